Source: an optimization exercise on an open RTL-to-GDS flow (aim: small area). Production flows keep margins and buffers that such runs may drop. At most, simulation tests tie the RTL to the original design; equivalence was not proved. Order is by start time. A run may have started before the one above it ended, and the first run may already hold edits. Some runs may be left out. An edit can pass the tests and still lose a function that they never use. The RTL of runs 1 to 6, 14 and 15 was laid out without a check of its function. The flow treats the clock pin as an ideal source, which a real chip does not have.

==> design.v <==
`default_nettype none
package sccb_pkg;
  localparam logic [6:0] SCCB_DEV_ID = 7'h21;
  function automatic logic [7:0] sccb_wr_id(input logic [6:0] dev_id);
    sccb_wr_id = {dev_id, 1'b0};
  endfunction
  function automatic logic [7:0] sccb_rd_id(input logic [6:0] dev_id);
    sccb_rd_id = {dev_id, 1'b1};
  endfunction
  localparam logic [7:0] SCCB_WR_ID = sccb_wr_id(SCCB_DEV_ID);
  localparam logic [7:0] SCCB_RD_ID = sccb_rd_id(SCCB_DEV_ID);
  typedef enum logic [3:0] {
    ST_IDLE      = 4'd0,
    ST_ID        = 4'd1,
    ST_ID_ACK    = 4'd2,
    ST_SUB       = 4'd3,
    ST_SUB_ACK   = 4'd4,
    ST_WDATA     = 4'd5,
    ST_WDATA_ACK = 4'd6,
    ST_RDATA     = 4'd7,
    ST_RD_NACK   = 4'd8,
    ST_IGNORE    = 4'd9
  } sccb_state_e;
endpackage
`default_nettype wire
`default_nettype none
module sccb_line_filter #(
  parameter int FILT_LEN = 4
) (
  input  logic i_clk,
  input  logic i_rst,
  input  logic i_line,
  output logic o_level,
  output logic o_rise,
  output logic o_fall
);
  logic [1:0] sync_q, sync_d;
  logic [3:0] cnt_q, cnt_d;
  logic       level_q, level_d;
  logic       rise_q, rise_d;
  logic       fall_q, fall_d;
  always_comb begin
    sync_d  = {sync_q[0], i_line};
    cnt_d   = 4'd0;
    level_d = level_q;
    rise_d  = 1'b0;
    fall_d  = 1'b0;
    if (sync_q[1] != level_q) begin
      if (cnt_q == 4'(FILT_LEN - 1)) begin
        level_d = sync_q[1];
        rise_d  = sync_q[1];
        fall_d  = ~sync_q[1];
      end else begin
        cnt_d = cnt_q + 4'd1;
      end
    end
  end
  always_ff @(posedge i_clk or posedge i_rst) begin
    if (i_rst) begin
      sync_q  <= 2'b11;
      cnt_q   <= 4'd0;
      level_q <= 1'b1;
      rise_q  <= 1'b0;
      fall_q  <= 1'b0;
    end else begin
      sync_q  <= sync_d;
      cnt_q   <= cnt_d;
      level_q <= level_d;
      rise_q  <= rise_d;
      fall_q  <= fall_d;
    end
  end
  assign o_level = level_q;
  assign o_rise  = rise_q;
  assign o_fall  = fall_q;
endmodule
`default_nettype wire
`default_nettype none
import sccb_pkg::*;
module sccb_responder #(
  parameter logic [6:0] DEV_ID   = SCCB_DEV_ID,
  parameter int         FILT_LEN = 4
) (
  input  logic       i_clk,
  input  logic       i_rst,
  input  logic       i_SCL,
  input  logic       i_SDA,
  output logic       o_SDA_oe,
  output logic       o_wr_valid,
  output logic [7:0] o_wr_addr,
  output logic [7:0] o_wr_data,
  input  logic [7:0] i_dbg_addr,
  output logic [7:0] o_dbg_data,
  output logic       o_busy,
  output logic       o_err
);
  localparam logic [7:0] WR_ID = {DEV_ID, 1'b0};
  localparam logic [7:0] RD_ID = {DEV_ID, 1'b1};
  logic scl_lvl, scl_rise, scl_fall;
  logic sda_lvl, sda_rise, sda_fall;
  sccb_line_filter #(.FILT_LEN(FILT_LEN)) u_scl_filt (
    .i_clk   (i_clk),
    .i_rst   (i_rst),
    .i_line  (i_SCL),
    .o_level (scl_lvl),
    .o_rise  (scl_rise),
    .o_fall  (scl_fall)
  );
  sccb_line_filter #(.FILT_LEN(FILT_LEN)) u_sda_filt (
    .i_clk   (i_clk),
    .i_rst   (i_rst),
    .i_line  (i_SDA),
    .o_level (sda_lvl),
    .o_rise  (sda_rise),
    .o_fall  (sda_fall)
  );
  logic start_evt, stop_evt;
  assign start_evt = sda_fall & scl_lvl;
  assign stop_evt  = sda_rise & scl_lvl;
  sccb_pkg::sccb_state_e state_q, state_d;
  logic [3:0]  bit_cnt_q, bit_cnt_d;
  logic [7:0]  shift_q, shift_d;
  logic [7:0]  sub_q, sub_d;
  logic [7:0]  sub_inc;
  logic        sda_oe_q, sda_oe_d;
  logic        wr_valid_q, wr_valid_d;
  logic [7:0]  wr_addr_q, wr_addr_d;
  logic [7:0]  wr_data_q, wr_data_d;
  logic        busy_q, busy_d;
  logic        err_q, err_d;
  logic        wr_en;
  logic [7:0]  dbg_data_q, dbg_data_d;
  logic        rd_mode_q, rd_mode_d;
  logic [7:0] regs_q [256];
  assign sub_inc = sub_q + 8'd1;
  always_comb begin
    state_d    = state_q;
    bit_cnt_d  = bit_cnt_q;
    shift_d    = shift_q;
    sub_d      = sub_q;
    sda_oe_d   = sda_oe_q;
    wr_valid_d = 1'b0;
    wr_addr_d  = wr_addr_q;
    wr_data_d  = wr_data_q;
    busy_d     = busy_q;
    err_d      = err_q;
    wr_en      = 1'b0;
    dbg_data_d = regs_q[i_dbg_addr];
    rd_mode_d  = rd_mode_q;
    if (start_evt) begin
      if (state_q == ST_WDATA && bit_cnt_q != 4'd0) err_d = 1'b1;
      state_d   = ST_ID;
      bit_cnt_d = 4'd0;
      sda_oe_d  = 1'b0;
      busy_d    = 1'b1;
    end else if (stop_evt) begin
      state_d   = ST_IDLE;
      bit_cnt_d = 4'd0;
      sda_oe_d  = 1'b0;
      busy_d    = 1'b0;
    end else begin
      case (state_q)
        ST_ID, ST_SUB, ST_WDATA: begin
          if (scl_rise) begin
            shift_d   = {shift_q[6:0], sda_lvl};
            bit_cnt_d = bit_cnt_q + 4'd1;
          end else if (scl_fall && bit_cnt_q == 4'd8) begin
            bit_cnt_d = 4'd0;
            sda_oe_d  = 1'b1;
            if (state_q == ST_ID) begin
              if (shift_q == WR_ID) begin
                state_d = ST_ID_ACK;
                rd_mode_d = 1'b0;
              end else if (shift_q == RD_ID) begin
                state_d   = ST_ID_ACK;
                rd_mode_d = 1'b1;
              end else begin
                state_d  = ST_IGNORE;
                sda_oe_d = 1'b0;
              end
            end else if (state_q == ST_SUB) begin
              sub_d   = shift_q;
              state_d = ST_SUB_ACK;
            end else begin
              state_d = ST_WDATA_ACK;
            end
          end
        end
        ST_ID_ACK: begin
          if (scl_fall) begin
            bit_cnt_d = 4'd0;
            if (rd_mode_q) begin
              state_d  = ST_RDATA;
              shift_d  = regs_q[sub_q];
              sda_oe_d = ~regs_q[sub_q][7];
            end else begin
              state_d  = ST_SUB;
              sda_oe_d = 1'b0;
            end
          end
        end
        ST_SUB_ACK: begin
          if (scl_fall) begin
            state_d   = ST_WDATA;
            bit_cnt_d = 4'd0;
            sda_oe_d  = 1'b0;
          end
        end
        ST_WDATA_ACK: begin
          if (scl_fall) begin
            wr_en      = 1'b1;
            wr_valid_d = 1'b1;
            wr_addr_d  = sub_q;
            wr_data_d  = shift_q;
            sub_d      = sub_inc;
            state_d    = ST_WDATA;
            bit_cnt_d  = 4'd0;
            sda_oe_d   = 1'b0;
          end
        end
        ST_RDATA: begin
          if (scl_rise) begin
            bit_cnt_d = bit_cnt_q + 4'd1;
          end else if (scl_fall) begin
            if (bit_cnt_q == 4'd8) begin
              state_d   = ST_RD_NACK;
              bit_cnt_d = 4'd0;
              sda_oe_d  = 1'b0;
            end else begin
              shift_d  = {shift_q[6:0], 1'b0};
              sda_oe_d = ~shift_q[6];
            end
          end
        end
        ST_RD_NACK: begin
          if (scl_rise) begin
            shift_d = {shift_q[6:0], sda_lvl};
          end else if (scl_fall) begin
            bit_cnt_d = 4'd0;
            if (shift_q[0]) begin
              state_d = ST_IGNORE;
            end else begin
              state_d  = ST_RDATA;
              sub_d    = sub_inc;
              shift_d  = regs_q[sub_inc];
              sda_oe_d = ~regs_q[sub_inc][7];
            end
          end
        end
        default: ;
      endcase
    end
  end
  always_ff @(posedge i_clk or posedge i_rst) begin
    if (i_rst) begin
      state_q    <= ST_IDLE;
      bit_cnt_q  <= 4'd0;
      shift_q    <= 8'h00;
      sub_q      <= 8'h00;
      sda_oe_q   <= 1'b0;
      wr_valid_q <= 1'b0;
      wr_addr_q  <= 8'h00;
      wr_data_q  <= 8'h00;
      busy_q     <= 1'b0;
      err_q      <= 1'b0;
      rd_mode_q  <= 1'b0;
    end else begin
      state_q    <= state_d;
      bit_cnt_q  <= bit_cnt_d;
      shift_q    <= shift_d;
      sub_q      <= sub_d;
      sda_oe_q   <= sda_oe_d;
      wr_valid_q <= wr_valid_d;
      wr_addr_q  <= wr_addr_d;
      wr_data_q  <= wr_data_d;
      busy_q     <= busy_d;
      err_q      <= err_d;
      rd_mode_q  <= rd_mode_d;
    end
  end
  always_ff @(posedge i_clk) begin
    if (wr_en) regs_q[sub_q] <= shift_q;
    dbg_data_q <= dbg_data_d;
  end
  assign o_SDA_oe   = sda_oe_q;
  assign o_wr_valid = wr_valid_q;
  assign o_wr_addr  = wr_addr_q;
  assign o_wr_data  = wr_data_q;
  assign o_dbg_data = dbg_data_q;
  assign o_busy     = busy_q;
  assign o_err      = err_q;
endmodule
`default_nettype wire
==> run.sh <==
#!/bin/bash
# synth_recipe.tcl (not shown) runs the flow's synth.tcl, then flattens the netlist and writes it again
# the make line also repeats each setting of config.mk as NAME=value (left out here)
make -C /OpenROAD-flow-scripts/flow DESIGN_CONFIG=/design/flow/config.mk WORK_HOME=/design/flow/orfs CLKGATE_MAP_FILE= SYNTH_SCRIPT=/design/flow/synth_recipe.tcl finish
==> config.mk <==
export PLATFORM = sky130hd
export DESIGN_NAME = sccb_responder
export DESIGN_NICKNAME = sccb_responder
export VERILOG_FILES = /design/flow/design.v
export SDC_FILE = /design/flow/constraint.sdc
export NUM_CORES = 4
export LEC_CHECK = 0
export CAP_MARGIN = 20
export CORE_MARGIN = 2
export CORE_UTILIZATION = 40
export SLEW_MARGIN = 20
==> constraint.sdc <==
create_clock -name core_clock -period 10.0 [get_ports {i_clk}]
set_input_delay 2.0000 -clock core_clock [delete_from_list [all_inputs] [get_ports {i_clk}]]
set_output_delay 2.0000 -clock core_clock [all_outputs]
set_load 0.01 [all_outputs]
==> results of run 1 <==
routing by layer:
metal,vias up,share of wire (%),global-route usage (%)
met2,5950,44,46.9
li1,27000,-,-
met1,40200,35,40.8
met5,-,0.078,0.592
met4,20,7.4,19.0
met3,1209,13,10.9
final cells by class:
type / instances / area (sq um)
multi-input combinational: 3391 / 50200
fill: 24300 / 158000
inverter: 22 / 90.1
clock inverter: 152 / 1650
sequential: 2119 / 63300
tap: 3781 / 4730
clock buffer: 271 / 5950
antenna: 30 / 75.1
timing repair buffer: 399 / 3510
metrics by stage:
| stage | utilization, % | hold WS, ps |
|---|---|---|
| 2_1_floorplan | - | 345 |
| 3_3_place_gp | 42.2 | 351 |
| 3_5_place_dp | 42.3 | 348 |
| 4_1_cts | 44.9 | 360 |
| 5_1_grt | 45.0 | 361 |
| 6_report | 45.0 | 355 |
sequential cells by signal, indices dropped and copies added, names as in the netlist, 2 cells and up:
register / flops
wr_data_q: 8
regs_q: 2048
wr_addr_q: 8
u_scl_filt.sync_q: 2
dbg_data_q: 8
bit_cnt_q: 4
u_sda_filt.cnt_q: 4
u_sda_filt.sync_q: 2
shift_q: 8
u_scl_filt.cnt_q: 4
state_q: 4
sub_q: 8
layout by cell type (no fill, tap or decap), types with 17 or more instances in the layout:
cell             netlist  final
a31oi_1               20     20
buf_12                 1     26
a22o_1                18     18
clkbuf_16              0    232
clkbuf_1             218     39
inv_1                 20     17
edfxtp_1            2048   2048
o21ai_0               44     43
clkdlybuf4s50_1        0     33
mux4_2              1778   1778
nor2_1               351    260
mux2_2                44     44
buf_4                 57    328
clkinv_2               0     46
nand3_1              134    128
clkinvlp_4             0     19
a22oi_1               65     65
nand2_1              310    310
bufinv_16              0     31
mux2i_1              146    144
nand4_1               35     35
o211ai_1              19     19
nor3_1                32     32
and3_1                18     18
clkinv_1               2     45
dfrtp_1               57     41
diode_2                0     30
a21oi_1               70     70
o22ai_1               29     29
nor2_2                 0     86
final timing paths:
path                                                 from                              to  slack (ps)  cells after the start
setup reg to reg                     sub_q[1]$_DFFE_PP0P_          shift_q[1]$_DFFE_PP0P_        3870                     11
setup / recovery                     sub_q[1]$_DFFE_PP0P_          shift_q[1]$_DFFE_PP0P_        3870                     11
hold reg to reg            u_sda_filt.sync_q[0]$_DFF_PP1_  u_sda_filt.sync_q[1]$_DFF_PP1_         350                      0
min in group asynchronous                           i_rst        wr_data_q[3]$_DFFE_PP0P_        1690                      3
hold / removal             u_sda_filt.sync_q[0]$_DFF_PP1_  u_sda_filt.sync_q[1]$_DFF_PP1_         350                      0
max in group asynchronous                           i_rst          shift_q[4]$_DFFE_PP0P_        7500                      3
cell families after synthesis:
kind of cell,synth area share [%]
compound gates,2.48
flops,54.7
buf+inv,2.37
simple gates,3.83
mux,36.5
fa+ha+maj,0.0865
xor+xnor,0.129
worst max-delay path, delay by kind of cell, from the launching register on:
kind | cells | cell delay (ps)
adder cells (fa/ha/maj) | 1 | 750
AO/OA/AOI/OAI | 2 | 220
AND/OR/NAND/NOR | 3 | 1580
multiplexers | 2 | 1090
buffers and inverters | 3 | 1480
flip-flops | 1 | 760
==> impl_metrics.yaml, run 1 <==
cts:
  cts-root-buf: "clkbuf_16"
  clk_pin_slew_ps: 60
  clock_path_buffers: 4
  cts_inserted_buffers: 231
  cts_hold_buffers: 0
  clk-insertion-delay-late_ps: 950
  cts_tree: "done"
  clock-sinks: 2119
  postCtsSetupBuffers: 0
  htree_levels: 4
  post_cts_resized: 0
critical_path:
  crit_slowest_cell: "nand4_1"
  crit_type: "reg2reg"
  crit_fanout: 35
  start_kind: "flip-flop"
  max_stage_delay_ps: 840
  cp_data_required_time_ps: 10810
  cp.arrival_ps: 6940
  end_kind: "flip-flop"
  path_cells: "inv_1 > ha_4 > buf_4 > buf_4 > mux4_2 > mux4_2 > nand3_1 > nand4_1 > and3_1 > o21ai_1 > a31oi_1"
yosys:
  ys_async_sr_fraction_pct: 2.97
  synth_ff_type: "edfxtp_1"
  synth_top_area_share_pct: 53.1
  ys_seq_area_share_pct: 54.7
  synth_seq_cells: 2119
  syn_nets: 6117
  avgSynthCellArea_sq_um: 19.0
  yosysMostFrequentCell: "edfxtp_1"
  synth_top_area_cell: "edfxtp_1"
  synth_edf_count: 2048
  netlist_area_sq_mm: 0.116
  synth_common_cells: "edfxtp_1 (2048), mux4_2 (1778), nor2_1 (351)"
  yosys_warnings: 2
  synthTopCellsByArea: "edfxtp_1 (53%), mux4_2 (35%), mux2i_1 (1.3%)"
  netlist_instances: 6097
  yosysUniqueCellTypes: 81
sta:
  setup_ws_ps: 3870
  fin_setup_tns_ps: 0
  grt_setup_unrepaired: "no"
  worst_slew_pin_slew_ps: 1330
  post-route-period-util_pct: 61.3
  hold_viol_final: 0
  setup_viol: 0
  layout_min_cycle_time_ps: 6130
  slew_headroom_pct: 10.7
  slew_violations: 0
  skew_ps: 60.7
  fmax_ghz: 0.163
layout:
  area_growth_pct: 11.9
  stdcell_count: 10200
  drive_gt1_share_pct: 42.5
  final_nets: 6184
  stdcell_area_sq_mm: 0.130
drt:
  final_antenna_net_count: 0
  first_pass_iters: 7
  post-route-drc-count: 0
  dr.first_iter.drc_count: 12400
  wirelength_mm: 472
  wl_per_cell_microns: 46.4
  vias: 74400
  vias_per_cell: 7.32
grt:
  grt_max_degree: 227
  gr-total-overflow: 0
  gr-usage-all-layers_pct: 31.8
  antenna_found_initial: 35
  grt_pass1_vias: 71200
  grt_pass1_wl_mm: 633
min_path:
  min_path_type: "reg2reg"
placement:
  dp_hpwl_mm: 313
  portBuffers: 39
  place_area_sq_mm: 0.122
  dp_cells: 9707
  place_congestion: 1.09
  pre_cts_ws_ps: 3940
floorplanning:
  die_h_microns: 542
  dieArea_sq_mm: 0.294
  ioPinCount: 40
  fp-row-count: 197
  coreArea_sq_mm: 0.288
  initial_core_util_pct: 40.2
  die_w_microns: 542
run:
  maxCapViolations: 0
run_status:
  status: "timing/DRC/antenna clean"
Power of run 1 is not shown: the default activity estimate is doubtful for this run.
==> run 2, diff against run 1 <==
--- a/design.v
+++ b/design.v
@@ -34,36 +34,36 @@
   output logic o_rise,
   output logic o_fall
 );
-  logic [1:0] sync_q, sync_d;
-  logic [3:0] cnt_q, cnt_d;
-  logic       level_q, level_d;
-  logic       rise_q, rise_d;
-  logic       fall_q, fall_d;
+  localparam int CW = (FILT_LEN > 2) ? $clog2(FILT_LEN) : 1;
+  logic [1:0]    sync_q;
+  logic [CW-1:0] cnt_q, cnt_d;
+  logic          level_q, level_d;
+  logic          rise_q, rise_d;
+  logic          fall_q, fall_d;
   always_comb begin
-    sync_d  = {sync_q[0], i_line};
-    cnt_d   = 4'd0;
+    cnt_d   = '0;
     level_d = level_q;
     rise_d  = 1'b0;
     fall_d  = 1'b0;
     if (sync_q[1] != level_q) begin
-      if (cnt_q == 4'(FILT_LEN - 1)) begin
+      if (cnt_q == CW'(FILT_LEN - 1)) begin
         level_d = sync_q[1];
         rise_d  = sync_q[1];
         fall_d  = ~sync_q[1];
       end else begin
-        cnt_d = cnt_q + 4'd1;
+        cnt_d = cnt_q + CW'(1);
       end
     end
   end
   always_ff @(posedge i_clk or posedge i_rst) begin
     if (i_rst) begin
       sync_q  <= 2'b11;
-      cnt_q   <= 4'd0;
+      cnt_q   <= '0;
       level_q <= 1'b1;
       rise_q  <= 1'b0;
       fall_q  <= 1'b0;
     end else begin
-      sync_q  <= sync_d;
+      sync_q  <= {sync_q[0], i_line};
       cnt_q   <= cnt_d;
       level_q <= level_d;
       rise_q  <= rise_d;
@@ -124,14 +124,55 @@
   logic [7:0]  sub_inc;
   logic        sda_oe_q, sda_oe_d;
   logic        wr_valid_q, wr_valid_d;
-  logic [7:0]  wr_addr_q, wr_addr_d;
-  logic [7:0]  wr_data_q, wr_data_d;
+  logic        wr_seen_q;
   logic        busy_q, busy_d;
   logic        err_q, err_d;
   logic        wr_en;
   logic [7:0]  dbg_data_q, dbg_data_d;
   logic        rd_mode_q, rd_mode_d;
-  logic [7:0] regs_q [256];
+  logic [5:0]    ph_q;
+  logic [2047:0] ring_q;
+  logic [31:0]   top_w, ins_w;
+  logic [7:0]    pend_addr_q, pend_data_q;
+  logic [7:0]    pf_q;
+  logic [7:0]    pf_addr;
+  logic          pf_hit;
+  assign top_w = ring_q[2047:2016];
+  always_comb begin
+    ins_w = top_w;
+    if (pend_addr_q[7:2] == ~ph_q) begin
+      case (pend_addr_q[1:0])
+        2'd0: ins_w[7:0]   = pend_data_q;
+        2'd1: ins_w[15:8]  = pend_data_q;
+        2'd2: ins_w[23:16] = pend_data_q;
+        default: ins_w[31:24] = pend_data_q;
+      endcase
+    end
+  end
+  assign pf_addr = (state_q == ST_RDATA || state_q == ST_RD_NACK) ? sub_inc : sub_q;
+  assign pf_hit  = (pf_addr[7:2] == ~ph_q);
+  logic [5:0] dbg_pos;
+  logic [7:0] dbg_ring;
+  assign dbg_pos = i_dbg_addr[7:2] + ph_q;
+  logic [7:0] rsel;
+  logic [255:0] oh;
+  assign rsel = {dbg_pos, i_dbg_addr[1:0]};
+  always_comb for (int i = 0; i < 256; i++) oh[i] = (rsel == 8'(i));
+  always_comb begin
+    dbg_ring = 8'h00;
+    for (int i = 0; i < 256; i++) dbg_ring = dbg_ring | ({8{oh[i]}} & ring_q[i*8 +: 8]);
+  end
+  assign dbg_data_d = (pend_addr_q == i_dbg_addr) ? pend_data_q : dbg_ring;
+  always_ff @(posedge i_clk) begin
+    ph_q   <= ph_q + 6'd1;
+    ring_q <= {ring_q[2015:0], ins_w};
+    if (wr_en) begin
+      pend_addr_q <= sub_q;
+      pend_data_q <= shift_q;
+    end
+    if (pf_hit) pf_q <= ins_w[{pf_addr[1:0], 3'b000} +: 8];
+    dbg_data_q <= dbg_data_d;
+  end
   assign sub_inc = sub_q + 8'd1;
   always_comb begin
     state_d    = state_q;
@@ -140,12 +181,9 @@
     sub_d      = sub_q;
     sda_oe_d   = sda_oe_q;
     wr_valid_d = 1'b0;
-    wr_addr_d  = wr_addr_q;
-    wr_data_d  = wr_data_q;
     busy_d     = busy_q;
     err_d      = err_q;
     wr_en      = 1'b0;
-    dbg_data_d = regs_q[i_dbg_addr];
     rd_mode_d  = rd_mode_q;
     if (start_evt) begin
       if (state_q == ST_WDATA && bit_cnt_q != 4'd0) err_d = 1'b1;
@@ -191,8 +229,8 @@
             bit_cnt_d = 4'd0;
             if (rd_mode_q) begin
               state_d  = ST_RDATA;
-              shift_d  = regs_q[sub_q];
-              sda_oe_d = ~regs_q[sub_q][7];
+              shift_d  = pf_q;
+              sda_oe_d = ~pf_q[7];
             end else begin
               state_d  = ST_SUB;
               sda_oe_d = 1'b0;
@@ -210,8 +248,6 @@
           if (scl_fall) begin
             wr_en      = 1'b1;
             wr_valid_d = 1'b1;
-            wr_addr_d  = sub_q;
-            wr_data_d  = shift_q;
             sub_d      = sub_inc;
             state_d    = ST_WDATA;
             bit_cnt_d  = 4'd0;
@@ -242,8 +278,8 @@
             end else begin
               state_d  = ST_RDATA;
               sub_d    = sub_inc;
-              shift_d  = regs_q[sub_inc];
-              sda_oe_d = ~regs_q[sub_inc][7];
+              shift_d  = pf_q;
+              sda_oe_d = ~pf_q[7];
             end
           end
         end
@@ -259,8 +295,7 @@
       sub_q      <= 8'h00;
       sda_oe_q   <= 1'b0;
       wr_valid_q <= 1'b0;
-      wr_addr_q  <= 8'h00;
-      wr_data_q  <= 8'h00;
+      wr_seen_q  <= 1'b0;
       busy_q     <= 1'b0;
       err_q      <= 1'b0;
       rd_mode_q  <= 1'b0;
@@ -271,21 +306,16 @@
       sub_q      <= sub_d;
       sda_oe_q   <= sda_oe_d;
       wr_valid_q <= wr_valid_d;
-      wr_addr_q  <= wr_addr_d;
-      wr_data_q  <= wr_data_d;
+      if (wr_en) wr_seen_q <= 1'b1;
       busy_q     <= busy_d;
       err_q      <= err_d;
       rd_mode_q  <= rd_mode_d;
     end
   end
-  always_ff @(posedge i_clk) begin
-    if (wr_en) regs_q[sub_q] <= shift_q;
-    dbg_data_q <= dbg_data_d;
-  end
   assign o_SDA_oe   = sda_oe_q;
   assign o_wr_valid = wr_valid_q;
-  assign o_wr_addr  = wr_addr_q;
-  assign o_wr_data  = wr_data_q;
+  assign o_wr_addr  = wr_seen_q ? pend_addr_q : 8'h00;
+  assign o_wr_data  = wr_seen_q ? pend_data_q : 8'h00;
   assign o_dbg_data = dbg_data_q;
   assign o_busy     = busy_q;
   assign o_err      = err_q;
==> impl_metrics.yaml, run 2 <==
yosys:
  synth_common_cells: "dfxtp_1 (2062), a22oi_1 (486), a21oi_1 (338)"
  ys_seq_area_share_pct: 70.9
  yosys_warnings: 2
  synth_top_area_share_pct: 67.9
  yosysMostFrequentCell: "dfxtp_1"
  netlist_area_sq_mm: 0.0608
  synthTopCellsByArea: "dfxtp_1 (68%), a22oi_1 (6.0%), a21oi_1 (2.8%)"
  synth_top_area_cell: "dfxtp_1"
  synth_ff_type: "dfxtp_1"
  ys_async_sr_fraction_pct: 2.07
  synth_edf_count: 24
  netlist_instances: 4899
  synth_seq_cells: 2130
  syn_nets: 4923
  yosysUniqueCellTypes: 88
  avgSynthCellArea_sq_um: 12.4
drt:
  vias: 48300
  post-route-drc-count: 0
  dr.first_iter.drc_count: 9975
  final_antenna_net_count: 0
  vias_per_cell: 6.73
  wl_per_cell_microns: 40.4
  first_pass_iters: 7
  wirelength_mm: 290
layout:
  final_nets: 5002
  area_growth_pct: 17.5
  drive_gt1_share_pct: 12.7
  stdcell_area_sq_mm: 0.0714
  final_util_pct: 47.2
  nFillCells: 13600
  final_cell_mix: "dfxtp_1 (2062), a22oi_1 (486), a21oi_1 (276), nand2_1 (233), clkbuf_16 (199)"
  layout_commonest_cell: "dfxtp_1"
  regMostFlops: "ring_q"
  largest_reg_flops: 2048
floorplanning:
  die_h_microns: 394
  initial_core_util_pct: 40.1
  dieArea_sq_mm: 0.155
  fp-row-count: 143
  die_w_microns: 394
  ioPinCount: 40
  coreArea_sq_mm: 0.151
placement:
  place_congestion: 1.04
  pre_cts_ws_ps: 2610
  portBuffers: 39
  dp_hpwl_mm: 187
  place_area_sq_mm: 0.0647
critical_path:
  start_kind: "input pin"
  r2r_end: "dbg_data_q[1]$_DFF_P_"
  r2r-start: "ph_q[0]$_DFF_P_"
  end_kind: "flip-flop"
  crit_fanout: 18
  cp_data_required_time_ps: 10730
  cp.arrival_ps: 7580
  ff2ff_setup_slack_ps: 4290
  rr_worst_depth: 13
  crit_type: "in2reg"
min_path:
  hold_start: "ring_q[969]$_DFF_P_"
  worst_hold_path.endpoint: "ring_q[1001]$_DFF_P_"
  whs_path_depth: 0
  min_path_type: "reg2reg"
sta:
  skew_ps: 30.0
  fin_setup_tns_ps: 0
  setup_viol: 0
  layout_min_cycle_time_ps: 6840
  hold_viol_final: 0
  slew_violations: 0
  fmax_ghz: 0.146
  worst_slew_pin_slew_ps: 1300
  setup_ws_ps: 3160
  grt_setup_unrepaired: "no"
  post-route-period-util_pct: 68.4
  slew_headroom_pct: 13.6
cts:
  postCtsSetupBuffers: 0
  htree_levels: 4
  clock_path_buffers: 3
  cts_inserted_buffers: 197
  clk_pin_slew_ps: 70
  cts_tree: "done"
  cts_hold_buffers: 0
  clock-sinks: 2130
  cts-root-buf: "clkbuf_16"
  post_cts_resized: 0
  clk-insertion-delay-late_ps: 840
run:
  maxCapViolations: 0
grt:
  grt_max_degree: 110
  gr-total-overflow: 0
  grt_pass1_vias: 45900
  gr-usage-all-layers_pct: 35.9
  antenna_found_initial: 15
  grt_pass1_wl_mm: 385
run_status:
  status: "timing/DRC/antenna clean"
-- run 2: cell types whose count changed in the layout (fill, tap and decap cells not counted), moves of 168 or more --
cell	change
dfxtp_1	+2054
edfxtp_1	-2024
a22oi_1	+421
a21oi_1	+206
nor2_1	-182
mux4_2	-1770
buf_4	-168
-- run 2: cell type report --
class | count | area (sq um) | area share [%]
Sequential cell | 2130 | 43100 | 60.4
Multi-Input combinational cell | 2426 | 17300 | 24.2
Clock buffer | 289 | 5680 | 7.95
Tap cell | 2030 | 2540 | 3.56
Timing Repair Buffer | 210 | 1820 | 2.56
Clock inverter | 70 | 903 | 1.27
Inverter | 13 | 48.8 | 0.0684
Antenna cell | 11 | 27.5 | 0.0386
-- run 2: worst max-delay path by stage --
stage / slack (ps) / end / from
finish: 3160 / dbg_data_q[1]$_DFF_P_ / i_dbg_addr[5]
CTS: 3460 / dbg_data_q[3]$_DFF_P_ / i_dbg_addr[2]
global placement: 2610 / dbg_data_q[3]$_DFF_P_ / i_dbg_addr[2]
global route: 3150 / dbg_data_q[1]$_DFF_P_ / i_dbg_addr[5]
detailed placement: 2610 / dbg_data_q[3]$_DFF_P_ / i_dbg_addr[2]
floorplan: 4760 / dbg_data_q[7]$_DFF_P_ / i_dbg_addr[2]
-- run 2: cells by family (layout without fill, tap and decap cells) --
family	Yosys count	after routing	synth area share, %
DFF	2130	2130	70.9
AOI/OAI and AO/OA	1565	1565	18.6
and+or+nand+nor	751	751	6.09
buffers and inverters	343	582	2.29
muxes	60	60	1.25
xor gates and xnor gates	38	38	0.560
adders and majority gates	12	12	0.259
other	0	11	0
-- run 2: critical path: stages --
cell	delay (ps)
clkdlybuf4s50_1	470
ha_1	650
xnor2_1	260
nand2_2	460
buf_4	530
and2_1	990
buf_4	520
o2bb2ai_1	170
a21oi_1	170
o2111ai_1	220
a2111oi_0	540
nand4_1	190
o32a_1	380
-- run 2: layer usage --
metal / vias to the layer above / GRT usage (%) / part of all wire [%]
met4: 18 / 23.4 / 7.9
met5: - / 0 / 0.059
met3: 1340 / 15.1 / 16
met1: 23500 / 46.2 / 37
li1: 18500 / - / -
met2: 4895 / 49.1 / 39
-- run 2: metrics by stage --
stage	hold slack [ps]	instances
2_1_floorplan	323	4899
3_3_place_gp	329	6803
3_5_place_dp	335	6806
4_1_cts	338	7165
5_1_grt	342	7168
6_report	335	7179
Power of run 2 is not shown: the default activity estimate is doubtful for this run.
==> run 3, diff against run 2 <==
--- a/design.v
+++ b/design.v
@@ -154,13 +154,40 @@
   logic [5:0] dbg_pos;
   logic [7:0] dbg_ring;
   assign dbg_pos = i_dbg_addr[7:2] + ph_q;
-  logic [7:0] rsel;
-  logic [255:0] oh;
+  logic [7:0]  rsel;
+  logic [7:0]  sel_lo_n;
+  logic [31:0] sel_hi_n;
   assign rsel = {dbg_pos, i_dbg_addr[1:0]};
-  always_comb for (int i = 0; i < 256; i++) oh[i] = (rsel == 8'(i));
   always_comb begin
-    dbg_ring = 8'h00;
-    for (int i = 0; i < 256; i++) dbg_ring = dbg_ring | ({8{oh[i]}} & ring_q[i*8 +: 8]);
+    for (int i = 0; i < 8; i++)  sel_lo_n[i] = (rsel[2:0] != 3'(i));
+    for (int i = 0; i < 32; i++) sel_hi_n[i] = (rsel[7:3] != 5'(i));
+  end
+  for (genvar b = 0; b < 8; b++) begin : g_rd_bit
+    logic [31:0] grp;
+    logic [15:0] pair_n;
+    logic [3:0]  quad;
+    for (genvar j = 0; j < 32; j++) begin : g_grp
+      logic [3:0] t_n;
+      for (genvar k = 0; k < 4; k++) begin : g_t
+        sccb_oai22 u_t (
+          .i_a1 (ring_q[(j*8+2*k)*8+b]),   .i_a2 (sel_lo_n[2*k]),
+          .i_b1 (ring_q[(j*8+2*k+1)*8+b]), .i_b2 (sel_lo_n[2*k+1]),
+          .o_y  (t_n[k])
+        );
+      end
+      sccb_nor4 u_g (.i_a(t_n[0]), .i_b(t_n[1]), .i_c(t_n[2]), .i_d(t_n[3]), .o_y(grp[j]));
+    end
+    for (genvar k = 0; k < 16; k++) begin : g_pair
+      sccb_oai22 u_p (
+        .i_a1 (grp[2*k]),   .i_a2 (sel_hi_n[2*k]),
+        .i_b1 (grp[2*k+1]), .i_b2 (sel_hi_n[2*k+1]),
+        .o_y  (pair_n[k])
+      );
+    end
+    for (genvar k = 0; k < 4; k++) begin : g_quad
+      sccb_nor4 u_q (.i_a(pair_n[4*k]), .i_b(pair_n[4*k+1]), .i_c(pair_n[4*k+2]), .i_d(pair_n[4*k+3]), .o_y(quad[k]));
+    end
+    assign dbg_ring[b] = &quad;
   end
   assign dbg_data_d = (pend_addr_q == i_dbg_addr) ? pend_data_q : dbg_ring;
   always_ff @(posedge i_clk) begin
@@ -321,3 +348,23 @@
   assign o_err      = err_q;
 endmodule
 `default_nettype wire
+`default_nettype none
+module sccb_oai22 (
+  input  logic i_a1,
+  input  logic i_a2,
+  input  logic i_b1,
+  input  logic i_b2,
+  output logic o_y
+);
+  assign o_y = ~((i_a1 | i_a2) & (i_b1 | i_b2));
+endmodule
+module sccb_nor4 (
+  input  logic i_a,
+  input  logic i_b,
+  input  logic i_c,
+  input  logic i_d,
+  output logic o_y
+);
+  assign o_y = ~(i_a | i_b | i_c | i_d);
+endmodule
+`default_nettype wire
--- a/config.mk
+++ b/config.mk
@@ -8,4 +8,6 @@
 export CAP_MARGIN = 20
 export CORE_MARGIN = 2
 export CORE_UTILIZATION = 40
+export CTS_BUF_LIST = sky130_fd_sc_hd__clkbuf_4
 export SLEW_MARGIN = 20
+export SYNTH_HIERARCHICAL = 1
==> impl_metrics.yaml, run 3 <==
grt:
  grt_pass1_vias: 38900
  met1_usage_pct: 26.4
  gr-total-overflow: 0
  use_met3_pct: 3.95
  grt_pass1_wl_mm: 224
  grt_use_met2_pct: 31.5
  antenna_found_initial: 6
  gr-usage-all-layers_pct: 19.6
  top_usage_layer: "met2"
  grt_max_degree: 144
cts:
  clock_path_buffers: 4
  clk_pin_slew_ps: 70
  clk-insertion-delay-late_ps: 1310
  htree_levels: 5
  cts_hold_buffers: 0
  clock-sinks: 2130
  cts_inserted_buffers: 490
  post_cts_resized: 0
  cts-root-buf: "clkbuf_4"
  postCtsSetupBuffers: 0
  cts_tree: "done"
yosys:
  synth_common_cells: "dfxtp_1 (2062), o22ai_1 (1160), nor4_2 (288)"
  avgSynthCellArea_sq_um: 14.0
  synthTopCellsByArea: "dfxtp_1 (72%), o22ai_1 (13%), nor4_2 (6.3%)"
  yosysMostFrequentCell: "dfxtp_1"
  yosys_warnings: 8
  synth_ff_type: "dfxtp_1"
  synth_top_area_cell: "dfxtp_1"
  syn_nets: 4107
  ys_seq_area_share_pct: 75.4
  netlist_instances: 4083
  netlist_area_sq_mm: 0.0572
  ys_async_sr_fraction_pct: 2.07
  synth_top_area_share_pct: 72.2
  synth_edf_count: 24
  synth_seq_cells: 2130
  yosysUniqueCellTypes: 66
drt:
  wl_per_cell_microns: 21.1
  wirelength_mm: 145
  post-route-drc-count: 0
  vias: 36800
  dr.first_iter.drc_count: 2382
  final_antenna_net_count: 0
  first_pass_iters: 6
  vias_per_cell: 5.36
layout:
  area_growth_pct: 15.7
  layout_commonest_cell: "dfxtp_1"
  largest_reg_flops: 2048
  final_cell_mix: "dfxtp_1 (2062), o22ai_1 (1160), clkbuf_4 (707), nor4_2 (289), clkinv_1 (92)"
  drive_gt1_share_pct: 22.2
  stdcell_area_sq_mm: 0.0662
  regMostFlops: "ring_q"
  final_nets: 4654
sta:
  slew_headroom_pct: 30.9
  layout_min_cycle_time_ps: 5730
  hold_viol_final: 0
  slew_violations: 0
  skew_ps: 103
  fmax_ghz: 0.174
  worst_slew_pin_slew_ps: 1030
  grt_setup_unrepaired: "no"
  setup_viol: 0
  fin_setup_tns_ps: 0
  post-route-period-util_pct: 57.3
floorplanning:
  fp-row-count: 138
  coreArea_sq_mm: 0.142
  ioPinCount: 40
  die_h_microns: 382
  initial_core_util_pct: 40.3
  die_w_microns: 382
  dieArea_sq_mm: 0.146
critical_path:
  critPathBufInv: 3
  end_kind: "flip-flop"
  crit_type: "in2reg"
  crit_end: "dbg_data_q[4]$_DFF_P_"
  crit_fanout: 66
  rr_worst_depth: 10
  critPathTopFamily: "simple AND/OR/NAND/NOR gates"
  cp_data_required_time_ps: 11180
  path_cells: "clkdlybuf4s50_1 > ha_1 > or3_4 > buf_4 > buf_4 > o22ai_1 > nor4_2 > o22ai_1 > nor4_2 > nand4_1 > mux2i_1"
  start_kind: "input pin"
  r2r_end: "dbg_data_q[4]$_DFF_P_"
  startpoint: "i_dbg_addr[2]"
  cp.arrival_ps: 6910
  critical_path_cell_count: 11
  ff2ff_setup_slack_ps: 5010
  crit_slowest_cell: "buf_4"
  max_stage_delay_ps: 850
  r2r-start: "ph_q[0]$_DFF_P_"
placement:
  portBuffers: 39
  dp_hpwl_mm: 83.2
  place_area_sq_mm: 0.0603
  place_congestion: 0.833
run:
  maxCapViolations: 0
min_path:
  min_path_type: "reg2reg"
run_status:
  status: "timing/DRC/antenna clean"
## run 3: cell count changes in the layout (fill, tap and decap cells not counted), sizes merged, moves of 81 or more
cell | before | now
a22o | 102 | 16
nor4 | 24 | 294
clkbuf | 289 | 707
nand2 | 242 | 65
a31oi | 82 | 1
a21oi | 339 | 36
buf | 171 | 42
a22oi | 486 | 0
nand3 | 191 | 21
a221oi | 143 | 9
o22ai | 30 | 1160
## run 3: final cells by class
cell class / instances / area [sq um]
Sequential cell: 2130 / 43100
Clock inverter: 116 / 554
Antenna cell: 7 / 17.5
Fill cell: 12700 / 75600
Inverter: 53 / 199
Multi-Input combinational cell: 1874 / 13800
Tap cell: 1890 / 2360
Timing Repair Buffer: 81 / 831
Clock buffer: 707 / 5310
## run 3: cell families after synthesis
logic type,count (synthesis),share of synthesized area (%)
AND/OR/NAND/NOR,506,8.35
AO/OA/AOI/OAI,1274,14.1
adder cells (fa/ha/maj),12,0.276
multiplexers,47,0.847
flip-flops,2130,75.4
XOR/XNOR,35,0.536
buffers and inverters,79,0.540
## run 3: worst min-delay path by stage
stage                    startpoint                   end  slack (ps)  depth (start not counted)
2_1_floorplan   ring_q[968]$_DFF_P_  ring_q[1000]$_DFF_P_         330                          0
3_3_place_gp   ring_q[1068]$_DFF_P_  ring_q[1100]$_DFF_P_         330                          0
3_5_place_dp    ring_q[188]$_DFF_P_   ring_q[220]$_DFF_P_         340                          0
4_1_cts        ring_q[1199]$_DFF_P_  ring_q[1231]$_DFF_P_         250                          0
5_1_grt        ring_q[1191]$_DFF_P_  ring_q[1223]$_DFF_P_         250                          0
6_report       ring_q[1199]$_DFF_P_  ring_q[1231]$_DFF_P_         250                          0
## run 3: routing by layer
layer | vias up | share of wire, %
met5 | - | 0.011
met4 | 2 | 1.8
met3 | 196 | 5.1
met2 | 1002 | 47
met1 | 18300 | 46
li1 | 17300 | -
## run 3: through the flow
stage	hold WS, ps	cells	setup slack (ps)	util, %
global placement	333	6028	3130	42.5
CTS	250	6851	4460	46.7
detailed placement	337	6028	3090	42.5
global route	251	6858	4230	46.7
floorplan	332	4083	1450	-
finish	250	6858	4270	46.7
## run 3: per-module statistics from Yosys, one instance, submodules excluded, a selection
module          times used  cell area [sq um]
sccb_nor4              288               12.5
sccb_oai22            1152               6.26
sccb_responder           1              45900
## run 3: worst register-to-register path, stage by stage (launching register included)
cell and delay [ps]:
dfxtp_1 410, ha_1 550, or3_4 730, buf_4 870
buf_4 580, o22ai_1 190, nor4_2 330, o22ai_1 140
nor4_2 720, nand4_1 190, mux2i_1 170
Power of run 3 is not shown: the default activity estimate is doubtful for this run.
==> run 4, diff against run 3 <==
--- a/config.mk
+++ b/config.mk
@@ -8,6 +8,8 @@
 export CAP_MARGIN = 20
 export CORE_MARGIN = 2
 export CORE_UTILIZATION = 40
-export CTS_BUF_LIST = sky130_fd_sc_hd__clkbuf_4
+export CTS_BUF_LIST = sky130_fd_sc_hd__clkbuf_8
+export CTS_CLUSTER_DIAMETER = 35
+export CTS_CLUSTER_SIZE = 25
 export SLEW_MARGIN = 20
 export SYNTH_HIERARCHICAL = 1
==> impl_metrics.yaml, run 4 <==
drt:
  vias_per_cell: 5.46
  post-route-drc-count: 0
  dr.first_iter.drc_count: 2432
  vias: 35200
  final_antenna_net_count: 0
  first_pass_iters: 5
  wirelength_mm: 143
  wl_per_cell_microns: 22.1
sta:
  grt_setup_unrepaired: "no"
  fin_setup_tns_ps: 0
  skew_ps: 67.8
  layout_min_cycle_time_ps: 6000
  post-route-period-util_pct: 60.0
  worst_slew_pin_slew_ps: 1030
  hold_viol_final: 0
  slew_violations: 0
  setup_viol: 0
  fmax_ghz: 0.167
  slew_headroom_pct: 31.2
min_path:
  min_path_type: "reg2reg"
  whs_path_depth: 0
  worst_hold_path.endpoint: "ring_q[1534]$_DFF_P_"
  hold_start: "ring_q[1502]$_DFF_P_"
grt:
  grt_pass1_wl_mm: 219
  grt_max_degree: 144
  gr-total-overflow: 0
  antenna_found_initial: 7
  gr-usage-all-layers_pct: 19.3
  grt_pass1_vias: 36300
placement:
  dp_hpwl_mm: 83.2
  portBuffers: 39
  place_congestion: 0.833
cts:
  cts_tree: "done"
  post_cts_resized: 0
  clock-sinks: 2130
  htree_levels: 4
  cts_inserted_buffers: 223
  clk-insertion-delay-late_ps: 970
  cts-root-buf: "clkbuf_8"
  clock_path_buffers: 3
  clk_pin_slew_ps: 100
  cts_hold_buffers: 0
  postCtsSetupBuffers: 0
critical_path:
  ff2ff_setup_slack_ps: 5100
  max_stage_delay_ps: 840
  crit_slowest_cell: "buf_4"
  start_kind: "input pin"
  path_cells: "clkdlybuf4s50_1 > ha_1 > or3_4 > buf_4 > buf_4 > o22ai_1 > nor4_2 > o22ai_1 > nor4_2 > nand4_1 > mux2i_1"
  end_kind: "flip-flop"
  cp_data_required_time_ps: 10860
  r2r_end: "dbg_data_q[4]$_DFF_P_"
  crit_type: "in2reg"
  crit_fanout: 66
  critPathBufInv: 3
  critPathTopFamily: "simple AND/OR/NAND/NOR gates"
  cp.arrival_ps: 6870
  r2r-start: "ph_q[0]$_DFF_P_"
  rr_worst_depth: 10
yosys:
  yosys_warnings: 8
  ys_async_sr_fraction_pct: 2.07
  syn_nets: 4107
  netlist_instances: 4083
  yosysUniqueCellTypes: 66
  ys_seq_area_share_pct: 75.4
  synth_seq_cells: 2130
  synth_top_area_cell: "dfxtp_1"
  netlist_area_sq_mm: 0.0572
  synth_common_cells: "dfxtp_1 (2062), o22ai_1 (1160), nor4_2 (288)"
  synthTopCellsByArea: "dfxtp_1 (72%), o22ai_1 (13%), nor4_2 (6.3%)"
  yosysMostFrequentCell: "dfxtp_1"
  avgSynthCellArea_sq_um: 14.0
  synth_top_area_share_pct: 72.2
  synth_ff_type: "dfxtp_1"
  synth_edf_count: 24
layout:
  area_growth_pct: 14.8
  final_cell_mix: "dfxtp_1 (2062), o22ai_1 (1160), nor4_2 (289), clkbuf_8 (238), inv_1 (69)"
  layout_commonest_cell: "dfxtp_1"
  largest_reg_flops: 2048
  drive_gt1_share_pct: 16.9
  final_nets: 4387
  regMostFlops: "ring_q"
floorplanning:
  fp-row-count: 138
  coreArea_sq_mm: 0.142
  dieArea_sq_mm: 0.146
  die_w_microns: 382
  initial_core_util_pct: 40.3
  ioPinCount: 40
  die_h_microns: 382
run:
  maxCapViolations: 0
run_status:
  status: "timing/DRC/antenna clean"
[run 4: cell counts after synthesis]
Identical to the previous run, type by type.
[run 4: worst reg2reg max path: cells and delay by family, from the launching register on]
kind,cells,cell delay [ps]
adder cells (fa/ha/maj),1,550
multiplexers,1,170
AND/OR/NAND/NOR,4,1930
AO/OA/AOI/OAI,2,340
buffers and inverters,2,1430
flip-flops,1,410
[run 4: stage by stage]
stage	worst slack (ps)	hold slack, ps	utilization (%)	cell area (sq um)	std cells
6_report	4000	300	46.3	65700	6447
3_5_place_dp	3090	337	42.5	60300	6028
5_1_grt	3880	309	46.3	65700	6446
3_3_place_gp	3130	333	42.5	60300	6028
4_1_cts	4110	300	46.3	65700	6444
2_1_floorplan	1450	332	-	57200	4083
[run 4: logic make-up (layout without fill, tap and decap cells)]
family / Yosys count / in the layout / synth area share, %
AND/OR/NAND/NOR: 506 / 506 / 8.35
other: 0 / 3 / 0
XOR/XNOR: 35 / 35 / 0.536
multiplexers: 47 / 47 / 0.847
buffers and inverters: 79 / 550 / 0.540
AO/OA/AOI/OAI: 1274 / 1274 / 14.1
flip-flops: 2130 / 2130 / 75.4
adder cells (fa/ha/maj): 12 / 12 / 0.276
[run 4: per-layer routing]
layer | wire, microns | up-vias | part of all wire, % | GRT usage [%]
li1 | - | 16500 | - | -
met1 | 66100 | 17700 | 46 | 26.6
met2 | 66200 | 851 | 46 | 31.1
met3 | 7600 | 232 | 5.3 | 3.39
met4 | 2860 | 0 | 2.0 | 5.29
met5 | 0 | - | 0 | 0
[run 4: area by class of cell]
cell class / count / area, sq um
fillers: 12600 / 76100
flip-flops and latches: 2130 / 43100
multi-input cells: 1874 / 13800
clock buffers: 238 / 3280
well taps: 1890 / 2360
clock inverters: 178 / 2080
repair buffers: 81 / 831
inverters: 53 / 199
diodes: 3 / 7.51
[run 4: Yosys stat by module, one instance, submodules excluded, excerpt]
module	flops+latches	area (sq um)	cells inside
sccb_responder	2116	45900	2613
sccb_oai22	0	6.26	1
sccb_nor4	0	12.5	1
[run 4: worst max path at each step]
stage                       start                    end  slack [ps]  cells after the start
detailed placement  i_dbg_addr[2]  dbg_data_q[4]$_DFF_P_        3090                     11
CTS                 i_dbg_addr[2]  dbg_data_q[4]$_DFF_P_        4110                     11
finish              i_dbg_addr[2]  dbg_data_q[4]$_DFF_P_        4000                     11
global placement    i_dbg_addr[2]  dbg_data_q[4]$_DFF_P_        3130                     11
floorplan           i_dbg_addr[2]  dbg_data_q[0]$_DFF_P_        1450                      8
global route        i_dbg_addr[2]  dbg_data_q[4]$_DFF_P_        3880                     11
Power of run 4 is not shown: the default activity estimate is doubtful for this run.
==> run 5, diff against run 4 <==
==> flow/run.sh (new file) <==
#!/bin/bash
# Standard synthesis, then every combinational cell downsized to the
# smallest of its family, then the standard layout with a clock tree built
# without dummy loads and with small port buffers.
set -euo pipefail
RES="$PWD/orfs/results/${FLOW_PLATFORM}/sccb_responder/base"

bash standard.sh synth > synth.log 2>&1

RESULTS_DIR="$RES" openroad -no_init -exit flow/downsize.tcl > downsize.log 2>&1

export CTS_ARGS="-sink_clustering_enable -repair_clock_nets -dont_use_dummy_load -buf_list sky130_fd_sc_hd__clkbuf_8 -sink_clustering_size 18 -sink_clustering_max_diameter 45"
export BUFFER_PORTS_ARGS="-buffer_cell sky130_fd_sc_hd__buf_1"
bash standard.sh finish > layout.log 2>&1
==> flow/downsize.tcl (new file) <==
# Swap every combinational cell of the synthesized netlist for the smallest
# cell of its family (same function and pins, lowest drive strength).
# Registers keep their cells. Later repair steps size up what timing,
# slew or capacitance need.
set results $::env(RESULTS_DIR)
read_db $results/1_synth.odb

# The platform's don't-use cells (lpflow_*, probe_*) have an extra "_" in
# their names, so the family pattern below never matches them.
set dont_use {}
if { [info exists ::env(DONT_USE_CELLS)] } { set dont_use [split $::env(DONT_USE_CELLS)] }
set db [ord::get_db]
set block [ord::get_db_block]

set fam_best [dict create]
foreach lib [$db getLibs] {
  foreach m [$lib getMasters] {
    set n [$m getName]
    if { [lsearch -exact $dont_use $n] >= 0 } { continue }
    if { ![regexp {^(sky130_fd_sc_hd__[a-z0-9]+)_([0-9]+)$} $n -> fam drive] } { continue }
    set a [expr { [$m getWidth] * [$m getHeight] }]
    if { ![dict exists $fam_best $fam] || $a < [lindex [dict get $fam_best $fam] 1] } {
      dict set fam_best $fam [list $m $a]
    }
  }
}

set swapped 0
set saved 0
foreach inst [$block getInsts] {
  set m [$inst getMaster]
  set n [$m getName]
  if { ![regexp {^(sky130_fd_sc_hd__[a-z0-9]+)_([0-9]+)$} $n -> fam drive] } { continue }
  # leave flip-flops, latches and clock cells alone
  if { [regexp {__(df|edf|sdf|dl|sdl|clk|conb|tap|fill|decap)} $n] } { continue }
  if { ![dict exists $fam_best $fam] } { continue }
  lassign [dict get $fam_best $fam] best a
  set cur [expr { [$m getWidth] * [$m getHeight] }]
  if { $a < $cur } {
    if { [$inst swapMaster $best] } {
      incr swapped
      set saved [expr { $saved + $cur - $a }]
    }
  }
}
puts "downsize: swapped $swapped cells, saved [expr { $saved / 1.0e6 }] um^2"
write_db $results/1_synth.odb
==> standard.sh (new file) <==
#!/bin/bash
# synth_recipe.tcl (not shown) runs the flow's synth.tcl, then flattens the netlist and writes it again
# the make line also repeats each setting of config.mk as NAME=value (left out here)
make -C /OpenROAD-flow-scripts/flow DESIGN_CONFIG=/design/flow/config.mk WORK_HOME=/design/flow/orfs CLKGATE_MAP_FILE= SYNTH_SCRIPT=/design/flow/synth_recipe.tcl "${@:-finish}"
--- a/config.mk
+++ b/config.mk
@@ -8,8 +8,5 @@
 export CAP_MARGIN = 20
 export CORE_MARGIN = 2
 export CORE_UTILIZATION = 40
-export CTS_BUF_LIST = sky130_fd_sc_hd__clkbuf_8
-export CTS_CLUSTER_DIAMETER = 35
-export CTS_CLUSTER_SIZE = 25
 export SLEW_MARGIN = 20
 export SYNTH_HIERARCHICAL = 1
removed: run.sh
==> impl_metrics.yaml, run 5 <==
grt:
  grt_pass1_wl_mm: 214
  gr-usage-all-layers_pct: 19.4
  gr-total-overflow: 0
  antenna_found_initial: 1
  grt_max_degree: 138
  grt_pass1_vias: 35100
critical_path:
  start_kind: "input pin"
  ff2ff_setup_slack_ps: 4880
  cp_data_required_time_ps: 10690
  rr_worst_depth: 9
  crit_fanout: 63
  r2r_end: "dbg_data_q[5]$_DFF_P_"
  r2r-start: "ph_q[0]$_DFF_P_"
  crit_type: "in2reg"
  end_kind: "flip-flop"
  cp.arrival_ps: 6620
drt:
  final_antenna_net_count: 0
  vias_per_cell: 5.66
  dr.first_iter.drc_count: 2687
  wirelength_mm: 139
  first_pass_iters: 5
  vias: 34400
  wl_per_cell_microns: 22.9
  post-route-drc-count: 0
min_path:
  hold_start: "ring_q[1963]$_DFF_P_"
  worst_hold_path.endpoint: "ring_q[1995]$_DFF_P_"
  whs_path_depth: 0
  min_path_type: "reg2reg"
layout:
  seq_area_sq_mm: 0.0431
  regMostFlops: "ring_q"
  multi_input_area_sq_mm: 0.0120
  nFillCells: 12400
  layout_commonest_cell: "dfxtp_1"
  final_cell_mix: "dfxtp_1 (2062), o22ai_1 (1160), nor4_1 (286), clkbuf_8 (158), nand2_1 (64)"
  drive_gt1_share_pct: 5.29
  largest_reg_flops: 2048
  final_nets: 4317
  area_growth_pct: 9.02
  final_util_pct: 43.9
yosys:
  yosys_warnings: 8
  syn_nets: 4107
  netlist_area_sq_mm: 0.0553
  netlist_instances: 4083
  avgSynthCellArea_sq_um: 13.5
sta:
  holdWs_ps: 273
  skew_ps: 98.9
  slew_violations: 0
  worst_slew_pin_slew_ps: 1210
  fmax_ghz: 0.169
  hold_viol_final: 0
  grt_setup_unrepaired: "no"
  layout_min_cycle_time_ps: 5930
  post-route-period-util_pct: 59.3
  setup_viol: 0
  slew_headroom_pct: 18.5
  fin_setup_tns_ps: 0
cts:
  clk_pin_slew_ps: 80
  cts-root-buf: "clkbuf_8"
  clock-sinks: 2130
  clock_path_buffers: 3
  htree_levels: 4
  cts_tree: "done"
  clk-insertion-delay-late_ps: 920
  postCtsSetupBuffers: 0
  post_cts_resized: 0
  cts_hold_buffers: 0
  cts_inserted_buffers: 158
run:
  maxCapViolations: 0
floorplanning:
  die_w_microns: 376
  fp-row-count: 136
  coreArea_sq_mm: 0.137
  die_h_microns: 376
  dieArea_sq_mm: 0.141
  initial_core_util_pct: 40.3
  ioPinCount: 40
placement:
  dp_hpwl_mm: 80.1
  portBuffers: 39
  place_congestion: 0.814
run_status:
  status: "timing/DRC/antenna clean"
[run 5: metrics by stage]
stage	setup WS, ps	cell area [sq um]	instances
final	4070	60300	6086
after global routing	4030	60300	6086
after CTS	4220	60300	6085
after detailed placement	3310	58100	5927
after global placement	3260	58100	5925
after floorplan	1600	55300	4083
[run 5: cell type report]
class / count / area share [%]
Multi-Input combinational cell: 1874 / 19.9
Clock buffer: 158 / 3.61
Tap cell: 1794 / 3.72
Sequential cell: 2130 / 71.5
Antenna cell: 1 / 0.00415
Inverter: 53 / 0.330
Timing Repair Buffer: 76 / 0.969
[run 5: per-layer routing]
layer  vias to the layer above  global-route usage, %  wire, microns
li1                      16100                      -              -
met1                     17200                   27.3          65500
met2                       940                   30.4          62700
met3                       215                   3.08           7370
met4                         0                   6.30           3650
met5                         -                      0              0
[run 5: how the worst max path moves through the flow]
| stage | from | to | slack (ps) | cells past startpoint |
|---|---|---|---|---|
| final | i_dbg_addr[2] | dbg_data_q[5]$_DFF_P_ | 4070 | 10 |
| after global routing | i_dbg_addr[0] | dbg_data_q[5]$_DFF_P_ | 4030 | 10 |
| after CTS | i_dbg_addr[2] | dbg_data_q[5]$_DFF_P_ | 4220 | 10 |
| after detailed placement | i_dbg_addr[2] | dbg_data_q[5]$_DFF_P_ | 3310 | 10 |
| after global placement | i_dbg_addr[2] | dbg_data_q[5]$_DFF_P_ | 3260 | 10 |
| after floorplan | i_dbg_addr[2] | dbg_data_q[0]$_DFF_P_ | 1600 | 8 |
[run 5: critical path: stages]
cell     delay [ps]
buf_1           130
ha_1            480
nand2_4         460
buf_4           810
o22ai_1         200
nor4_1          390
o22ai_1         180
nor4_1         1050
nand4_1         410
mux2i_1         420
Power of run 5 is not shown: the default activity estimate is doubtful for this run.
==> run 6, diff against run 5 <==
==> run.sh (new file) <==
#!/bin/bash
# synth_recipe.tcl (not shown) runs the flow's synth.tcl, then flattens the netlist and writes it again
# the make line also repeats each setting of config.mk as NAME=value (left out here)
make -C /OpenROAD-flow-scripts/flow DESIGN_CONFIG=/design/flow/config.mk WORK_HOME=/design/flow/orfs CLKGATE_MAP_FILE= SYNTH_SCRIPT=/design/flow/synth_recipe.tcl finish
--- a/config.mk
+++ b/config.mk
@@ -8,5 +8,8 @@
 export CAP_MARGIN = 20
 export CORE_MARGIN = 2
 export CORE_UTILIZATION = 40
+export CTS_BUF_LIST = sky130_fd_sc_hd__clkbuf_8
+export CTS_CLUSTER_DIAMETER = 45
+export CTS_CLUSTER_SIZE = 18
 export SLEW_MARGIN = 20
 export SYNTH_HIERARCHICAL = 1
removed: flow/run.sh
removed: flow/downsize.tcl
removed: standard.sh
==> impl_metrics.yaml, run 6 <==
run_status:
  status: "timing/DRC/antenna clean"
cts:
  cts_hold_buffers: 0
  cts_inserted_buffers: 162
  clock-sinks: 2130
  post_cts_resized: 0
  cts_tree: "done"
  htree_levels: 4
  clk_pin_slew_ps: 100
  clock_path_buffers: 3
  clk-insertion-delay-late_ps: 890
  cts-root-buf: "clkbuf_8"
  postCtsSetupBuffers: 0
sta:
  post-route-period-util_pct: 60.0
  skew_ps: 33.3
  hold_viol_final: 0
  worst_slew_pin_slew_ps: 1060
  grt_setup_unrepaired: "no"
  slew_headroom_pct: 29.1
  fmax_ghz: 0.167
  slew_violations: 0
  layout_min_cycle_time_ps: 6000
  fin_setup_tns_ps: 0
  setup_viol: 0
yosys:
  synth_top_area_share_pct: 72.2
  yosysMostFrequentCell: "dfxtp_1"
  synth_top_area_cell: "dfxtp_1"
  synth_common_cells: "dfxtp_1 (2062), o22ai_1 (1160), nor4_2 (288)"
  yosysUniqueCellTypes: 66
  synth_ff_type: "dfxtp_1"
  ys_async_sr_fraction_pct: 2.07
  synthTopCellsByArea: "dfxtp_1 (72%), o22ai_1 (13%), nor4_2 (6.3%)"
  ys_seq_area_share_pct: 75.4
  synth_seq_cells: 2130
  netlist_area_sq_mm: 0.0572
  synth_edf_count: 24
  avgSynthCellArea_sq_um: 14.0
  netlist_instances: 4083
  yosys_warnings: 8
  syn_nets: 4107
min_path:
  hold_start: "ring_q[846]$_DFF_P_"
  whs_path_depth: 0
  min_path_type: "reg2reg"
  worst_hold_path.endpoint: "ring_q[878]$_DFF_P_"
drt:
  post-route-drc-count: 0
  first_pass_iters: 5
  met1_length_mm: 66.2
  final_antenna_net_count: 0
  met3_wirelength_mm: 6.91
  dr.first_iter.drc_count: 2364
  wl_met2_mm: 65.6
  vias_per_cell: 5.49
  vias: 34600
  dr.max_layer_used: "met4"
  wl_per_cell_microns: 22.5
  wirelength_mm: 142
critical_path:
  cp_data_required_time_ps: 10830
  crit_fanout: 66
  end_kind: "flip-flop"
  crit_type: "in2reg"
  critPathTopFamily: "simple AND/OR/NAND/NOR gates"
  critPathBufInv: 3
  crit_slowest_cell: "buf_4"
  r2r_end: "dbg_data_q[4]$_DFF_P_"
  r2r-start: "ph_q[0]$_DFF_P_"
  cp.arrival_ps: 6830
  rr_worst_depth: 10
  max_stage_delay_ps: 840
  path_cells: "clkdlybuf4s50_1 > ha_1 > or3_4 > buf_4 > buf_4 > o22ai_1 > nor4_2 > o22ai_1 > nor4_2 > nand4_1 > mux2i_1"
  start_kind: "input pin"
  ff2ff_setup_slack_ps: 5160
layout:
  largest_reg_flops: 2048
  regMostFlops: "ring_q"
  final_cell_mix: "dfxtp_1 (2062), o22ai_1 (1160), nor4_2 (289), clkbuf_8 (182), inv_1 (65)"
  drive_gt1_share_pct: 14.2
  area_growth_pct: 11.6
  final_nets: 4326
  layout_commonest_cell: "dfxtp_1"
  nFillCells: 12700
floorplanning:
  die_w_microns: 382
  ioPinCount: 40
  fp-row-count: 138
  initial_core_util_pct: 40.3
  dieArea_sq_mm: 0.146
  die_h_microns: 382
  coreArea_sq_mm: 0.142
grt:
  grt_pass1_vias: 35900
  gr-total-overflow: 0
  antenna_found_initial: 5
  gr-usage-all-layers_pct: 19.2
  grt_pass1_wl_mm: 218
  grt_max_degree: 144
run:
  maxCapViolations: 0
placement:
  portBuffers: 39
  place_congestion: 0.833
  dp_hpwl_mm: 83.2
[run 6: cell types whose count changed in the layout (fill, tap and decap cells not counted), moves of 17 or more]
cell and delta:
buf_1 -39, nor4_1 -283, nor4_2 +281, clkinv_2 +17, clkdlybuf4s50_1 +39, clkbuf_8 +24
[run 6: area by class of cell]
cell class	count	area [sq um]	area share, %
Antenna cell	4	10.0	0.0157
Clock buffer	182	2500	3.93
Clock inverter	86	980	1.54
Inverter	53	199	0.312
Multi-Input combinational cell	1874	13800	21.6
Sequential cell	2130	43100	67.6
Tap cell	1890	2360	3.71
Timing Repair Buffer	81	831	1.30
[run 6: per-layer routing]
metal | track usage, % | vias up
li1 | - | 16200
met1 | 26.5 | 17300
met2 | 31.0 | 774
met3 | 3.25 | 207
met4 | 5.16 | 0
met5 | 0 | -
[run 6: how the worst max path moves through the flow]
stage                  start                     to  slack (ps)  depth (start not counted)
2_1_floorplan  i_dbg_addr[2]  dbg_data_q[0]$_DFF_P_        1450                          8
3_3_place_gp   i_dbg_addr[2]  dbg_data_q[4]$_DFF_P_        3130                         11
3_5_place_dp   i_dbg_addr[2]  dbg_data_q[4]$_DFF_P_        3090                         11
4_1_cts        i_dbg_addr[2]  dbg_data_q[4]$_DFF_P_        4070                         11
5_1_grt        i_dbg_addr[2]  dbg_data_q[4]$_DFF_P_        3850                         11
6_report       i_dbg_addr[2]  dbg_data_q[4]$_DFF_P_        4000                         11
[run 6: Yosys stat by module (local to each module, per instance), excerpt]
module,flip-flops and latches,cells
sccb_nor4,0,1
sccb_oai22,0,1
sccb_responder,2116,2613
[run 6: worst reg2reg max path: cells and delay by family (launching register included)]
family | cells | cell delay, ps
simple gates | 4 | 1890
buf+inv | 2 | 1430
fa+ha+maj | 1 | 550
flops | 1 | 410
compound gates | 2 | 340
mux | 1 | 170
[run 6: cell families after synthesis]
| kind of cell | after synthesis | share of synthesized area, % |
|---|---|---|
| XOR/XNOR | 35 | 0.536 |
| adder cells (fa/ha/maj) | 12 | 0.276 |
| AO/OA/AOI/OAI | 1274 | 14.1 |
| flip-flops | 2130 | 75.4 |
| buffers and inverters | 79 | 0.540 |
| AND/OR/NAND/NOR | 506 | 8.35 |
| multiplexers | 47 | 0.847 |
[run 6: stage by stage]
stage / cell area, sq um / hold slack (ps) / setup WS, ps / cells / util (%)
CTS: 63800 / 314 / 4070 / 6296 / 45.0
global placement: 60300 / 333 / 3130 / 6028 / 42.5
detailed placement: 60300 / 337 / 3090 / 6028 / 42.5
floorplan: 57200 / 332 / 1450 / 4083 / -
finish: 63800 / 325 / 4000 / 6300 / 45.0
global route: 63800 / 328 / 3850 / 6297 / 45.0
Power of run 6 is not shown: the default activity estimate is doubtful for this run.
==> run 7, diff against run 6 <==
--- a/design.v
+++ b/design.v
@@ -34,7 +34,7 @@
   output logic o_rise,
   output logic o_fall
 );
-  localparam int CW = (FILT_LEN > 2) ? $clog2(FILT_LEN) : 1;
+  localparam int CW = (FILT_LEN <= 2) ? 1 : (FILT_LEN <= 4) ? 2 : (FILT_LEN <= 8) ? 3 : 4;
   logic [1:0]    sync_q;
   logic [CW-1:0] cnt_q, cnt_d;
   logic          level_q, level_d;
==> impl_metrics.yaml, run 7 <==
floorplanning:
  coreArea_sq_mm: 0.142
  die_h_microns: 382
  fp-row-count: 138
  ioPinCount: 40
  die_w_microns: 382
  initial_core_util_pct: 40.3
  dieArea_sq_mm: 0.146
grt:
  gr-usage-all-layers_pct: 19.2
  grt_pass1_wl_mm: 218
  antenna_found_initial: 5
  grt_pass1_vias: 35900
  gr-total-overflow: 0
  grt_max_degree: 144
layout:
  area_growth_pct: 11.6
  layout_commonest_cell: "dfxtp_1"
  largest_reg_flops: 2048
  final_nets: 4326
  regMostFlops: "ring_q"
  final_cell_mix: "dfxtp_1 (2062), o22ai_1 (1160), nor4_2 (289), clkbuf_8 (182), inv_1 (65)"
  drive_gt1_share_pct: 14.2
min_path:
  min_path_type: "reg2reg"
yosys:
  netlist_instances: 4083
  synth_top_area_share_pct: 72.2
  ys_seq_area_share_pct: 75.4
  syn_nets: 4107
  avgSynthCellArea_sq_um: 14.0
  yosys_warnings: 8
  synth_edf_count: 24
  netlist_area_sq_mm: 0.0572
  synth_top_area_cell: "dfxtp_1"
  synthTopCellsByArea: "dfxtp_1 (72%), o22ai_1 (13%), nor4_2 (6.3%)"
  yosysUniqueCellTypes: 66
  yosysMostFrequentCell: "dfxtp_1"
  synth_common_cells: "dfxtp_1 (2062), o22ai_1 (1160), nor4_2 (288)"
  synth_seq_cells: 2130
  ys_async_sr_fraction_pct: 2.07
  synth_ff_type: "dfxtp_1"
run_status:
  status: "timing/DRC/antenna clean"
drt:
  wirelength_mm: 142
  dr.first_iter.drc_count: 2364
  vias_per_cell: 5.49
  first_pass_iters: 5
  final_antenna_net_count: 0
  wl_per_cell_microns: 22.5
  post-route-drc-count: 0
  vias: 34600
critical_path:
  crit_type: "in2reg"
  end_kind: "flip-flop"
  start_kind: "input pin"
  cp_data_required_time_ps: 10830
  crit_fanout: 66
  cp.arrival_ps: 6830
placement:
  dp_hpwl_mm: 83.2
  place_congestion: 0.833
  portBuffers: 39
sta:
  grt_setup_unrepaired: "no"
  hold_viol_final: 0
  fmax_ghz: 0.167
  layout_min_cycle_time_ps: 6000
  post-route-period-util_pct: 60.0
  skew_ps: 33.3
  slew_violations: 0
  worst_slew_pin_slew_ps: 1060
  fin_setup_tns_ps: 0
  setup_viol: 0
  slew_headroom_pct: 29.1
cts:
  cts-root-buf: "clkbuf_8"
  post_cts_resized: 0
  cts_tree: "done"
  clk_pin_slew_ps: 100
  postCtsSetupBuffers: 0
  clock_path_buffers: 3
  cts_hold_buffers: 0
  clock-sinks: 2130
  clk-insertion-delay-late_ps: 890
  cts_inserted_buffers: 162
  htree_levels: 4
run:
  maxCapViolations: 0
## run 7: cell counts in the layout (fill, tap and decap cells not counted)
Identical to the previous run, type by type.
## run 7: worst max-delay path: stages
cell             delay, ps
clkdlybuf4s50_1        460
ha_1                   530
or3_4                  730
buf_4                  840
buf_4                  550
o22ai_1                180
nor4_2                 330
o22ai_1                140
nor4_2                 650
nand4_1                180
mux2i_1                170
## run 7: per-module statistics from Yosys (local to each module, per instance), a selection
module | flip-flops and latches | copies in the design | cells inside
sccb_responder | 2116 | 1 | 2613
sccb_oai22 | 0 | 1152 | 1
sccb_nor4 | 0 | 288 | 1
## run 7: layout make-up
cell class / instances / area, sq um
antenna: 4 / 10.0
multi-input combinational: 1874 / 13800
clock buffer: 182 / 2500
inverter: 53 / 199
sequential: 2130 / 43100
clock inverter: 86 / 980
tap: 1890 / 2360
timing repair buffer: 81 / 831
fill: 12700 / 78000
## run 7: final timing paths
kind	start	end	slack, ps	cells past startpoint
max in group asynchronous	i_rst	rd_mode_q$_DFFE_PP0P_	8130	3
min	ring_q[846]$_DFF_P_	ring_q[878]$_DFF_P_	330	0
min in group asynchronous	i_rst	u_scl_filt.fall_q$_DFF_PP0_	1400	2
min reg2reg	ring_q[846]$_DFF_P_	ring_q[878]$_DFF_P_	330	0
max reg2reg	ph_q[0]$_DFF_P_	dbg_data_q[4]$_DFF_P_	5160	10
max	i_dbg_addr[2]	dbg_data_q[4]$_DFF_P_	4000	11
## run 7: logic make-up after synthesis
group / synth area share, %
adder cells (fa/ha/maj): 0.276
AO/OA/AOI/OAI: 14.1
XOR/XNOR: 0.536
buffers and inverters: 0.540
multiplexers: 0.847
AND/OR/NAND/NOR: 8.35
flip-flops: 75.4
## run 7: metrics by stage
stage / hold slack, ps / std cells / worst slack, ps / area (sq um) / utilization [%]
after global routing: 328 / 6297 / 3850 / 63800 / 45.0
after detailed placement: 337 / 6028 / 3090 / 60300 / 42.5
after global placement: 333 / 6028 / 3130 / 60300 / 42.5
after CTS: 314 / 6296 / 4070 / 63800 / 45.0
after floorplan: 332 / 4083 / 1450 / 57200 / -
final: 325 / 6300 / 4000 / 63800 / 45.0
## run 7: per-layer routing
metal	vias to the layer above	global-route usage, %	routed length, microns
met3	207	3.25	6910
met2	774	31.0	65600
li1	16200	-	-
met5	-	0	0
met1	17300	26.5	66200
met4	0	5.16	2960
Power of run 7 is not shown: the default activity estimate is doubtful for this run.
==> run 8, diff against run 7 <==
==> flow/run.sh (new file) <==
#!/bin/bash
# Standard synthesis, then every combinational cell downsized to the
# smallest of its family, then the standard layout with a clock tree built
# without dummy loads and with small port buffers.
set -euo pipefail
RES="$PWD/orfs/results/${FLOW_PLATFORM}/sccb_responder/base"

bash standard.sh synth > synth.log 2>&1

RESULTS_DIR="$RES" openroad -no_init -exit flow/downsize.tcl > downsize.log 2>&1

export CTS_ARGS="-sink_clustering_enable -repair_clock_nets -dont_use_dummy_load -buf_list sky130_fd_sc_hd__clkbuf_8 -sink_clustering_size 18 -sink_clustering_max_diameter 45"
export BUFFER_PORTS_ARGS="-buffer_cell sky130_fd_sc_hd__buf_1"
bash standard.sh finish > layout.log 2>&1
==> flow/downsize.tcl (new file) <==
# Swap every combinational cell of the synthesized netlist for the smallest
# cell of its family (same function and pins, lowest drive strength).
# Registers keep their cells. Later repair steps size up what timing,
# slew or capacitance need.
set results $::env(RESULTS_DIR)
read_db $results/1_synth.odb

# The platform's don't-use cells (lpflow_*, probe_*) have an extra "_" in
# their names, so the family pattern below never matches them.
set dont_use {}
if { [info exists ::env(DONT_USE_CELLS)] } { set dont_use [split $::env(DONT_USE_CELLS)] }
set db [ord::get_db]
set block [ord::get_db_block]

set fam_best [dict create]
foreach lib [$db getLibs] {
  foreach m [$lib getMasters] {
    set n [$m getName]
    if { [lsearch -exact $dont_use $n] >= 0 } { continue }
    if { ![regexp {^(sky130_fd_sc_hd__[a-z0-9]+)_([0-9]+)$} $n -> fam drive] } { continue }
    set a [expr { [$m getWidth] * [$m getHeight] }]
    if { ![dict exists $fam_best $fam] || $a < [lindex [dict get $fam_best $fam] 1] } {
      dict set fam_best $fam [list $m $a]
    }
  }
}

set swapped 0
set saved 0
foreach inst [$block getInsts] {
  set m [$inst getMaster]
  set n [$m getName]
  if { ![regexp {^(sky130_fd_sc_hd__[a-z0-9]+)_([0-9]+)$} $n -> fam drive] } { continue }
  # leave flip-flops, latches and clock cells alone
  if { [regexp {__(df|edf|sdf|dl|sdl|clk|conb|tap|fill|decap)} $n] } { continue }
  if { ![dict exists $fam_best $fam] } { continue }
  lassign [dict get $fam_best $fam] best a
  set cur [expr { [$m getWidth] * [$m getHeight] }]
  if { $a < $cur } {
    if { [$inst swapMaster $best] } {
      incr swapped
      set saved [expr { $saved + $cur - $a }]
    }
  }
}
puts "downsize: swapped $swapped cells, saved [expr { $saved / 1.0e6 }] um^2"
write_db $results/1_synth.odb
==> standard.sh (new file) <==
#!/bin/bash
# synth_recipe.tcl (not shown) runs the flow's synth.tcl, then flattens the netlist and writes it again
# the make line also repeats each setting of config.mk as NAME=value (left out here)
make -C /OpenROAD-flow-scripts/flow DESIGN_CONFIG=/design/flow/config.mk WORK_HOME=/design/flow/orfs CLKGATE_MAP_FILE= SYNTH_SCRIPT=/design/flow/synth_recipe.tcl "${@:-finish}"
--- a/config.mk
+++ b/config.mk
@@ -8,8 +8,5 @@
 export CAP_MARGIN = 20
 export CORE_MARGIN = 2
 export CORE_UTILIZATION = 40
-export CTS_BUF_LIST = sky130_fd_sc_hd__clkbuf_8
-export CTS_CLUSTER_DIAMETER = 45
-export CTS_CLUSTER_SIZE = 18
 export SLEW_MARGIN = 20
 export SYNTH_HIERARCHICAL = 1
removed: run.sh
==> impl_metrics.yaml, run 8 <==
floorplanning:
  ioPinCount: 40
  die_h_microns: 376
  fp-row-count: 136
  dieArea_sq_mm: 0.141
  die_w_microns: 376
  coreArea_sq_mm: 0.137
  initial_core_util_pct: 40.3
drt:
  wl_per_cell_microns: 22.9
  vias: 34400
  post-route-drc-count: 0
  wirelength_mm: 139
  vias_per_cell: 5.66
  final_antenna_net_count: 0
  dr.first_iter.drc_count: 2687
  first_pass_iters: 5
critical_path:
  start_kind: "input pin"
  max_stage_delay_ps: 1050
  cp_data_required_time_ps: 10690
  cp.arrival_ps: 6620
  critPathBufInv: 2
  path_cells: "buf_1 > ha_1 > nand2_4 > buf_4 > o22ai_1 > nor4_1 > o22ai_1 > nor4_1 > nand4_1 > mux2i_1"
  crit_slowest_cell: "nor4_1"
  crit_type: "in2reg"
  end_kind: "flip-flop"
  critPathTopFamily: "simple AND/OR/NAND/NOR gates"
  crit_fanout: 63
sta:
  setup_viol: 0
  skew_ps: 98.9
  fin_setup_tns_ps: 0
  worst_slew_pin_slew_ps: 1210
  post-route-period-util_pct: 59.3
  slew_headroom_pct: 18.5
  grt_setup_unrepaired: "no"
  layout_min_cycle_time_ps: 5930
  slew_violations: 0
  fmax_ghz: 0.169
  hold_viol_final: 0
layout:
  regMostFlops: "ring_q"
  stdcell_area_sq_mm: 0.0603
  final_cell_mix: "dfxtp_1 (2062), o22ai_1 (1160), nor4_1 (286), clkbuf_8 (158), nand2_1 (64)"
  nFillCells: 12400
  largest_reg_flops: 2048
  layout_commonest_cell: "dfxtp_1"
  drive_gt1_share_pct: 5.29
  final_nets: 4317
  area_growth_pct: 9.02
run_status:
  status: "timing/DRC/antenna clean"
yosys:
  syn_nets: 4107
  yosys_warnings: 8
  netlist_area_sq_mm: 0.0553
  avgSynthCellArea_sq_um: 13.5
  netlist_instances: 4083
placement:
  portBuffers: 39
  place_congestion: 0.814
  place_area_sq_mm: 0.0581
  dp_hpwl_mm: 80.1
grt:
  grt_pass1_wl_mm: 214
  met1_usage_pct: 27.3
  grt_max_degree: 138
  antenna_found_initial: 1
  gr-usage-all-layers_pct: 19.4
  gr-total-overflow: 0
  use_met3_pct: 3.08
  grt_pass1_vias: 35100
  top_usage_layer: "met2"
  grt_use_met2_pct: 30.4
cts:
  clock_path_buffers: 3
  clk_pin_slew_ps: 80
  cts_tree: "done"
  post_cts_resized: 0
  cts-root-buf: "clkbuf_8"
  cts_hold_buffers: 0
  clk-insertion-delay-late_ps: 920
  cts_inserted_buffers: 158
  clock-sinks: 2130
  postCtsSetupBuffers: 0
  htree_levels: 4
run:
  maxCapViolations: 0
min_path:
  min_path_type: "reg2reg"
## run 8: changes by cell type in the layout (fill, tap and decap cells not counted), moves of 17 or more
cell	delta
nor4_1	+283
nor4_2	-281
buf_1	+39
clkdlybuf4s50_1	-39
clkbuf_8	-24
clkinv_2	-17
## run 8: per-stage QoR
stage,setup WS (ps),instances,hold slack [ps],utilization [%]
final,4070,6086,273,43.9
after CTS,4220,6085,273,43.9
after detailed placement,3310,5927,337,42.3
after global placement,3260,5925,333,42.3
after global routing,4030,6086,272,43.9
after floorplan,1600,4083,332,-
## run 8: area by class of cell
class / instances / area [sq um] / share of cell area [%]
Clock buffer: 158 / 2170 / 3.61
Timing Repair Buffer: 76 / 584 / 0.969
Antenna cell: 1 / 2.50 / 0.00415
Sequential cell: 2130 / 43100 / 71.5
Tap cell: 1794 / 2240 / 3.72
Multi-Input combinational cell: 1874 / 12000 / 19.9
Inverter: 53 / 199 / 0.330
## run 8: worst paths after layout
kind | from | to | slack, ps | cells after the start
max | i_dbg_addr[2] | dbg_data_q[5]$_DFF_P_ | 4070 | 10
min | ring_q[1963]$_DFF_P_ | ring_q[1995]$_DFF_P_ | 270 | 0
max reg2reg | ph_q[0]$_DFF_P_ | dbg_data_q[5]$_DFF_P_ | 4880 | 9
min reg2reg | ring_q[1963]$_DFF_P_ | ring_q[1995]$_DFF_P_ | 270 | 0
max in group asynchronous | i_rst | sub_q[3]$_DFFE_PP0P_ | 8400 | 3
min in group asynchronous | i_rst | u_scl_filt.cnt_q[1]$_DFF_PP0_ | 1070 | 2
## run 8: metal layers
layer | up-vias | share of wire (%)
met2 | 940 | 45
li1 | 16100 | -
met5 | - | 0
met1 | 17200 | 47
met3 | 215 | 5.3
met4 | 0 | 2.6
Power of run 8 is not shown: the default activity estimate is doubtful for this run.
==> run 9, diff against run 8 <==
--- a/flow/run.sh
+++ b/flow/run.sh
@@ -9,6 +9,6 @@
 
 RESULTS_DIR="$RES" openroad -no_init -exit flow/downsize.tcl > downsize.log 2>&1
 
-export CTS_ARGS="-sink_clustering_enable -repair_clock_nets -dont_use_dummy_load -buf_list sky130_fd_sc_hd__clkbuf_8 -sink_clustering_size 18 -sink_clustering_max_diameter 45"
+export CTS_ARGS="-sink_clustering_enable -repair_clock_nets -dont_use_dummy_load -buf_list sky130_fd_sc_hd__clkbuf_4 -sink_clustering_size 8 -sink_clustering_max_diameter 30"
 export BUFFER_PORTS_ARGS="-buffer_cell sky130_fd_sc_hd__buf_1"
 bash standard.sh finish > layout.log 2>&1
==> impl_metrics.yaml, run 9 <==
layout:
  layout_commonest_cell: "dfxtp_1"
  area_growth_pct: 9.92
  regMostFlops: "ring_q"
  largest_reg_flops: 2048
  final_cell_mix: "dfxtp_1 (2062), o22ai_1 (1160), clkbuf_4 (352), nor4_1 (285), nand2_1 (64)"
  drive_gt1_share_pct: 9.41
  final_nets: 4511
yosys:
  yosys_warnings: 8
  avgSynthCellArea_sq_um: 13.5
  syn_nets: 4107
  netlist_instances: 4083
  netlist_area_sq_mm: 0.0553
critical_path:
  critical_path_cell_count: 10
  crit_fanout: 63
  end_kind: "flip-flop"
  cp_data_required_time_ps: 11130
  path_cells: "buf_1 > ha_1 > nand2_4 > buf_4 > o22ai_1 > nor4_1 > o22ai_1 > nor4_1 > nand4_1 > mux2i_1"
  r2r_end: "dbg_data_q[5]$_DFF_P_"
  crit_type: "in2reg"
  start_kind: "input pin"
  startpoint: "i_dbg_addr[2]"
  cp.arrival_ps: 6560
  max_stage_delay_ps: 1020
  rr_worst_depth: 9
  crit_slowest_cell: "nor4_1"
  crit_end: "dbg_data_q[5]$_DFF_P_"
  critPathBufInv: 2
  ff2ff_setup_slack_ps: 4990
  critPathTopFamily: "simple AND/OR/NAND/NOR gates"
  r2r-start: "ph_q[0]$_DFF_P_"
sta:
  grt_setup_unrepaired: "no"
  worst_slew_pin_slew_ps: 1180
  skew_ps: 124
  fin_setup_tns_ps: 0
  setup_viol: 0
  fmax_ghz: 0.184
  slew_headroom_pct: 20.9
  post-route-period-util_pct: 54.3
  slew_violations: 0
  layout_min_cycle_time_ps: 5430
  hold_viol_final: 0
cts:
  htree_levels: 5
  postCtsSetupBuffers: 0
  clk-insertion-delay-late_ps: 1280
  post_cts_resized: 0
  cts-root-buf: "clkbuf_4"
  clock-sinks: 2130
  cts_tree: "done"
  cts_inserted_buffers: 352
  cts_hold_buffers: 0
  clk_pin_slew_ps: 80
  clock_path_buffers: 4
drt:
  dr.first_iter.drc_count: 2586
  final_antenna_net_count: 0
  wirelength_mm: 141
  first_pass_iters: 6
  wl_per_cell_microns: 22.4
  vias_per_cell: 5.64
  vias: 35500
  post-route-drc-count: 0
min_path:
  whs_path_depth: 0
  min_path_type: "reg2reg"
placement:
  place_congestion: 0.814
  portBuffers: 39
  dp_hpwl_mm: 80.1
grt:
  grt_pass1_vias: 37000
  gr-total-overflow: 0
  grt_max_degree: 138
  gr-usage-all-layers_pct: 19.7
  grt_pass1_wl_mm: 217
  antenna_found_initial: 3
floorplanning:
  coreArea_sq_mm: 0.137
  initial_core_util_pct: 40.3
  die_h_microns: 376
  fp-row-count: 136
  ioPinCount: 40
  dieArea_sq_mm: 0.141
  die_w_microns: 376
run:
  maxCapViolations: 0
run_status:
  status: "timing/DRC/antenna clean"
[run 9: stage by stage]
stage / hold WS [ps] / cells / setup slack [ps] / util (%) / area (sq um)
CTS: 246 / 6279 / 4690 / 44.2 / 60700
finish: 257 / 6289 / 4570 / 44.3 / 60800
global route: 262 / 6288 / 4530 / 44.3 / 60800
global placement: 333 / 5925 / 3260 / 42.3 / 58100
floorplan: 332 / 4083 / 1600 / - / 55300
detailed placement: 337 / 5927 / 3310 / 42.3 / 58100
[run 9: worst register-to-register path, stage by stage (launching register included)]
cell	delay [ps]
dfxtp_1	520
ha_1	440
nand2_4	460
buf_4	800
o22ai_1	270
nor4_1	380
o22ai_1	170
nor4_1	1020
nand4_1	430
mux2i_1	410
[run 9: cell type report]
type	count	area, sq um
diodes	10	25.0
inverters	53	199
fillers	12500	76500
flip-flops and latches	2130	43100
multi-input cells	1874	12000
well taps	1794	2240
clock buffers	352	2640
repair buffers	76	584
[run 9: per-layer routing]
layer | vias up | share of wire, % | track usage [%]
li1 | 16600 | - | -
met1 | 17500 | 47 | 27.0
met2 | 1123 | 46 | 30.9
met3 | 217 | 5.6 | 3.77
met4 | 2 | 2.3 | 7.17
met5 | - | 0.0092 | 0
[run 9: worst min path at each step]
stage | from | end
floorplan | ring_q[968]$_DFF_P_ | ring_q[1000]$_DFF_P_
global placement | ring_q[1144]$_DFF_P_ | ring_q[1176]$_DFF_P_
detailed placement | ring_q[376]$_DFF_P_ | ring_q[408]$_DFF_P_
CTS | ring_q[172]$_DFF_P_ | ring_q[204]$_DFF_P_
global route | ring_q[705]$_DFF_P_ | ring_q[737]$_DFF_P_
finish | ring_q[705]$_DFF_P_ | ring_q[737]$_DFF_P_
Power of run 9 is not shown: the default activity estimate is doubtful for this run.
==> run 10, diff against run 9 <==
--- a/flow/run.sh
+++ b/flow/run.sh
@@ -9,6 +9,6 @@
 
 RESULTS_DIR="$RES" openroad -no_init -exit flow/downsize.tcl > downsize.log 2>&1
 
-export CTS_ARGS="-sink_clustering_enable -repair_clock_nets -dont_use_dummy_load -buf_list sky130_fd_sc_hd__clkbuf_4 -sink_clustering_size 8 -sink_clustering_max_diameter 30"
+export CTS_ARGS="-sink_clustering_enable -repair_clock_nets -dont_use_dummy_load -buf_list sky130_fd_sc_hd__clkbuf_16 -sink_clustering_size 30 -sink_clustering_max_diameter 60"
 export BUFFER_PORTS_ARGS="-buffer_cell sky130_fd_sc_hd__buf_1"
 bash standard.sh finish > layout.log 2>&1
==> impl_metrics.yaml, run 10 <==
run_status:
  status: "timing/DRC/antenna clean"
sta:
  slew_violations: 0
  setup_viol: 0
  fin_setup_tns_ps: 0
  fmax_ghz: 0.164
  post-route-period-util_pct: 61.1
  hold_viol_final: 0
  grt_setup_unrepaired: "no"
  skew_ps: 78.4
  slew_headroom_pct: 14.3
  worst_slew_pin_slew_ps: 1270
  layout_min_cycle_time_ps: 6110
placement:
  place_congestion: 0.814
  dp_hpwl_mm: 80.1
  portBuffers: 39
critical_path:
  crit_fanout: 63
  crit_type: "in2reg"
  r2r-start: "ph_q[0]$_DFF_P_"
  critPathBufInv: 2
  cp_data_required_time_ps: 10550
  cp.arrival_ps: 6660
  ff2ff_setup_slack_ps: 4880
  r2r_end: "dbg_data_q[5]$_DFF_P_"
  max_stage_delay_ps: 1040
  crit_slowest_cell: "nor4_1"
  rr_worst_depth: 9
  path_cells: "buf_1 > ha_1 > nand2_4 > buf_4 > o22ai_1 > nor4_1 > o22ai_1 > nor4_1 > nand4_1 > mux2i_1"
  critPathTopFamily: "simple AND/OR/NAND/NOR gates"
  start_kind: "input pin"
  end_kind: "flip-flop"
cts:
  post_cts_resized: 0
  cts_hold_buffers: 0
  clock_path_buffers: 3
  clk-insertion-delay-late_ps: 740
  cts_tree: "done"
  postCtsSetupBuffers: 0
  clock-sinks: 2130
  cts-root-buf: "clkbuf_16"
  htree_levels: 3
  clk_pin_slew_ps: 80
  cts_inserted_buffers: 108
floorplanning:
  ioPinCount: 40
  die_w_microns: 376
  coreArea_sq_mm: 0.137
  dieArea_sq_mm: 0.141
  die_h_microns: 376
  initial_core_util_pct: 40.3
  fp-row-count: 136
yosys:
  netlist_area_sq_mm: 0.0553
  netlist_instances: 4083
  syn_nets: 4107
  avgSynthCellArea_sq_um: 13.5
  yosys_warnings: 8
drt:
  post-route-drc-count: 0
  wl_per_cell_microns: 23.0
  wirelength_mm: 139
  vias: 34200
  final_antenna_net_count: 0
  dr.first_iter.drc_count: 2869
  vias_per_cell: 5.66
  first_pass_iters: 5
layout:
  drive_gt1_share_pct: 4.20
  final_nets: 4267
  nFillCells: 12300
  layout_commonest_cell: "dfxtp_1"
  regMostFlops: "ring_q"
  area_growth_pct: 9.99
  largest_reg_flops: 2048
  final_cell_mix: "dfxtp_1 (2062), o22ai_1 (1160), nor4_1 (285), clkbuf_16 (108), nand2_1 (64)"
grt:
  grt_pass1_wl_mm: 211
  gr-total-overflow: 0
  grt_pass1_vias: 34700
  gr-usage-all-layers_pct: 19.1
  grt_max_degree: 138
  antenna_found_initial: 1
min_path:
  hold_start: "ring_q[583]$_DFF_P_"
  whs_path_depth: 0
  worst_hold_path.endpoint: "ring_q[615]$_DFF_P_"
  min_path_type: "reg2reg"
run:
  maxCapViolations: 0
-- run 10: final cells by class --
| class | count | area, sq um | area share (%) |
|---|---|---|---|
| Timing Repair Buffer | 76 | 584 | 0.961 |
| Tap cell | 1794 | 2240 | 3.69 |
| Inverter | 53 | 199 | 0.327 |
| Clock buffer | 108 | 2700 | 4.44 |
| Sequential cell | 2130 | 43100 | 70.9 |
| Antenna cell | 2 | 5.00 | 0.00823 |
| Multi-Input combinational cell | 1874 | 12000 | 19.7 |
-- run 10: how the worst max path moves through the flow --
stage	from	endpoint	slack, ps	cells past startpoint
finish	i_dbg_addr[2]	dbg_data_q[5]$_DFF_P_	3890	10
global route	i_dbg_addr[0]	dbg_data_q[5]$_DFF_P_	3890	10
CTS	i_dbg_addr[2]	dbg_data_q[5]$_DFF_P_	4020	10
detailed placement	i_dbg_addr[2]	dbg_data_q[5]$_DFF_P_	3310	10
global placement	i_dbg_addr[2]	dbg_data_q[5]$_DFF_P_	3260	10
floorplan	i_dbg_addr[2]	dbg_data_q[0]$_DFF_P_	1600	8
-- run 10: routing by layer --
layer	routed length [microns]	track usage [%]	part of all wire (%)	vias to the layer above
met2	62500	30.3	45	930
met5	0	0	0	-
met3	7670	3.30	5.5	190
met1	64600	26.8	47	17100
met4	3930	5.65	2.8	0
li1	-	-	-	16000
-- run 10: through the flow --
step / cells / hold WS, ps / util, % / instance area (sq um) / setup slack, ps
floorplan: 4083 / 332 / - / 55300 / 1600
global placement: 5925 / 333 / 42.3 / 58100 / 3260
detailed placement: 5927 / 337 / 42.3 / 58100 / 3310
CTS: 6035 / 282 / 44.3 / 60800 / 4020
global route: 6035 / 275 / 44.3 / 60800 / 3890
finish: 6037 / 282 / 44.3 / 60800 / 3890
Power of run 10 is not shown: the default activity estimate is doubtful for this run.
==> run 11, diff against run 10 <==
--- a/flow/run.sh
+++ b/flow/run.sh
@@ -9,6 +9,6 @@
 
 RESULTS_DIR="$RES" openroad -no_init -exit flow/downsize.tcl > downsize.log 2>&1
 
-export CTS_ARGS="-sink_clustering_enable -repair_clock_nets -dont_use_dummy_load -buf_list sky130_fd_sc_hd__clkbuf_16 -sink_clustering_size 30 -sink_clustering_max_diameter 60"
+export CTS_ARGS="-sink_clustering_enable -repair_clock_nets -dont_use_dummy_load -buf_list sky130_fd_sc_hd__clkbuf_8 -sink_clustering_size 18 -sink_clustering_max_diameter 45"
 export BUFFER_PORTS_ARGS="-buffer_cell sky130_fd_sc_hd__buf_1"
 bash standard.sh finish > layout.log 2>&1
--- a/config.mk
+++ b/config.mk
@@ -7,6 +7,7 @@
 export LEC_CHECK = 0
 export CAP_MARGIN = 20
 export CORE_MARGIN = 2
-export CORE_UTILIZATION = 40
+export CORE_UTILIZATION = 65
+export PLACE_DENSITY = 0.72
 export SLEW_MARGIN = 20
 export SYNTH_HIERARCHICAL = 1
==> impl_metrics.yaml, run 11 <==
sta:
  fmax_ghz: 0.181
  skew_ps: 92.8
  post-route-period-util_pct: 55.2
  setup_viol: 0
  holdWs_ps: 291
  layout_min_cycle_time_ps: 5520
  slew_violations: 0
  grt_setup_unrepaired: "no"
  worst_slew_pin_slew_ps: 1330
  slew_headroom_pct: 10.5
  fin_setup_tns_ps: 0
  hold_viol_final: 0
cts:
  post_cts_resized: 0
  postCtsSetupBuffers: 0
  htree_levels: 4
  clock-sinks: 2130
  cts_hold_buffers: 0
  clk_pin_slew_ps: 100
  cts_tree: "done"
  cts-root-buf: "clkbuf_8"
  clock_path_buffers: 3
  cts_inserted_buffers: 153
  clk-insertion-delay-late_ps: 860
critical_path:
  cp_data_required_time_ps: 10770
  crit_fanout: 49
  crit_type: "in2reg"
  start_kind: "input pin"
  end_kind: "flip-flop"
  cp.arrival_ps: 6290
placement:
  dp_cells: 5274
  dp_hpwl_mm: 78.1
  place_congestion: 0.865
  portBuffers: 39
  place_area_sq_mm: 0.0573
drt:
  post-route-drc-count: 0
  dr.first_iter.drc_count: 2666
  wl_per_cell_microns: 23.9
  wirelength_mm: 130
  first_pass_iters: 5
  vias: 34600
  final_antenna_net_count: 0
  vias_per_cell: 6.38
floorplanning:
  die_h_microns: 296
  initial_core_util_pct: 65.9
  ioPinCount: 40
  die_w_microns: 296
  dieArea_sq_mm: 0.0874
  fp-row-count: 106
  coreArea_sq_mm: 0.0840
min_path:
  min_path_type: "reg2reg"
grt:
  grt_use_met2_pct: 47.7
  grt_pass1_wl_mm: 200
  met1_usage_pct: 40.1
  antenna_found_initial: 4
  gr-total-overflow: 0
  grt_pass1_vias: 35200
  grt_max_degree: 121
  use_met3_pct: 5.88
  gr-usage-all-layers_pct: 29.7
  top_usage_layer: "met2"
layout:
  final_nets: 4320
  final_cell_mix: "dfxtp_1 (2062), o22ai_1 (1160), nor4_1 (288), clkbuf_8 (153), nand2_1 (64)"
  regMostFlops: "ring_q"
  drive_gt1_share_pct: 5.31
  stdcell_area_sq_mm: 0.0594
  largest_reg_flops: 2048
  layout_commonest_cell: "dfxtp_1"
  stdcell_count: 5432
  area_growth_pct: 7.48
yosys:
  syn_nets: 4107
  avgSynthCellArea_sq_um: 13.5
  netlist_area_sq_mm: 0.0553
  netlist_instances: 4083
  yosys_warnings: 8
run_status:
  status: "timing/DRC/antenna clean"
run:
  maxCapViolations: 0
[run 11: final cells by class]
cell class                      instances  area [sq um]
Sequential cell                      2130         43100
Fill cell                            5836         24500
Multi-Input combinational cell       1874         12000
Clock buffer                          153          2110
Tap cell                             1134          1420
Timing Repair Buffer                   84           632
Inverter                               53           199
Antenna cell                            4          10.0
[run 11: critical path: stages]
cell and delay, ps:
buf_1 110, ha_1 520, or3_4 660, buf_4 460
buf_4 600, o22ai_1 190, nor4_1 360, o22ai_1 180
nor4_1 780, nand4_1 170, mux2i_1 200
[run 11: routing by layer]
layer,vias up,routed length [microns]
li1,16100,-
met1,17100,56800
met4,6,4070
met2,1197,60100
met5,-,41
met3,273,8720
[run 11: worst paths after layout]
kind	depth (start not counted)	startpoint	endpoint	slack (ps)
min in group asynchronous	2	i_rst	u_scl_filt.cnt_q[1]$_DFF_PP0_	1100
max	11	i_dbg_addr[2]	dbg_data_q[5]$_DFF_P_	4480
max in group asynchronous	3	i_rst	wr_seen_q$_DFFE_PP0P_	8400
max reg2reg	10	ph_q[0]$_DFF_P_	dbg_data_q[0]$_DFF_P_	5310
min	0	ring_q[516]$_DFF_P_	ring_q[548]$_DFF_P_	290
min reg2reg	0	ring_q[516]$_DFF_P_	ring_q[548]$_DFF_P_	290
[run 11: through the flow]
| stage | util [%] | setup WS [ps] |
|---|---|---|
| floorplan | - | 1600 |
| global placement | 68.2 | 3650 |
| detailed placement | 68.3 | 3670 |
| CTS | 70.8 | 4540 |
| global route | 70.8 | 4430 |
| finish | 70.8 | 4480 |
Power of run 11 is not shown: the default activity estimate is doubtful for this run.
==> run 12, diff against run 11 <==
--- a/flow/run.sh
+++ b/flow/run.sh
@@ -9,6 +9,6 @@
 
 RESULTS_DIR="$RES" openroad -no_init -exit flow/downsize.tcl > downsize.log 2>&1
 
-export CTS_ARGS="-sink_clustering_enable -repair_clock_nets -dont_use_dummy_load -buf_list sky130_fd_sc_hd__clkbuf_8 -sink_clustering_size 18 -sink_clustering_max_diameter 45"
+export CTS_ARGS="-sink_clustering_enable -repair_clock_nets -dont_use_dummy_load -buf_list sky130_fd_sc_hd__clkbuf_4 -sink_clustering_buffer sky130_fd_sc_hd__clkbuf_16 -sink_clustering_size 35 -sink_clustering_max_diameter 70"
 export BUFFER_PORTS_ARGS="-buffer_cell sky130_fd_sc_hd__buf_1"
 bash standard.sh finish > layout.log 2>&1
--- a/config.mk
+++ b/config.mk
@@ -7,7 +7,6 @@
 export LEC_CHECK = 0
 export CAP_MARGIN = 20
 export CORE_MARGIN = 2
-export CORE_UTILIZATION = 65
-export PLACE_DENSITY = 0.72
+export CORE_UTILIZATION = 40
 export SLEW_MARGIN = 20
 export SYNTH_HIERARCHICAL = 1
==> impl_metrics.yaml, run 12 <==
grt:
  grt_pass1_wl_mm: 211
  antenna_found_initial: 3
  gr-total-overflow: 0
  grt_max_degree: 138
  gr-usage-all-layers_pct: 19.1
  grt_pass1_vias: 34500
sta:
  slew_violations: 0
  worst_slew_pin_slew_ps: 1230
  fin_setup_tns_ps: 0
  skew_ps: 155
  layout_min_cycle_time_ps: 5760
  fmax_ghz: 0.174
  hold_viol_final: 0
  grt_setup_unrepaired: "no"
  post-route-period-util_pct: 57.6
  setup_viol: 0
  slew_headroom_pct: 17.2
critical_path:
  max_stage_delay_ps: 1060
  critPathBufInv: 2
  start_kind: "input pin"
  path_cells: "buf_1 > ha_1 > nand2_4 > buf_4 > o22ai_1 > nor4_1 > o22ai_1 > nor4_1 > nand4_1 > mux2i_1"
  end_kind: "flip-flop"
  critPathTopFamily: "simple AND/OR/NAND/NOR gates"
  crit_slowest_cell: "nor4_1"
  cp.arrival_ps: 6680
  crit_fanout: 63
  cp_data_required_time_ps: 10930
  crit_type: "in2reg"
layout:
  drive_gt1_share_pct: 3.56
  nFillCells: 12400
  largest_reg_flops: 2048
  final_cell_mix: "dfxtp_1 (2062), o22ai_1 (1160), nor4_1 (286), clkbuf_16 (72), nand2_1 (64)"
  final_nets: 4240
  regMostFlops: "ring_q"
  area_growth_pct: 8.49
  layout_commonest_cell: "dfxtp_1"
run_status:
  status: "timing/DRC/antenna clean"
cts:
  clk_pin_slew_ps: 120
  cts_tree: "done"
  post_cts_resized: 0
  clock_path_buffers: 3
  cts_hold_buffers: 0
  postCtsSetupBuffers: 0
  htree_levels: 3
  clock-sinks: 2130
  clk-insertion-delay-late_ps: 1190
  cts_inserted_buffers: 81
  cts-root-buf: "clkbuf_4"
yosys:
  avgSynthCellArea_sq_um: 13.5
  syn_nets: 4107
  netlist_instances: 4083
  netlist_area_sq_mm: 0.0553
  yosys_warnings: 8
floorplanning:
  die_w_microns: 376
  ioPinCount: 40
  initial_core_util_pct: 40.3
  coreArea_sq_mm: 0.137
  fp-row-count: 136
  die_h_microns: 376
  dieArea_sq_mm: 0.141
placement:
  portBuffers: 39
  place_congestion: 0.814
  dp_hpwl_mm: 80.1
drt:
  wl_per_cell_microns: 22.9
  first_pass_iters: 7
  vias_per_cell: 5.66
  post-route-drc-count: 0
  dr.first_iter.drc_count: 2873
  final_antenna_net_count: 0
  wirelength_mm: 138
  vias: 34000
run:
  maxCapViolations: 0
min_path:
  min_path_type: "reg2reg"
run 12: changes by cell type in the layout (fill, tap and decap cells not counted), sizes merged:
cell	previous run	this run
buf	83	76
diode	4	5
clkbuf	154	81
run 12: path summary, 6_finish.rpt:
check                                      from                           to  slack (ps)  depth (start not counted)
max                               i_dbg_addr[2]        dbg_data_q[5]$_DFF_P_        4240                         10
min                        ring_q[1410]$_DFF_P_         ring_q[1442]$_DFF_P_         220                          0
max reg2reg                     ph_q[0]$_DFF_P_        dbg_data_q[5]$_DFF_P_        4780                          9
min reg2reg                ring_q[1410]$_DFF_P_         ring_q[1442]$_DFF_P_         220                          0
max in group asynchronous                 i_rst         wr_valid_q$_DFF_PP0_        8620                          3
min in group asynchronous                 i_rst  u_scl_filt.fall_q$_DFF_PP0_         880                          2
run 12: metrics by stage:
stage               util [%]  area [sq um]  instances  setup slack, ps  hold slack [ps]
floorplan                  -         55300       4083             1600              332
global placement        42.3         58100       5925             3260              333
detailed placement      42.3         58100       5927             3310              337
CTS                     43.7         60000       6008             4450              217
global route            43.7         60000       6013             4300              217
finish                  43.7         60000       6013             4240              223
run 12: layout make-up:
type	count	area, sq um	share of cell area (%)
timing repair buffer	76	584	0.974
multi-input combinational	1874	12000	19.9
sequential	2130	43100	71.9
tap	1794	2240	3.74
antenna	5	12.5	0.0209
inverter	53	199	0.332
clock buffer	81	1870	3.12
run 12: routing by layer:
layer	vias to the layer above	part of all wire (%)	GRT usage [%]
li1	16000	-	-
met1	17000	47	27.3
met2	878	45	30.5
met3	169	5.0	2.49
met4	2	2.4	4.70
met5	-	0.0094	0
run 12: worst register-to-register path, stage by stage, from the launching register on:
cell and delay (ps):
dfxtp_1 550, ha_1 440, nand2_4 460, buf_4 820, o22ai_1 280, nor4_1 380, o22ai_1 170, nor4_1 1060
nand4_1 450, mux2i_1 430
Power of run 12 is not shown: the default activity estimate is doubtful for this run.
==> run 13, diff against run 12 <==
--- a/flow/run.sh
+++ b/flow/run.sh
@@ -9,6 +9,6 @@
 
 RESULTS_DIR="$RES" openroad -no_init -exit flow/downsize.tcl > downsize.log 2>&1
 
-export CTS_ARGS="-sink_clustering_enable -repair_clock_nets -dont_use_dummy_load -buf_list sky130_fd_sc_hd__clkbuf_4 -sink_clustering_buffer sky130_fd_sc_hd__clkbuf_16 -sink_clustering_size 35 -sink_clustering_max_diameter 70"
+export CTS_ARGS="-sink_clustering_enable -repair_clock_nets -dont_use_dummy_load -buf_list sky130_fd_sc_hd__clkbuf_8 -sink_clustering_buffer sky130_fd_sc_hd__clkbuf_16 -sink_clustering_size 30 -sink_clustering_max_diameter 80"
 export BUFFER_PORTS_ARGS="-buffer_cell sky130_fd_sc_hd__buf_1"
 bash standard.sh finish > layout.log 2>&1
==> impl_metrics.yaml, run 13 <==
sta:
  post-route-period-util_pct: 59.4
  hold_viol_final: 0
  slew_headroom_pct: 15.0
  setup_ws_ps: 4060
  setup_viol: 0
  grt_setup_unrepaired: "no"
  layout_min_cycle_time_ps: 5940
  fmax_ghz: 0.168
  worst_slew_pin_slew_ps: 1260
  skew_ps: 107
  fin_setup_tns_ps: 0
  slew_violations: 0
cts:
  htree_levels: 3
  cts_hold_buffers: 0
  postCtsSetupBuffers: 0
  clock_path_buffers: 3
  cts-root-buf: "clkbuf_8"
  clk-insertion-delay-late_ps: 870
  clock-sinks: 2130
  post_cts_resized: 0
  cts_inserted_buffers: 83
  clk_pin_slew_ps: 110
  cts_tree: "done"
layout:
  drive_gt1_share_pct: 3.61
  area_growth_pct: 8.67
  largest_reg_flops: 2048
  multi_input_area_sq_mm: 0.0120
  seq_area_sq_mm: 0.0431
  nFillCells: 12300
  layout_commonest_cell: "dfxtp_1"
  final_cell_mix: "dfxtp_1 (2062), o22ai_1 (1160), nor4_1 (286), clkbuf_16 (74), nand2_1 (64)"
  regMostFlops: "ring_q"
  final_nets: 4242
drt:
  vias: 34200
  final_antenna_net_count: 0
  wl_per_cell_microns: 22.9
  dr.first_iter.drc_count: 2717
  wirelength_mm: 138
  post-route-drc-count: 0
  first_pass_iters: 5
  vias_per_cell: 5.68
placement:
  place_congestion: 0.814
  dp_hpwl_mm: 80.1
  pre_cts_ws_ps: 3310
  portBuffers: 39
critical_path:
  crit_type: "in2reg"
  max_stage_delay_ps: 900
  start_kind: "input pin"
  critPathTopFamily: "simple AND/OR/NAND/NOR gates"
  crit_slowest_cell: "nor4_1"
  crit_fanout: 63
  cp.arrival_ps: 6580
  critPathBufInv: 2
  cp_data_required_time_ps: 10640
  path_cells: "buf_1 > nor2_1 > nand2_4 > buf_4 > o22ai_1 > nor4_1 > o22ai_1 > nor4_1 > nand4_1 > mux2i_1"
  end_kind: "flip-flop"
floorplanning:
  die_h_microns: 376
  die_w_microns: 376
  initial_core_util_pct: 40.3
  dieArea_sq_mm: 0.141
  ioPinCount: 40
  coreArea_sq_mm: 0.137
  fp-row-count: 136
grt:
  use_met3_pct: 2.60
  grt_max_degree: 138
  antenna_found_initial: 2
  grt_pass1_wl_mm: 211
  gr-total-overflow: 0
  met1_usage_pct: 27.3
  gr-usage-all-layers_pct: 19.0
  top_usage_layer: "met2"
  grt_use_met2_pct: 30.3
  grt_pass1_vias: 34300
yosys:
  netlist_area_sq_mm: 0.0553
  syn_nets: 4107
  avgSynthCellArea_sq_um: 13.5
  yosys_warnings: 8
  netlist_instances: 4083
run:
  maxCapViolations: 0
run_status:
  status: "timing/DRC/antenna clean"
min_path:
  min_path_type: "reg2reg"
-- run 13: layout make-up --
| cell class | instances | share of cell area (%) |
|---|---|---|
| well taps | 1794 | 3.74 |
| clock buffers | 83 | 3.29 |
| multi-input cells | 1874 | 19.9 |
| repair buffers | 76 | 0.972 |
| inverters | 53 | 0.331 |
| diodes | 3 | 0.0125 |
| flip-flops and latches | 2130 | 71.7 |
-- run 13: per-stage QoR --
stage / util (%) / area (sq um) / hold slack, ps / cells
detailed placement: 42.3 / 58100 / 337 / 5927
CTS: 43.8 / 60100 / 254 / 6010
global route: 43.8 / 60100 / 257 / 6013
floorplan: - / 55300 / 332 / 4083
global placement: 42.3 / 58100 / 333 / 5925
finish: 43.8 / 60100 / 252 / 6013
-- run 13: final timing paths --
check | endpoint | startpoint | cells past startpoint | slack, ps
min reg2reg | ring_q[1996]$_DFF_P_ | ring_q[1964]$_DFF_P_ | 0 | 250
min | ring_q[1996]$_DFF_P_ | ring_q[1964]$_DFF_P_ | 0 | 250
min in group asynchronous | u_sda_filt.cnt_q[0]$_DFF_PP0_ | i_rst | 2 | 1130
max | dbg_data_q[5]$_DFF_P_ | i_dbg_addr[0] | 10 | 4060
max in group asynchronous | shift_q[2]$_DFFE_PP0P_ | i_rst | 3 | 8370
max reg2reg | dbg_data_q[5]$_DFF_P_ | ph_q[0]$_DFF_P_ | 9 | 4910
-- run 13: per-layer routing --
layer	share of wire, %	up-vias
li1	-	15900
met1	47	17200
met2	45	900
met3	4.8	160
met4	2.3	0
met5	0	-
Power of run 13 is not shown: the default activity estimate is doubtful for this run.
==> run 14, diff against run 13 <==
--- a/design.v
+++ b/design.v
@@ -155,39 +155,34 @@
   logic [7:0] dbg_ring;
   assign dbg_pos = i_dbg_addr[7:2] + ph_q;
   logic [7:0]  rsel;
-  logic [7:0]  sel_lo_n;
-  logic [31:0] sel_hi_n;
+  logic [63:0] sel_lo_n;
+  logic [3:0]  sel_hi_n;
   assign rsel = {dbg_pos, i_dbg_addr[1:0]};
   always_comb begin
-    for (int i = 0; i < 8; i++)  sel_lo_n[i] = (rsel[2:0] != 3'(i));
-    for (int i = 0; i < 32; i++) sel_hi_n[i] = (rsel[7:3] != 5'(i));
+    for (int i = 0; i < 64; i++) sel_lo_n[i] = (rsel[5:0] != 6'(i));
+    for (int i = 0; i < 4; i++)  sel_hi_n[i] = (rsel[7:6] != 2'(i));
   end
   for (genvar b = 0; b < 8; b++) begin : g_rd_bit
-    logic [31:0] grp;
-    logic [15:0] pair_n;
-    logic [3:0]  quad;
-    for (genvar j = 0; j < 32; j++) begin : g_grp
-      logic [3:0] t_n;
-      for (genvar k = 0; k < 4; k++) begin : g_t
+    logic [3:0] grp;
+    for (genvar j = 0; j < 4; j++) begin : g_grp
+      logic [31:0] t_n;
+      logic [7:0]  oct;
+      logic [1:0]  half_n;
+      for (genvar k = 0; k < 32; k++) begin : g_t
         sccb_oai22 u_t (
-          .i_a1 (ring_q[(j*8+2*k)*8+b]),   .i_a2 (sel_lo_n[2*k]),
-          .i_b1 (ring_q[(j*8+2*k+1)*8+b]), .i_b2 (sel_lo_n[2*k+1]),
+          .i_a1 (ring_q[(j*64+2*k)*8+b]),   .i_a2 (sel_lo_n[2*k]),
+          .i_b1 (ring_q[(j*64+2*k+1)*8+b]), .i_b2 (sel_lo_n[2*k+1]),
           .o_y  (t_n[k])
         );
       end
-      sccb_nor4 u_g (.i_a(t_n[0]), .i_b(t_n[1]), .i_c(t_n[2]), .i_d(t_n[3]), .o_y(grp[j]));
-    end
-    for (genvar k = 0; k < 16; k++) begin : g_pair
-      sccb_oai22 u_p (
-        .i_a1 (grp[2*k]),   .i_a2 (sel_hi_n[2*k]),
-        .i_b1 (grp[2*k+1]), .i_b2 (sel_hi_n[2*k+1]),
-        .o_y  (pair_n[k])
-      );
-    end
-    for (genvar k = 0; k < 4; k++) begin : g_quad
-      sccb_nor4 u_q (.i_a(pair_n[4*k]), .i_b(pair_n[4*k+1]), .i_c(pair_n[4*k+2]), .i_d(pair_n[4*k+3]), .o_y(quad[k]));
+      for (genvar m = 0; m < 8; m++) begin : g_oct
+        sccb_nor4 u_o (.i_a(t_n[4*m]), .i_b(t_n[4*m+1]), .i_c(t_n[4*m+2]), .i_d(t_n[4*m+3]), .o_y(oct[m]));
+      end
+      sccb_nand4 u_h0 (.i_a(oct[0]), .i_b(oct[1]), .i_c(oct[2]), .i_d(oct[3]), .o_y(half_n[0]));
+      sccb_nand4 u_h1 (.i_a(oct[4]), .i_b(oct[5]), .i_c(oct[6]), .i_d(oct[7]), .o_y(half_n[1]));
+      sccb_nor3  u_g  (.i_a(half_n[0]), .i_b(half_n[1]), .i_c(sel_hi_n[j]), .o_y(grp[j]));
     end
-    assign dbg_ring[b] = &quad;
+    assign dbg_ring[b] = |grp;
   end
   assign dbg_data_d = (pend_addr_q == i_dbg_addr) ? pend_data_q : dbg_ring;
   always_ff @(posedge i_clk) begin
@@ -358,6 +353,23 @@
 );
   assign o_y = ~((i_a1 | i_a2) & (i_b1 | i_b2));
 endmodule
+module sccb_nand4 (
+  input  logic i_a,
+  input  logic i_b,
+  input  logic i_c,
+  input  logic i_d,
+  output logic o_y
+);
+  assign o_y = ~(i_a & i_b & i_c & i_d);
+endmodule
+module sccb_nor3 (
+  input  logic i_a,
+  input  logic i_b,
+  input  logic i_c,
+  output logic o_y
+);
+  assign o_y = ~(i_a | i_b | i_c);
+endmodule
 module sccb_nor4 (
   input  logic i_a,
   input  logic i_b,
==> impl_metrics.yaml, run 14 <==
run_status:
  status: "timing/DRC/antenna clean"
critical_path:
  crit_slowest_cell: "nor4_1"
  crit_type: "in2reg"
  cp_data_required_time_ps: 10750
  end_kind: "flip-flop"
  r2r_end: "dbg_data_q[2]$_DFF_P_"
  max_stage_delay_ps: 730
  rr_worst_depth: 14
  critical_path_cell_count: 15
  r2r-start: "ph_q[1]$_DFF_P_"
  path_cells: "buf_1 > ha_1 > a21o_1 > a21oi_1 > xnor2_1 > nor2_1 > buf_4 > nand2_2 > buf_4 > o22ai_1 > nor4_1 > nand4_1 > nor3_1 > nor4_1 > a21oi_1"
  cp.arrival_ps: 6660
  critPathBufInv: 3
  critPathTopFamily: "simple AND/OR/NAND/NOR gates"
  crit_fanout: 17
  start_kind: "input pin"
  ff2ff_setup_slack_ps: 4900
floorplanning:
  initial_core_util_pct: 40.2
  die_h_microns: 376
  ioPinCount: 40
  coreArea_sq_mm: 0.137
  fp-row-count: 136
  die_w_microns: 376
  dieArea_sq_mm: 0.141
grt:
  gr-total-overflow: 0
  gr-usage-all-layers_pct: 24.9
  use_met3_pct: 5.32
  met1_usage_pct: 34.1
  top_usage_layer: "met2"
  grt_pass1_vias: 35700
  grt_max_degree: 33
  grt_pass1_wl_mm: 255
  antenna_found_initial: 6
  grt_use_met2_pct: 38.6
min_path:
  hold_start: "ring_q[358]$_DFF_P_"
  worst_hold_path.endpoint: "ring_q[390]$_DFF_P_"
  whs_path_depth: 0
  min_path_type: "reg2reg"
sta:
  setup_ws_ps: 4090
  skew_ps: 86.0
  setup_viol: 0
  slew_headroom_pct: 23.4
  slew_violations: 0
  layout_min_cycle_time_ps: 5910
  fin_setup_tns_ps: 0
  hold_viol_final: 0
  post-route-period-util_pct: 59.1
  grt_setup_unrepaired: "no"
  fmax_ghz: 0.169
  worst_slew_pin_slew_ps: 1150
cts:
  cts_tree: "done"
  cts_hold_buffers: 0
  cts-root-buf: "clkbuf_8"
  clk-insertion-delay-late_ps: 870
  cts_inserted_buffers: 82
  clk_pin_slew_ps: 110
  post_cts_resized: 0
  htree_levels: 3
  clock_path_buffers: 3
  clock-sinks: 2130
  postCtsSetupBuffers: 0
layout:
  area_growth_pct: 9.20
  largest_reg_flops: 2048
  regMostFlops: "ring_q"
  nFillCells: 12400
  drive_gt1_share_pct: 6.11
  final_nets: 4284
  final_cell_mix: "dfxtp_1 (2062), o22ai_1 (1024), nor4_1 (271), buf_4 (84), clkbuf_16 (73)"
  layout_commonest_cell: "dfxtp_1"
drt:
  post-route-drc-count: 0
  wl_per_cell_microns: 30.0
  vias: 36800
  final_antenna_net_count: 0
  dr.first_iter.drc_count: 4105
  first_pass_iters: 5
  wirelength_mm: 182
  vias_per_cell: 6.07
placement:
  place_congestion: 0.879
  dp_hpwl_mm: 108
  pre_cts_ws_ps: 3480
  portBuffers: 39
yosys:
  netlist_instances: 4090
  netlist_area_sq_mm: 0.0553
  syn_nets: 4114
  avgSynthCellArea_sq_um: 13.5
  yosys_warnings: 8
run:
  maxCapViolations: 0
==> run 14: changes by cell type in the layout (fill, tap and decap cells not counted), moves of 24 or more <==
cell,delta
nand2_2,+62
buf_4,+61
a21o_1,+24
o22ai_1,-136
inv_1,-26
nand2_1,-35
nor3_1,+49
nand4_1,+54
==> run 14: cell type report <==
| class | instances | area (sq um) | share of cell area (%) |
|---|---|---|---|
| Timing Repair Buffer | 124 | 787 | 1.30 |
| Antenna cell | 6 | 15.0 | 0.0249 |
| Tap cell | 1794 | 2240 | 3.72 |
| Sequential cell | 2130 | 43100 | 71.4 |
| Clock buffer | 82 | 1950 | 3.23 |
| Inverter | 26 | 97.6 | 0.162 |
| Multi-Input combinational cell | 1896 | 12100 | 20.1 |
==> run 14: worst max-delay path by stage <==
stage,from,end,slack [ps]
finish,i_dbg_addr[3],dbg_data_q[2]$_DFF_P_,4090
global route,i_dbg_addr[3],dbg_data_q[2]$_DFF_P_,4120
CTS,i_dbg_addr[3],dbg_data_q[2]$_DFF_P_,4360
detailed placement,i_dbg_addr[3],dbg_data_q[2]$_DFF_P_,3480
global placement,i_dbg_addr[3],dbg_data_q[2]$_DFF_P_,3460
floorplan,i_dbg_addr[3],dbg_data_q[0]$_DFF_P_,5140
==> run 14: worst reg2reg max path: cells and delay by family, from the launching register on <==
| kind | cells | cell delay (ps) |
|---|---|---|
| compound gates | 4 | 960 |
| xor+xnor | 1 | 220 |
| fa+ha+maj | 1 | 310 |
| buf+inv | 2 | 720 |
| flops | 1 | 550 |
| simple gates | 6 | 2300 |
==> run 14: routing by layer <==
layer,up-vias,wire length [microns]
met1,18500,76500
met3,399,17300
met2,1964,80400
li1,16000,-
met5,-,13
met4,2,7640
==> run 14: stage by stage <==
stage,area [sq um],hold WS (ps),utilization [%],std cells
after global routing,60300,299,43.9,6054
after global placement,58300,333,42.5,5969
after CTS,60300,303,43.9,6052
after detailed placement,58400,337,42.5,5970
after floorplan,55300,332,-,4090
final,60300,310,43.9,6058
Power of run 14 is not shown: the default activity estimate is doubtful for this run.
==> run 15, diff against run 14 <==
--- a/design.v
+++ b/design.v
@@ -125,7 +125,6 @@
   logic        sda_oe_q, sda_oe_d;
   logic        wr_valid_q, wr_valid_d;
   logic        wr_seen_q;
-  logic        busy_q, busy_d;
   logic        err_q, err_d;
   logic        wr_en;
   logic [7:0]  dbg_data_q, dbg_data_d;
@@ -155,34 +154,39 @@
   logic [7:0] dbg_ring;
   assign dbg_pos = i_dbg_addr[7:2] + ph_q;
   logic [7:0]  rsel;
-  logic [63:0] sel_lo_n;
-  logic [3:0]  sel_hi_n;
+  logic [7:0]  sel_lo_n;
+  logic [31:0] sel_hi_n;
   assign rsel = {dbg_pos, i_dbg_addr[1:0]};
   always_comb begin
-    for (int i = 0; i < 64; i++) sel_lo_n[i] = (rsel[5:0] != 6'(i));
-    for (int i = 0; i < 4; i++)  sel_hi_n[i] = (rsel[7:6] != 2'(i));
+    for (int i = 0; i < 8; i++)  sel_lo_n[i] = (rsel[2:0] != 3'(i));
+    for (int i = 0; i < 32; i++) sel_hi_n[i] = (rsel[7:3] != 5'(i));
   end
   for (genvar b = 0; b < 8; b++) begin : g_rd_bit
-    logic [3:0] grp;
-    for (genvar j = 0; j < 4; j++) begin : g_grp
-      logic [31:0] t_n;
-      logic [7:0]  oct;
-      logic [1:0]  half_n;
-      for (genvar k = 0; k < 32; k++) begin : g_t
+    logic [31:0] grp;
+    logic [15:0] pair_n;
+    logic [3:0]  quad;
+    for (genvar j = 0; j < 32; j++) begin : g_grp
+      logic [3:0] t_n;
+      for (genvar k = 0; k < 4; k++) begin : g_t
         sccb_oai22 u_t (
-          .i_a1 (ring_q[(j*64+2*k)*8+b]),   .i_a2 (sel_lo_n[2*k]),
-          .i_b1 (ring_q[(j*64+2*k+1)*8+b]), .i_b2 (sel_lo_n[2*k+1]),
+          .i_a1 (ring_q[(j*8+2*k)*8+b]),   .i_a2 (sel_lo_n[2*k]),
+          .i_b1 (ring_q[(j*8+2*k+1)*8+b]), .i_b2 (sel_lo_n[2*k+1]),
           .o_y  (t_n[k])
         );
       end
-      for (genvar m = 0; m < 8; m++) begin : g_oct
-        sccb_nor4 u_o (.i_a(t_n[4*m]), .i_b(t_n[4*m+1]), .i_c(t_n[4*m+2]), .i_d(t_n[4*m+3]), .o_y(oct[m]));
-      end
-      sccb_nand4 u_h0 (.i_a(oct[0]), .i_b(oct[1]), .i_c(oct[2]), .i_d(oct[3]), .o_y(half_n[0]));
-      sccb_nand4 u_h1 (.i_a(oct[4]), .i_b(oct[5]), .i_c(oct[6]), .i_d(oct[7]), .o_y(half_n[1]));
-      sccb_nor3  u_g  (.i_a(half_n[0]), .i_b(half_n[1]), .i_c(sel_hi_n[j]), .o_y(grp[j]));
+      sccb_nor4 u_g (.i_a(t_n[0]), .i_b(t_n[1]), .i_c(t_n[2]), .i_d(t_n[3]), .o_y(grp[j]));
+    end
+    for (genvar k = 0; k < 16; k++) begin : g_pair
+      sccb_oai22 u_p (
+        .i_a1 (grp[2*k]),   .i_a2 (sel_hi_n[2*k]),
+        .i_b1 (grp[2*k+1]), .i_b2 (sel_hi_n[2*k+1]),
+        .o_y  (pair_n[k])
+      );
+    end
+    for (genvar k = 0; k < 4; k++) begin : g_quad
+      sccb_nor4 u_q (.i_a(pair_n[4*k]), .i_b(pair_n[4*k+1]), .i_c(pair_n[4*k+2]), .i_d(pair_n[4*k+3]), .o_y(quad[k]));
     end
-    assign dbg_ring[b] = |grp;
+    assign dbg_ring[b] = &quad;
   end
   assign dbg_data_d = (pend_addr_q == i_dbg_addr) ? pend_data_q : dbg_ring;
   always_ff @(posedge i_clk) begin
@@ -203,7 +207,6 @@
     sub_d      = sub_q;
     sda_oe_d   = sda_oe_q;
     wr_valid_d = 1'b0;
-    busy_d     = busy_q;
     err_d      = err_q;
     wr_en      = 1'b0;
     rd_mode_d  = rd_mode_q;
@@ -212,12 +215,10 @@
       state_d   = ST_ID;
       bit_cnt_d = 4'd0;
       sda_oe_d  = 1'b0;
-      busy_d    = 1'b1;
     end else if (stop_evt) begin
       state_d   = ST_IDLE;
       bit_cnt_d = 4'd0;
       sda_oe_d  = 1'b0;
-      busy_d    = 1'b0;
     end else begin
       case (state_q)
         ST_ID, ST_SUB, ST_WDATA: begin
@@ -313,33 +314,30 @@
     if (i_rst) begin
       state_q    <= ST_IDLE;
       bit_cnt_q  <= 4'd0;
-      shift_q    <= 8'h00;
       sub_q      <= 8'h00;
       sda_oe_q   <= 1'b0;
       wr_valid_q <= 1'b0;
       wr_seen_q  <= 1'b0;
-      busy_q     <= 1'b0;
       err_q      <= 1'b0;
       rd_mode_q  <= 1'b0;
     end else begin
       state_q    <= state_d;
       bit_cnt_q  <= bit_cnt_d;
-      shift_q    <= shift_d;
       sub_q      <= sub_d;
       sda_oe_q   <= sda_oe_d;
       wr_valid_q <= wr_valid_d;
       if (wr_en) wr_seen_q <= 1'b1;
-      busy_q     <= busy_d;
       err_q      <= err_d;
       rd_mode_q  <= rd_mode_d;
     end
   end
+  always_ff @(posedge i_clk) shift_q <= shift_d;
   assign o_SDA_oe   = sda_oe_q;
   assign o_wr_valid = wr_valid_q;
   assign o_wr_addr  = wr_seen_q ? pend_addr_q : 8'h00;
   assign o_wr_data  = wr_seen_q ? pend_data_q : 8'h00;
   assign o_dbg_data = dbg_data_q;
-  assign o_busy     = busy_q;
+  assign o_busy     = (state_q != ST_IDLE);
   assign o_err      = err_q;
 endmodule
 `default_nettype wire
@@ -353,23 +351,6 @@
 );
   assign o_y = ~((i_a1 | i_a2) & (i_b1 | i_b2));
 endmodule
-module sccb_nand4 (
-  input  logic i_a,
-  input  logic i_b,
-  input  logic i_c,
-  input  logic i_d,
-  output logic o_y
-);
-  assign o_y = ~(i_a & i_b & i_c & i_d);
-endmodule
-module sccb_nor3 (
-  input  logic i_a,
-  input  logic i_b,
-  input  logic i_c,
-  output logic o_y
-);
-  assign o_y = ~(i_a | i_b | i_c);
-endmodule
 module sccb_nor4 (
   input  logic i_a,
   input  logic i_b,
==> impl_metrics.yaml, run 15 <==
cts:
  htree_levels: 3
  cts-root-buf: "clkbuf_8"
  cts_inserted_buffers: 84
  post_cts_resized: 0
  clock_path_buffers: 3
  cts_hold_buffers: 0
  clk-insertion-delay-late_ps: 860
  clock-sinks: 2129
  postCtsSetupBuffers: 0
  clk_pin_slew_ps: 110
  cts_tree: "done"
floorplanning:
  ioPinCount: 40
  fp-row-count: 136
  die_h_microns: 377
  coreArea_sq_mm: 0.138
  initial_core_util_pct: 40.4
  die_w_microns: 377
  dieArea_sq_mm: 0.142
yosys:
  syn_nets: 4114
  yosys_warnings: 8
  netlist_area_sq_mm: 0.0556
  avgSynthCellArea_sq_um: 13.6
  netlist_instances: 4090
drt:
  met1_length_mm: 66.1
  met3_wirelength_mm: 7.63
  first_pass_iters: 5
  wl_met2_mm: 63.5
  wirelength_mm: 141
  final_antenna_net_count: 0
  dr.first_iter.drc_count: 3039
  vias: 34500
  post-route-drc-count: 0
  vias_per_cell: 5.75
  dr.max_layer_used: "met5"
  wl_per_cell_microns: 23.5
min_path:
  hold_start: "ring_q[948]$_DFF_P_"
  whs_path_depth: 0
  min_path_type: "reg2reg"
  worst_hold_path.endpoint: "ring_q[980]$_DFF_P_"
grt:
  gr-usage-all-layers_pct: 19.3
  grt_max_degree: 152
  grt_pass1_vias: 33800
  gr-total-overflow: 0
  antenna_found_initial: 5
  grt_pass1_wl_mm: 214
sta:
  slew_violations: 0
  worst_slew_pin_slew_ps: 1230
  fin_setup_tns_ps: 0
  layout_min_cycle_time_ps: 5990
  grt_setup_unrepaired: "no"
  hold_viol_final: 0
  fmax_ghz: 0.167
  post-route-period-util_pct: 59.9
  slew_headroom_pct: 17.1
  holdWs_ps: 268
  setup_viol: 0
  skew_ps: 113
  setup_ws_ps: 4010
critical_path:
  r2r-start: "ph_q[0]$_DFF_P_"
  start_kind: "input pin"
  cp.arrival_ps: 6720
  rr_worst_depth: 9
  cp_data_required_time_ps: 10730
  crit_type: "in2reg"
  ff2ff_setup_slack_ps: 4910
  r2r_end: "dbg_data_q[4]$_DFF_P_"
  end_kind: "flip-flop"
  crit_fanout: 82
layout:
  final_nets: 4238
  layout_commonest_cell: "dfxtp_1"
  area_growth_pct: 8.68
  drive_gt1_share_pct: 3.82
  stdcell_area_sq_mm: 0.0604
  final_cell_mix: "dfxtp_1 (2062), o22ai_1 (1157), nor4_1 (280), clkbuf_16 (75), nand3_1 (43)"
  largest_reg_flops: 2048
  regMostFlops: "ring_q"
placement:
  pre_cts_ws_ps: 3360
  place_congestion: 0.830
  place_area_sq_mm: 0.0584
  dp_hpwl_mm: 84.0
  portBuffers: 39
run_status:
  status: "timing/DRC/antenna clean"
run:
  maxCapViolations: 0
-- run 15: through the flow --
step	instances	utilization, %
CTS	6006	43.9
global route	6007	43.9
global placement	5922	42.3
floorplan	4090	-
detailed placement	5922	42.4
finish	6007	43.9
-- run 15: cell type report --
cell class	instances	area, sq um
antenna	1	2.50
sequential	2129	43100
clock buffer	84	2000
inverter	23	86.3
timing repair buffer	76	599
multi-input combinational	1900	12300
fill	12500	77300
tap	1794	2240
-- run 15: metal layers --
layer | vias up | track usage [%]
li1 | 16100 | -
met1 | 17200 | 28.0
met2 | 1030 | 30.1
met3 | 214 | 2.59
met4 | 2 | 5.74
met5 | - | 0
-- run 15: critical path: stages --
cell and delay, ps:
buf_1 130, ha_1 540, nor2_1 130, nand2_4 690, buf_12 460, o22ai_1 170
nor4_1 830, o22ai_1 200, nor4_1 1080, nand4_1 180, mux2i_1 170
-- run 15: worst max-delay path by stage --
stage | start | to | slack [ps] | depth (start not counted)
after floorplan | i_dbg_addr[2] | dbg_data_q[0]$_DFF_P_ | 1600 | 8
after global placement | i_dbg_addr[2] | dbg_data_q[2]$_DFF_P_ | 3210 | 11
after detailed placement | i_dbg_addr[2] | dbg_data_q[4]$_DFF_P_ | 3360 | 11
after CTS | i_dbg_addr[2] | dbg_data_q[4]$_DFF_P_ | 4210 | 11
after global routing | i_dbg_addr[2] | dbg_data_q[4]$_DFF_P_ | 3990 | 11
final | i_dbg_addr[2] | dbg_data_q[4]$_DFF_P_ | 4010 | 11
Power of run 15 is not shown: the default activity estimate is doubtful for this run.

afterwards: timing with drivers on the ports:
The results above use ideal ports. As a check the final layouts listed here were re-extracted and re-timed, cells and wires unchanged.
Step 1: set_driving_cell puts a clkbuf_16 on i_clk and a buf_2 on each other input, an assumption about the parent block.
Step 2 moves the port delays by t, midway between the first and last clock arrival at a register: inputs arrive t later, outputs are due t later. That takes back most of the time a late clock gives input paths.
Three values: ideal, step 1, step 2; two values: the first two.
| run | t, ns | setup slack, ns | hold slack, ns | cell pins on the clock port's net |
|---|---|---|---|---|
| run 1 | 1.026 | 3.866 / 3.866 / 3.866 | 0.355 / 0.355 / 0.355 | 1 |
| run 2 | 0.909 | 3.157 / 3.218 / 2.309 | 0.335 / 0.335 / 0.335 | 1 |
| run 3 | 1.331 | 4.269 / 4.316 / 2.984 | 0.250 / 0.250 / 0.250 | 1 |
| run 4 | 1.002 | 3.995 / 4.041 / 3.038 | 0.300 / 0.300 / 0.300 | 1 |
| run 5 | 0.924 | 4.071 / 4.126 / 3.202 | 0.273 / 0.273 / 0.273 | 1 |
| run 6 | 0.961 | 4.000 / 4.054 / 3.093 | 0.325 / 0.325 / 0.325 | 1 |
| run 7 | 0.961 | 4.000 / 4.054 / 3.093 | 0.325 / 0.325 / 0.325 | 1 |
| run 8 | 0.924 | 4.071 / 4.126 / 3.202 | 0.273 / 0.273 / 0.273 | 1 |
| run 9 | 1.289 | 4.567 / 4.621 / 3.332 | 0.257 / 0.257 / 0.257 | 1 |
| run 10 | 0.778 | 3.887 / 3.949 / 3.170 | 0.282 / 0.282 / 0.282 | 1 |
| run 11 | 0.881 | 4.480 / 4.522 / 3.642 | 0.291 / 0.291 / 0.291 | 1 |
| run 12 | 1.172 | 4.244 / 4.293 / 3.121 | 0.223 / 0.223 / 0.223 | 1 |
| run 13 | 0.888 | 4.061 / 4.111 / 3.223 | 0.252 / 0.252 / 0.252 | 1 |
| run 14 | 0.899 | 4.090 / 4.140 / 3.241 | 0.310 / 0.310 / 0.310 | 1 |
| run 15 | 0.861 | 4.009 / 4.056 / 3.195 | 0.268 / 0.268 / 0.268 | 1 |
After both steps setup and hold are still met in every run listed. The setup slack of run 3, which loses most, moves by +0.047 ns with the drivers and by -1.285 ns with both steps.
